Source: an optimization exercise on an open RTL-to-GDS flow (aim: a short achievable clock period and few clock cycles per item). Production flows keep margins and buffers that such runs may drop.
The RTL was checked by simulation tests, not by an equivalence proof against the original design.
Runs are listed by start time; runs that overlapped did not see each other's results, and the first one shown may already differ from the original design.
The series may have gaps, and a smaller design here may also do less where the tests do not look.
Power figures rest on the tool's default switching activity, not on a simulated workload.

File: design.v
package rbms_pkg;
  localparam logic [31:0] LCG_MUL        = 32'd1103515245;
  localparam logic [31:0] LCG_INC        = 32'd12345;
  localparam logic [31:0] LCG_SEED       = 32'd12345;
  localparam logic [15:0] INTERVAL_RESET = 16'd5000;
  localparam logic [11:0] LEN_LO         = 12'd1000;
  localparam logic [31:0] GAP_LO         = 32'd50;
  localparam logic [4:0]  DELTA_LO       = 5'd15;    
  localparam logic [4:0]  RETRY_LO       = 5'd1;
  localparam int          RECIP_SHIFT    = 20;
  localparam logic [0:0]  REG_INTERVAL   = 1'b0;
  typedef enum logic [1:0] {
    SPAN_LEN,
    SPAN_DELTA,
    SPAN_GAP,
    SPAN_RETRY
  } span_sel_t;
  typedef enum logic [1:0] {
    PH_IDLE,
    PH_QUO,
    PH_REM
  } rng_phase_t;
  typedef enum logic [3:0] {
    ST_IDLE,
    ST_CYCLE,
    ST_LEN,
    ST_BURST,
    ST_DX,
    ST_DY,
    ST_RX,
    ST_RY,
    ST_GAP,
    ST_DONE
  } state_t;
  typedef struct packed {
    logic      start;
    logic      add;
    span_sel_t span;
  } rng_ctl_t;
  typedef struct packed {
    logic        busy;
    logic        done;
    logic [10:0] value;
  } rng_sts_t;
  function automatic logic [10:0] span_of(span_sel_t s);
    logic [10:0] r;
    case (s)
      2'd0: r = 11'd2001;
      2'd1: r = 11'd31;
      2'd2: r = 11'd151;
      2'd3: r = 11'd3;
      default:    r = 11'd3;
    endcase
    span_of = r;
  endfunction
  function automatic logic [18:0] recip_of(span_sel_t s);
    logic [18:0] r;
    case (s)
      2'd0: r = 19'd524;
      2'd1: r = 19'd33825;
      2'd2: r = 19'd6944;
      2'd3: r = 19'd349525;
      default:    r = 19'd349525;
    endcase
    recip_of = r;
  endfunction
endpackage
module rbms_rng (
  input  logic                clk,
  input  logic                rst,
  input  rbms_pkg::rng_ctl_t  ctl,
  input  logic [31:0]         add_val,
  output rbms_pkg::rng_sts_t  sts
);
  rbms_pkg::rng_phase_t phase, phase_next;
  rbms_pkg::span_sel_t  sel;
  logic [31:0] lcg_state;
  logic [14:0] raw_q;
  logic [33:0] prod;
  logic [13:0] quo;
  logic [15:0] rem_a;
  logic [15:0] rem_b;
  logic [10:0] span;
  logic        done;
  logic [10:0] value;
  assign span  = rbms_pkg::span_of(sel);
  assign quo   = prod[33:rbms_pkg::RECIP_SHIFT];
  assign rem_a = {1'b0, raw_q} - ({2'b0, quo} * {5'b0, span});
  assign rem_b = (rem_a >= {5'b0, span}) ? rem_a - {5'b0, span} : rem_a;
  always_comb begin
    phase_next = phase;
    case (phase)
      rbms_pkg::PH_IDLE: if (ctl.start) phase_next = rbms_pkg::PH_QUO;
      rbms_pkg::PH_QUO:  phase_next = rbms_pkg::PH_REM;
      rbms_pkg::PH_REM:  phase_next = rbms_pkg::PH_IDLE;
      default:           phase_next = rbms_pkg::PH_IDLE;
    endcase
  end
  always_ff @(posedge clk) begin
    if (rst) begin
      phase     <= rbms_pkg::PH_IDLE;
      lcg_state <= rbms_pkg::LCG_SEED;
      done      <= 1'b0;
    end else begin
      phase <= phase_next;
      done  <= (phase == rbms_pkg::PH_REM);
      if (phase == rbms_pkg::PH_IDLE && ctl.start) begin
        lcg_state <= 32'(lcg_state * rbms_pkg::LCG_MUL) + rbms_pkg::LCG_INC;
      end else if (phase == rbms_pkg::PH_IDLE && ctl.add) begin
        lcg_state <= lcg_state + add_val;
      end
    end
  end
  always_ff @(posedge clk) begin
    if (phase == rbms_pkg::PH_IDLE && ctl.start) sel <= ctl.span;
    if (phase == rbms_pkg::PH_QUO) begin
      raw_q <= lcg_state[30:16];
      prod  <= {19'b0, lcg_state[30:16]} * {15'b0, rbms_pkg::recip_of(sel)};
    end
    if (phase == rbms_pkg::PH_REM) value <= rem_b[10:0];
  end
  assign sts.busy  = (phase != rbms_pkg::PH_IDLE);
  assign sts.done  = done;
  assign sts.value = value;
endmodule
module random_burst_motion_scheduler (
  input  logic              clk,
  input  logic              rst,
  input  logic              psel,
  input  logic              penable,
  input  logic              pwrite,
  input  logic [2:0]        paddr,
  input  logic [31:0]       pwdata,
  output logic [31:0]       prdata,
  output logic              pready,
  input  logic              in_valid,
  output logic              in_stall,
  input  logic [31:0]       now_ms,
  input  logic              report_ready,
  output logic              out_valid,
  input  logic              out_stall,
  output logic              send_move,
  output logic signed [4:0] delta_x,
  output logic signed [4:0] delta_y
);
  rbms_pkg::state_t   state, state_next;
  rbms_pkg::rng_ctl_t ctl;
  rbms_pkg::rng_sts_t sts;
  logic [15:0] interval;
  logic [31:0] now_r;
  logic        ready_r;
  logic [31:0] cycle_start;
  logic [31:0] burst_start;
  logic [11:0] burst_length;
  logic [31:0] next_move;
  logic        burst_active;
  logic        cycle_begun;
  logic [4:0]  dx_w;
  logic [4:0]  dy_w;
  logic        send_w;
  logic elapsed;
  logic burst_go;
  logic both_zero;
  logic out_free;
  rbms_rng u_rng (
    .clk     (clk),
    .rst     (rst),
    .ctl     (ctl),
    .add_val (now_r),
    .sts     (sts)
  );
  assign pready    = 1'b1;
  assign prdata    = {16'b0, interval};
  assign elapsed   = (now_r - cycle_start) >= {16'b0, interval};
  assign burst_go  = cycle_begun && burst_active && (now_r >= next_move);
  assign both_zero = (dx_w == 5'd0) && (sts.value == 11'(rbms_pkg::DELTA_LO));
  assign out_free  = !out_valid || !out_stall;
  always_comb begin
    state_next = state;
    case (state)
      rbms_pkg::ST_IDLE:  if (in_valid) state_next = rbms_pkg::ST_CYCLE;
      rbms_pkg::ST_CYCLE: state_next = elapsed ? rbms_pkg::ST_LEN : rbms_pkg::ST_BURST;
      rbms_pkg::ST_LEN:   if (sts.done) state_next = rbms_pkg::ST_BURST;
      rbms_pkg::ST_BURST: begin
        if (!burst_go) state_next = rbms_pkg::ST_DONE;
        else if (ready_r) state_next = rbms_pkg::ST_DX;
        else state_next = rbms_pkg::ST_GAP;
      end
      rbms_pkg::ST_DX:    if (sts.done) state_next = rbms_pkg::ST_DY;
      rbms_pkg::ST_DY: begin
        if (sts.done) state_next = both_zero ? rbms_pkg::ST_RX : rbms_pkg::ST_GAP;
      end
      rbms_pkg::ST_RX:    if (sts.done) state_next = rbms_pkg::ST_RY;
      rbms_pkg::ST_RY:    if (sts.done) state_next = rbms_pkg::ST_GAP;
      rbms_pkg::ST_GAP:   if (sts.done) state_next = rbms_pkg::ST_DONE;
      rbms_pkg::ST_DONE:  if (out_free) state_next = rbms_pkg::ST_IDLE;
      default:            state_next = rbms_pkg::ST_IDLE;
    endcase
  end
  always_comb begin
    in_stall  = (state != rbms_pkg::ST_IDLE);
    ctl.start = 1'b0;
    ctl.add   = 1'b0;
    ctl.span  = rbms_pkg::SPAN_GAP;
    case (state)
      rbms_pkg::ST_CYCLE: begin
        ctl.start = elapsed;
        ctl.span  = rbms_pkg::SPAN_LEN;
      end
      rbms_pkg::ST_LEN:   ctl.add = sts.done;
      rbms_pkg::ST_BURST: begin
        ctl.start = burst_go;
        ctl.span  = ready_r ? rbms_pkg::SPAN_DELTA : rbms_pkg::SPAN_GAP;
      end
      rbms_pkg::ST_DX: begin
        ctl.start = sts.done;
        ctl.span  = rbms_pkg::SPAN_DELTA;
      end
      rbms_pkg::ST_DY: begin
        ctl.start = sts.done;
        ctl.span  = both_zero ? rbms_pkg::SPAN_RETRY : rbms_pkg::SPAN_GAP;
      end
      rbms_pkg::ST_RX: begin
        ctl.start = sts.done;
        ctl.span  = rbms_pkg::SPAN_RETRY;
      end
      rbms_pkg::ST_RY: begin
        ctl.start = sts.done;
        ctl.span  = rbms_pkg::SPAN_GAP;
      end
      default: begin
        ctl.start = 1'b0;
      end
    endcase
  end
  always_ff @(posedge clk) begin
    if (rst) begin
      state        <= rbms_pkg::ST_IDLE;
      interval     <= rbms_pkg::INTERVAL_RESET;
      cycle_start  <= 32'd0;
      burst_start  <= 32'd0;
      burst_length <= 12'd0;
      next_move    <= 32'd0;
      burst_active <= 1'b0;
      cycle_begun  <= 1'b0;
      out_valid    <= 1'b0;
    end else begin
      state <= state_next;
      if (psel && penable && pwrite && pready && paddr[2] == rbms_pkg::REG_INTERVAL) begin
        interval <= pwdata[15:0];
      end
      if (state == rbms_pkg::ST_CYCLE && elapsed) begin
        cycle_start  <= now_r;
        burst_start  <= now_r;
        cycle_begun  <= 1'b1;
        burst_active <= 1'b1;
        next_move    <= now_r;
      end
      if (state == rbms_pkg::ST_LEN && sts.done) begin
        burst_length <= 12'(sts.value) + rbms_pkg::LEN_LO;
      end
      if (state == rbms_pkg::ST_BURST && cycle_begun && burst_active &&
          (now_r - burst_start) >= {20'b0, burst_length}) begin
        burst_active <= 1'b0;
      end
      if (state == rbms_pkg::ST_GAP && sts.done) begin
        next_move <= now_r + 32'(sts.value) + rbms_pkg::GAP_LO;
      end
      if (state == rbms_pkg::ST_DONE && out_free) begin
        out_valid <= 1'b1;
      end else if (!out_stall) begin
        out_valid <= 1'b0;
      end
    end
  end
  always_ff @(posedge clk) begin
    if (state == rbms_pkg::ST_IDLE && in_valid) begin
      now_r   <= now_ms;
      ready_r <= report_ready;
      send_w  <= 1'b0;
      dx_w    <= 5'd0;
      dy_w    <= 5'd0;
    end
    if (sts.done) begin
      case (state)
        rbms_pkg::ST_DX: dx_w <= sts.value[4:0] - rbms_pkg::DELTA_LO;
        rbms_pkg::ST_DY: begin
          dy_w   <= sts.value[4:0] - rbms_pkg::DELTA_LO;
          send_w <= 1'b1;
        end
        rbms_pkg::ST_RX: dx_w <= sts.value[4:0] + rbms_pkg::RETRY_LO;
        rbms_pkg::ST_RY: dy_w <= sts.value[4:0] + rbms_pkg::RETRY_LO;
        default: begin
          send_w <= send_w;
        end
      endcase
    end
    if (state == rbms_pkg::ST_DONE && out_free) begin
      send_move <= send_w;
      delta_x   <= dx_w;
      delta_y   <= dy_w;
    end
  end
endmodule
File: run.sh
#!/bin/bash
# synth_recipe.tcl (not shown) runs the flow's synth.tcl, then flattens the netlist and writes it again
# the make line also repeats each setting of config.mk as NAME=value (left out here)
make -C /OpenROAD-flow-scripts/flow DESIGN_CONFIG=/design/flow/config.mk WORK_HOME=/design/flow/orfs CLKGATE_MAP_FILE= SYNTH_SCRIPT=/design/flow/synth_recipe.tcl finish
File: config.mk
export PLATFORM = sky130hd
export DESIGN_NAME = random_burst_motion_scheduler
export DESIGN_NICKNAME = random_burst_motion_scheduler
export VERILOG_FILES = /design/flow/design.v
export SDC_FILE = /design/flow/constraint.sdc
export NUM_CORES = 4
export LEC_CHECK = 0
export CAP_MARGIN = 20
export CORE_MARGIN = 2
export CORE_UTILIZATION = 40
export SLEW_MARGIN = 20
File: constraint.sdc
create_clock -name core_clock -period 8.0 [get_ports {clk}]
set_input_delay 1.6000 -clock core_clock [delete_from_list [all_inputs] [get_ports {clk}]]
set_output_delay 1.6000 -clock core_clock [all_outputs]
set_load 0.01 [all_outputs]
==> key figures, run 1 <==
Status
  • Outcome: no timing/DRC/antenna violations

Floorplanning
  • Chip height: 297 um
  • Die area: 0.0881 sq mm
  • Row cnt: 107
  • Die X: 297 um
  • Initial Utilization: 40.3%
  • Io pins: 121
  • Total core area: 0.0850 sq mm

Synth
  • Post-synthesis cell count: 3863
  • Syn. warnings: 2
  • Syn Std Cell Area: 0.0343 sq mm
  • Ys async rst share: 0%
  • Syn Area/Cell: 8.88 sq um
  • #FFs+latches synth: 230
  • Post-synth EDFFs: 87
  • Number of distinct library cells after synthesis: 88
  • Sequential area share after synthesis: 16.0%
  • Ys flop type: dfxtp_1

STA
  • Max-Slew Margin vs Limit: 31.5%
  • Worst slew pin tran: 1020 ps
  • Fin crit share: 93.7%
  • Setup total negative slack: 0 ps
  • Max Fclk: 0.133 GHz
  • Clock skew: 44.3 ps
  • Post-route setup slack: 502 ps
  • Worst hold slack: 431 ps
  • Final setup fails: 0
  • Final slew viol count: 0
  • Crit path time final: 7500 ps
  • Final hold vios: 0
  • RSZ-0062 raised after global routing: false

Route
  • Average wire per standard cell: 17.4 um
  • DRC viols: 0
  • DRT Pass-1 Iters: 5
  • Drt total wl: 88900 um
  • Vias/cell: 5.05
  • Via Count: 25834
  • DRT iter0 DRCs: 1331
  • DRT antenna net count: 0

Layout
  • # diodes: 0
  • Share of cells above drive strength 1: 4.03%
  • # fillers: 8316
  • Fin nets: 4979
  • P&R area growth vs syn: 9.69%
  • Most frequent cells in the layout: 911 x inv_1, 548 x ha_1, 409 x fa_1
  • Multi-input gate area: 0.0249 sq mm
  • Reg area: 0.00548 sq mm
  • Fin util: 44.2%
  • Leading cell type in the layout, fill and taps excluded: inv_1

Global route
  • Largest net degree at the start of global routing: 62
  • First-pass GRT wire length: 145000 um
  • Vias in the first global route: 26446
  • Initial antenna violation count: 0
  • GRT Total Usage: 20.4%
  • Grt ovf: 0

CTS
  • Later-pin clock latency in the skew report: 580 ps
  • Cts bufs inserted: 26
  • Htree depth: 1
  • CTS tree: built
  • Clk slew on worst S/H paths: 70 ps
  • CTS Buffer Depth: 3
  • Root Driver: clkbuf_16
  • Setup bufs post-CTS: 0
  • Sink Count: 230

Worst setup path
  • Kind of critical path: flip-flop to flip-flop
  • CP arrival: 7920 ps
  • CP max-delay cell: fa_1
  • Most common cell on crit path: fa_1
  • CP required: 8420 ps
  • Worst-path fanout max: 6
  • Worst setup SP type: flip-flop
  • Crit. Startpoint: u_rng.lcg_state[5]
  • Slowest stage delay, CP: 560 ps
  • CP Buf/Inv Count: 5
  • Critical Path End Type: flip-flop
  • Crit path max-delay family: adder cells
  • R2r startpoint: u_rng.lcg_state[5]

Job
  • Max cap viols: 0

Placed design
  • IO Port Bufs: 85
  • DP HPWL: 75200 um
  • Place WS: 540 ps
  • Placer Congestion: 0.964

Hold path
  • Min-Delay Path Class: flip-flop to flip-flop
  • Hold path start: dy_w[0]
## metrics by stage
stage          cells  instance area, sq um
2_1_floorplan   3878                 34300
3_3_place_gp    5063                 36600
3_5_place_dp    5063                 36600
4_1_cts         5111                 37600
5_1_grt         5111                 37600
6_report        5111                 37600
## registers in the layout, summed over array words and instances (netlist names), 12 cells and up
register,flops
burst_length,12
u_rng.lcg_state,31
burst_start,32
u_rng.raw_q,15
now_r,32
next_move,32
interval,16
u_rng.prod,14
## metal layers
layer	track usage [%]	vias to the layer above	share of wire, %
met2	33.6	553	46
met3	1.66	122	4.1
met5	0	-	0
met4	6.88	0	3.6
met1	28.3	12487	47
li1	-	12672	-
## cell usage after synthesis (all sizes together), types with 56 or more instances
master    n  area, sq um
inv     912         3420
ha      548         6860
fa      409         8190
nand2   285         1070
nor2    238          896
a21oi   181          913
dfxtp   143         2860
xnor2   123         1080
o21ai    94          470
edfxtp   87         2610
a21o     75          563
clkbuf   72          270
a211oi   59          443
xor2     58          508
nor3     56          292
## what timing repair did
item,CTS,global route
hold buffers,0,0
setup endpoints to repair,0,1
gates resized for setup,0,1
## worst paths after layout
path | cells after the start | slack, ps | to
hold reg to reg | 0 | 430 | delta_y[0]
hold / removal | 0 | 430 | delta_y[0]
setup reg to reg | 26 | 500 | u_rng.lcg_state[28]
setup / recovery | 26 | 500 | u_rng.lcg_state[28]
## area by class of cell
cell class / instances / share of cell area [%]
Tap cell: 1144 / 3.81
Sequential cell: 230 / 14.6
Clock inverter: 17 / 0.752
Clock buffer: 31 / 1.86
Timing Repair Buffer: 153 / 3.61
Inverter: 915 / 9.13
Multi-Input combinational cell: 2621 / 66.3
## worst register-to-register path: stages, from the launching register on
cell and delay [ps]:
dfxtp_1 500, buf_4 240, ha_1 180, xor2_1 280, ha_1 250, a21oi_1 90, fa_1 470, fa_1 560
inv_1 50, fa_1 450, ha_1 330, fa_1 540, inv_1 50, fa_1 520, inv_1 40, ha_1 350
a211oi_1 350, o211ai_1 220, a41o_1 280, a21oi_1 110, buf_4 160, o211ai_1 100, a31oi_1 240, o21ai_0 210
or3_1 350, a211oi_1 340, a311oi_1 80
## cells by family (layout without fill, tap and decap cells)
kind of cell,count (synthesis),after routing,share of synthesized area [%]
xor gates and xnor gates,181,181,4.62
buffers and inverters,1027,1116,11.6
adders and majority gates,957,957,43.9
AOI/OAI and AO/OA,634,634,12.5
and+or+nand+nor,817,817,11.0
other,2,17,0.0219
DFF,230,230,16.0
muxes,15,15,0.471
Testbench counts, summed over its fixed seeds: cycles 28,117, polls 4,800.
Power of run 1 is left out: the tool's default activity adds up to more than one toggle a clock period on the data nets, which glitch-free logic cannot reach.
==> run 2: too many edits to list; what changed since run 1 <==
design.v: 304 -> 5199 lines; modules unchanged: 0
  rbms_red1: new, 36 lines
  rbms_red2: new, 30 lines
  rbms_mul: new, 44 lines
  rbms_tab1: new, 277 lines
  rbms_tab2: new, 277 lines
  rbms_tab3: new, 277 lines, not shown
  rbms_tab4: new, 277 lines, not shown
  rbms_tab5: new, 277 lines, not shown
  rbms_tab6: new, 277 lines, not shown
  rbms_tab7: new, 277 lines, not shown
  rbms_tab8: new, 277 lines, not shown
  rbms_tabc1: new, 277 lines, not shown
  rbms_tabc2: new, 277 lines, not shown
  rbms_tabc3: new, 277 lines, not shown
  rbms_tabc4: new, 277 lines, not shown
  rbms_tabc5: new, 277 lines, not shown
  rbms_tabc6: new, 277 lines, not shown
  rbms_tabc7: new, 277 lines, not shown
  rbms_tabc8: new, 277 lines, not shown
  random_burst_motion_scheduler: edited, 179 -> 548 lines, shown in part
  removed: rbms_rng
  code outside the modules changed too, not shown
==> module rbms_red1 as of run 2 <==
module rbms_red1 (
  input  logic [31:0] raw,
  output logic [29:0] part
);
  logic [14:0] r;
  logic [6:0]  s31;
  logic [8:0]  s151;
  logic [11:0] s2001;
  assign r     = raw[30:16];
  assign s31   = {2'b0, r[4:0]} + {2'b0, r[9:5]} + {2'b0, r[14:10]};
  assign s151  = {1'b0, rbms_pkg::t151(r[14:8])} + {1'b0, r[7:0]};
  assign s2001 = {1'b0, rbms_pkg::t2001(r[14:11])} + {1'b0, r[10:0]};
  function automatic logic [1:0] r3(input logic [1:0] c);
    r3 = (c == 2'd3) ? 2'd0 : c;
  endfunction
  function automatic logic [1:0] add3(input logic [1:0] a, input logic [1:0] b);
    logic [2:0] t;
    t = {1'b0, a} + {1'b0, b};
    add3 = (t >= 3'd3) ? 2'(t - 3'd3) : t[1:0];
  endfunction
  logic [1:0] m3;
  logic [7:0][1:0] c3;
  logic [3:0][1:0] d3;
  logic [1:0][1:0] e3;
  for (genvar i = 0; i < 7; i++) begin : g_c3
    assign c3[i] = r3(r[2*i+1:2*i]);
  end
  assign c3[7] = {1'b0, r[14]};
  for (genvar i = 0; i < 4; i++) begin : g_d3
    assign d3[i] = add3(c3[2*i], c3[2*i+1]);
  end
  assign e3[0] = add3(d3[0], d3[1]);
  assign e3[1] = add3(d3[2], d3[3]);
  assign m3    = add3(e3[0], e3[1]);
  assign part  = {s2001, s151, m3, s31};
endmodule
==> module rbms_red2 as of run 2 <==
module rbms_red2 (
  input  logic [29:0] part,
  output logic [15:0] entry,
  output logic [10:0] len
);
  logic [6:0]  s31;
  logic [1:0]  m3;
  logic [8:0]  s151;
  logic [11:0] s2001;
  logic [6:0]  d31;
  logic [8:0]  d151;
  logic [11:0] d2001;
  logic [4:0]  delta;
  assign {s2001, s151, m3, s31} = part;
  always_comb begin
    if (s31 >= 7'd93)      d31 = s31 - 7'd93;
    else if (s31 >= 7'd62) d31 = s31 - 7'd62;
    else if (s31 >= 7'd31) d31 = s31 - 7'd31;
    else                   d31 = s31;
    if (s151 >= 9'd302)      d151 = s151 - 9'd302;
    else if (s151 >= 9'd151) d151 = s151 - 9'd151;
    else                     d151 = s151;
    if (s2001 >= 12'd4002)      d2001 = s2001 - 12'd4002;
    else if (s2001 >= 12'd2001) d2001 = s2001 - 12'd2001;
    else                        d2001 = s2001;
  end
  assign delta = d31[4:0] - 5'd15;
  assign entry = {(d31[4:0] == 5'd15), d151[7:0], m3 + 2'd1, delta};
  assign len   = d2001[10:0];
endmodule
==> module rbms_mul as of run 2 <==
module rbms_mul #(
  parameter int J    = 1,
  parameter bit CADD = 1'b0
) (
  input  logic [31:0] x,
  output logic [31:0] s,
  output logic [31:0] k
);
  logic [7:0][31:0] pp;
  if (!CADD) begin : g_n
    if (J == 1) begin : g_1 rbms_tab1 u (.x(x), .pp(pp)); end
    else if (J == 2) begin : g_2 rbms_tab2 u (.x(x), .pp(pp)); end
    else if (J == 3) begin : g_3 rbms_tab3 u (.x(x), .pp(pp)); end
    else if (J == 4) begin : g_4 rbms_tab4 u (.x(x), .pp(pp)); end
    else if (J == 5) begin : g_5 rbms_tab5 u (.x(x), .pp(pp)); end
    else if (J == 6) begin : g_6 rbms_tab6 u (.x(x), .pp(pp)); end
    else if (J == 7) begin : g_7 rbms_tab7 u (.x(x), .pp(pp)); end
    else if (J == 8) begin : g_8 rbms_tab8 u (.x(x), .pp(pp)); end
  end else begin : g_c
    if (J == 1) begin : g_1 rbms_tabc1 u (.x(x), .pp(pp)); end
    else if (J == 2) begin : g_2 rbms_tabc2 u (.x(x), .pp(pp)); end
    else if (J == 3) begin : g_3 rbms_tabc3 u (.x(x), .pp(pp)); end
    else if (J == 4) begin : g_4 rbms_tabc4 u (.x(x), .pp(pp)); end
    else if (J == 5) begin : g_5 rbms_tabc5 u (.x(x), .pp(pp)); end
    else if (J == 6) begin : g_6 rbms_tabc6 u (.x(x), .pp(pp)); end
    else if (J == 7) begin : g_7 rbms_tabc7 u (.x(x), .pp(pp)); end
    else if (J == 8) begin : g_8 rbms_tabc8 u (.x(x), .pp(pp)); end
  end
  logic [31:0] s1, k1, s2, k2, s3, k3, s4, k4, s5, k5, s6, k6;
  assign s1 = pp[0] ^ pp[1] ^ pp[2];
  assign k1 = ((pp[0] & pp[1]) | (pp[0] & pp[2]) | (pp[1] & pp[2])) << 1;
  assign s2 = pp[3] ^ pp[4] ^ pp[5];
  assign k2 = ((pp[3] & pp[4]) | (pp[3] & pp[5]) | (pp[4] & pp[5])) << 1;
  assign s3 = s1 ^ k1 ^ s2;
  assign k3 = ((s1 & k1) | (s1 & s2) | (k1 & s2)) << 1;
  assign s4 = k2 ^ pp[6] ^ pp[7];
  assign k4 = ((k2 & pp[6]) | (k2 & pp[7]) | (pp[6] & pp[7])) << 1;
  assign s5 = s3 ^ k3 ^ s4;
  assign k5 = ((s3 & k3) | (s3 & s4) | (k3 & s4)) << 1;
  assign s6 = s5 ^ k5 ^ k4;
  assign k6 = ((s5 & k5) | (s5 & k4) | (k5 & k4)) << 1;
  assign s  = s6;
  assign k  = k6;
endmodule
==> module rbms_tab1 as of run 2 <==
module rbms_tab1 (
  input  logic [31:0]      x,
  output logic [7:0][31:0] pp
);
  logic [15:0] oh0;
  assign oh0 = 16'b1 << x[3:0];
  assign pp[0][0] = |(oh0 & 16'haaaa);
  assign pp[0][1] = |(oh0 & 16'hcccc);
  assign pp[0][2] = |(oh0 & 16'h5a5a);
  assign pp[0][3] = |(oh0 & 16'h39c6);
  assign pp[0][4] = |(oh0 & 16'h5294);
  assign pp[0][5] = |(oh0 & 16'hc9b2);
  assign pp[0][6] = |(oh0 & 16'hc78e);
  assign pp[0][7] = |(oh0 & 16'h6ad4);
  assign pp[0][8] = |(oh0 & 16'h7318);
  assign pp[0][9] = |(oh0 & 16'h294a);
  assign pp[0][10] = |(oh0 & 16'h18c6);
  assign pp[0][11] = |(oh0 & 16'hf83e);
  assign pp[0][12] = |(oh0 & 16'had54);
  assign pp[0][13] = |(oh0 & 16'h3198);
  assign pp[0][14] = |(oh0 & 16'h6b4a);
  assign pp[0][15] = |(oh0 & 16'hb26c);
  assign pp[0][16] = |(oh0 & 16'h3c70);
  assign pp[0][17] = |(oh0 & 16'h952a);
  assign pp[0][18] = |(oh0 & 16'h8ce6);
  assign pp[0][19] = |(oh0 & 16'hd6b4);
  assign pp[0][20] = |(oh0 & 16'he738);
  assign pp[0][21] = |(oh0 & 16'h07c0);
  assign pp[0][22] = |(oh0 & 16'h52aa);
  assign pp[0][23] = |(oh0 & 16'hce66);
  assign pp[0][24] = |(oh0 & 16'h3e1e);
  assign pp[0][25] = |(oh0 & 16'hab54);
  assign pp[0][26] = |(oh0 & 16'h3398);
  assign pp[0][27] = |(oh0 & 16'hc3e0);
  assign pp[0][28] = |(oh0 & 16'hfc00);
  assign pp[0][29] = |(oh0 & 16'h0000);
  assign pp[0][30] = |(oh0 & 16'haaaa);
  assign pp[0][31] = |(oh0 & 16'hcccc);
  logic [15:0] oh1;
  assign oh1 = 16'b1 << x[7:4];
  assign pp[1][0] = |(oh1 & 16'h0000);
  assign pp[1][1] = |(oh1 & 16'h0000);
  assign pp[1][2] = |(oh1 & 16'h0000);
  assign pp[1][3] = |(oh1 & 16'h0000);
  assign pp[1][4] = |(oh1 & 16'haaaa);
  assign pp[1][5] = |(oh1 & 16'hcccc);
  assign pp[1][6] = |(oh1 & 16'h5a5a);
  assign pp[1][7] = |(oh1 & 16'h39c6);
  assign pp[1][8] = |(oh1 & 16'h5294);
  assign pp[1][9] = |(oh1 & 16'hc9b2);
  assign pp[1][10] = |(oh1 & 16'hc78e);
  assign pp[1][11] = |(oh1 & 16'h6ad4);
  assign pp[1][12] = |(oh1 & 16'h7318);
  assign pp[1][13] = |(oh1 & 16'h294a);
  assign pp[1][14] = |(oh1 & 16'h18c6);
  assign pp[1][15] = |(oh1 & 16'hf83e);
  assign pp[1][16] = |(oh1 & 16'had54);
  assign pp[1][17] = |(oh1 & 16'h3198);
  assign pp[1][18] = |(oh1 & 16'h6b4a);
  assign pp[1][19] = |(oh1 & 16'hb26c);
  assign pp[1][20] = |(oh1 & 16'h3c70);
  assign pp[1][21] = |(oh1 & 16'h952a);
  assign pp[1][22] = |(oh1 & 16'h8ce6);
  assign pp[1][23] = |(oh1 & 16'hd6b4);
  assign pp[1][24] = |(oh1 & 16'he738);
  assign pp[1][25] = |(oh1 & 16'h07c0);
  assign pp[1][26] = |(oh1 & 16'h52aa);
  assign pp[1][27] = |(oh1 & 16'hce66);
  assign pp[1][28] = |(oh1 & 16'h3e1e);
  assign pp[1][29] = |(oh1 & 16'hab54);
  assign pp[1][30] = |(oh1 & 16'h3398);
  assign pp[1][31] = |(oh1 & 16'hc3e0);
  logic [15:0] oh2;
  assign oh2 = 16'b1 << x[11:8];
  assign pp[2][0] = |(oh2 & 16'h0000);
  assign pp[2][1] = |(oh2 & 16'h0000);
  assign pp[2][2] = |(oh2 & 16'h0000);
  assign pp[2][3] = |(oh2 & 16'h0000);
  assign pp[2][4] = |(oh2 & 16'h0000);
  assign pp[2][5] = |(oh2 & 16'h0000);
  assign pp[2][6] = |(oh2 & 16'h0000);
  assign pp[2][7] = |(oh2 & 16'h0000);
  assign pp[2][8] = |(oh2 & 16'haaaa);
  assign pp[2][9] = |(oh2 & 16'hcccc);
  assign pp[2][10] = |(oh2 & 16'h5a5a);
  assign pp[2][11] = |(oh2 & 16'h39c6);
  assign pp[2][12] = |(oh2 & 16'h5294);
  assign pp[2][13] = |(oh2 & 16'hc9b2);
  assign pp[2][14] = |(oh2 & 16'hc78e);
  assign pp[2][15] = |(oh2 & 16'h6ad4);
  assign pp[2][16] = |(oh2 & 16'h7318);
  assign pp[2][17] = |(oh2 & 16'h294a);
  assign pp[2][18] = |(oh2 & 16'h18c6);
  assign pp[2][19] = |(oh2 & 16'hf83e);
  assign pp[2][20] = |(oh2 & 16'had54);
  assign pp[2][21] = |(oh2 & 16'h3198);
  assign pp[2][22] = |(oh2 & 16'h6b4a);
  assign pp[2][23] = |(oh2 & 16'hb26c);
  assign pp[2][24] = |(oh2 & 16'h3c70);
  assign pp[2][25] = |(oh2 & 16'h952a);
  assign pp[2][26] = |(oh2 & 16'h8ce6);
  assign pp[2][27] = |(oh2 & 16'hd6b4);
  assign pp[2][28] = |(oh2 & 16'he738);
  assign pp[2][29] = |(oh2 & 16'h07c0);
  assign pp[2][30] = |(oh2 & 16'h52aa);
  assign pp[2][31] = |(oh2 & 16'hce66);
  logic [15:0] oh3;
  assign oh3 = 16'b1 << x[15:12];
  assign pp[3][0] = |(oh3 & 16'h0000);
  assign pp[3][1] = |(oh3 & 16'h0000);
  assign pp[3][2] = |(oh3 & 16'h0000);
  assign pp[3][3] = |(oh3 & 16'h0000);
  assign pp[3][4] = |(oh3 & 16'h0000);
  assign pp[3][5] = |(oh3 & 16'h0000);
  assign pp[3][6] = |(oh3 & 16'h0000);
  assign pp[3][7] = |(oh3 & 16'h0000);
  assign pp[3][8] = |(oh3 & 16'h0000);
  assign pp[3][9] = |(oh3 & 16'h0000);
  assign pp[3][10] = |(oh3 & 16'h0000);
  assign pp[3][11] = |(oh3 & 16'h0000);
  assign pp[3][12] = |(oh3 & 16'haaaa);
  assign pp[3][13] = |(oh3 & 16'hcccc);
  assign pp[3][14] = |(oh3 & 16'h5a5a);
  assign pp[3][15] = |(oh3 & 16'h39c6);
  assign pp[3][16] = |(oh3 & 16'h5294);
  assign pp[3][17] = |(oh3 & 16'hc9b2);
  assign pp[3][18] = |(oh3 & 16'hc78e);
  assign pp[3][19] = |(oh3 & 16'h6ad4);
  assign pp[3][20] = |(oh3 & 16'h7318);
  assign pp[3][21] = |(oh3 & 16'h294a);
  assign pp[3][22] = |(oh3 & 16'h18c6);
  assign pp[3][23] = |(oh3 & 16'hf83e);
  assign pp[3][24] = |(oh3 & 16'had54);
  assign pp[3][25] = |(oh3 & 16'h3198);
  assign pp[3][26] = |(oh3 & 16'h6b4a);
  assign pp[3][27] = |(oh3 & 16'hb26c);
  assign pp[3][28] = |(oh3 & 16'h3c70);
  assign pp[3][29] = |(oh3 & 16'h952a);
  assign pp[3][30] = |(oh3 & 16'h8ce6);
  assign pp[3][31] = |(oh3 & 16'hd6b4);
  logic [15:0] oh4;
  assign oh4 = 16'b1 << x[19:16];
  assign pp[4][0] = |(oh4 & 16'h0000);
  assign pp[4][1] = |(oh4 & 16'h0000);
  assign pp[4][2] = |(oh4 & 16'h0000);
  assign pp[4][3] = |(oh4 & 16'h0000);
  assign pp[4][4] = |(oh4 & 16'h0000);
  assign pp[4][5] = |(oh4 & 16'h0000);
  assign pp[4][6] = |(oh4 & 16'h0000);
  assign pp[4][7] = |(oh4 & 16'h0000);
  assign pp[4][8] = |(oh4 & 16'h0000);
  assign pp[4][9] = |(oh4 & 16'h0000);
  assign pp[4][10] = |(oh4 & 16'h0000);
  assign pp[4][11] = |(oh4 & 16'h0000);
  assign pp[4][12] = |(oh4 & 16'h0000);
  assign pp[4][13] = |(oh4 & 16'h0000);
  assign pp[4][14] = |(oh4 & 16'h0000);
  assign pp[4][15] = |(oh4 & 16'h0000);
  assign pp[4][16] = |(oh4 & 16'haaaa);
  assign pp[4][17] = |(oh4 & 16'hcccc);
  assign pp[4][18] = |(oh4 & 16'h5a5a);
  assign pp[4][19] = |(oh4 & 16'h39c6);
  assign pp[4][20] = |(oh4 & 16'h5294);
  assign pp[4][21] = |(oh4 & 16'hc9b2);
  assign pp[4][22] = |(oh4 & 16'hc78e);
  assign pp[4][23] = |(oh4 & 16'h6ad4);
  assign pp[4][24] = |(oh4 & 16'h7318);
  assign pp[4][25] = |(oh4 & 16'h294a);
  assign pp[4][26] = |(oh4 & 16'h18c6);
  assign pp[4][27] = |(oh4 & 16'hf83e);
  assign pp[4][28] = |(oh4 & 16'had54);
  assign pp[4][29] = |(oh4 & 16'h3198);
  assign pp[4][30] = |(oh4 & 16'h6b4a);
  assign pp[4][31] = |(oh4 & 16'hb26c);
  logic [15:0] oh5;
  assign oh5 = 16'b1 << x[23:20];
  assign pp[5][0] = |(oh5 & 16'h0000);
  assign pp[5][1] = |(oh5 & 16'h0000);
  assign pp[5][2] = |(oh5 & 16'h0000);
  assign pp[5][3] = |(oh5 & 16'h0000);
  assign pp[5][4] = |(oh5 & 16'h0000);
  assign pp[5][5] = |(oh5 & 16'h0000);
  assign pp[5][6] = |(oh5 & 16'h0000);
  assign pp[5][7] = |(oh5 & 16'h0000);
  assign pp[5][8] = |(oh5 & 16'h0000);
  assign pp[5][9] = |(oh5 & 16'h0000);
  assign pp[5][10] = |(oh5 & 16'h0000);
  assign pp[5][11] = |(oh5 & 16'h0000);
  assign pp[5][12] = |(oh5 & 16'h0000);
  assign pp[5][13] = |(oh5 & 16'h0000);
  assign pp[5][14] = |(oh5 & 16'h0000);
  assign pp[5][15] = |(oh5 & 16'h0000);
  assign pp[5][16] = |(oh5 & 16'h0000);
  assign pp[5][17] = |(oh5 & 16'h0000);
  assign pp[5][18] = |(oh5 & 16'h0000);
  assign pp[5][19] = |(oh5 & 16'h0000);
  assign pp[5][20] = |(oh5 & 16'haaaa);
  assign pp[5][21] = |(oh5 & 16'hcccc);
  assign pp[5][22] = |(oh5 & 16'h5a5a);
  assign pp[5][23] = |(oh5 & 16'h39c6);
  assign pp[5][24] = |(oh5 & 16'h5294);
  assign pp[5][25] = |(oh5 & 16'hc9b2);
  assign pp[5][26] = |(oh5 & 16'hc78e);
  assign pp[5][27] = |(oh5 & 16'h6ad4);
  assign pp[5][28] = |(oh5 & 16'h7318);
  assign pp[5][29] = |(oh5 & 16'h294a);
  assign pp[5][30] = |(oh5 & 16'h18c6);
  assign pp[5][31] = |(oh5 & 16'hf83e);
  logic [15:0] oh6;
  assign oh6 = 16'b1 << x[27:24];
  assign pp[6][0] = |(oh6 & 16'h0000);
  assign pp[6][1] = |(oh6 & 16'h0000);
  assign pp[6][2] = |(oh6 & 16'h0000);
  assign pp[6][3] = |(oh6 & 16'h0000);
  assign pp[6][4] = |(oh6 & 16'h0000);
  assign pp[6][5] = |(oh6 & 16'h0000);
  assign pp[6][6] = |(oh6 & 16'h0000);
  assign pp[6][7] = |(oh6 & 16'h0000);
  assign pp[6][8] = |(oh6 & 16'h0000);
  assign pp[6][9] = |(oh6 & 16'h0000);
  assign pp[6][10] = |(oh6 & 16'h0000);
  assign pp[6][11] = |(oh6 & 16'h0000);
  assign pp[6][12] = |(oh6 & 16'h0000);
  assign pp[6][13] = |(oh6 & 16'h0000);
  assign pp[6][14] = |(oh6 & 16'h0000);
  assign pp[6][15] = |(oh6 & 16'h0000);
  assign pp[6][16] = |(oh6 & 16'h0000);
  assign pp[6][17] = |(oh6 & 16'h0000);
  assign pp[6][18] = |(oh6 & 16'h0000);
  assign pp[6][19] = |(oh6 & 16'h0000);
  assign pp[6][20] = |(oh6 & 16'h0000);
  assign pp[6][21] = |(oh6 & 16'h0000);
  assign pp[6][22] = |(oh6 & 16'h0000);
  assign pp[6][23] = |(oh6 & 16'h0000);
  assign pp[6][24] = |(oh6 & 16'haaaa);
  assign pp[6][25] = |(oh6 & 16'hcccc);
  assign pp[6][26] = |(oh6 & 16'h5a5a);
  assign pp[6][27] = |(oh6 & 16'h39c6);
  assign pp[6][28] = |(oh6 & 16'h5294);
  assign pp[6][29] = |(oh6 & 16'hc9b2);
  assign pp[6][30] = |(oh6 & 16'hc78e);
  assign pp[6][31] = |(oh6 & 16'h6ad4);
  logic [15:0] oh7;
  assign oh7 = 16'b1 << x[31:28];
  assign pp[7][0] = |(oh7 & 16'h0000);
  assign pp[7][1] = |(oh7 & 16'h0000);
  assign pp[7][2] = |(oh7 & 16'h0000);
  assign pp[7][3] = |(oh7 & 16'h0000);
  assign pp[7][4] = |(oh7 & 16'h0000);
  assign pp[7][5] = |(oh7 & 16'h0000);
  assign pp[7][6] = |(oh7 & 16'h0000);
  assign pp[7][7] = |(oh7 & 16'h0000);
  assign pp[7][8] = |(oh7 & 16'h0000);
  assign pp[7][9] = |(oh7 & 16'h0000);
  assign pp[7][10] = |(oh7 & 16'h0000);
  assign pp[7][11] = |(oh7 & 16'h0000);
  assign pp[7][12] = |(oh7 & 16'h0000);
  assign pp[7][13] = |(oh7 & 16'h0000);
  assign pp[7][14] = |(oh7 & 16'h0000);
  assign pp[7][15] = |(oh7 & 16'h0000);
  assign pp[7][16] = |(oh7 & 16'h0000);
  assign pp[7][17] = |(oh7 & 16'h0000);
  assign pp[7][18] = |(oh7 & 16'h0000);
  assign pp[7][19] = |(oh7 & 16'h0000);
  assign pp[7][20] = |(oh7 & 16'h0000);
  assign pp[7][21] = |(oh7 & 16'h0000);
  assign pp[7][22] = |(oh7 & 16'h0000);
  assign pp[7][23] = |(oh7 & 16'h0000);
  assign pp[7][24] = |(oh7 & 16'h0000);
  assign pp[7][25] = |(oh7 & 16'h0000);
  assign pp[7][26] = |(oh7 & 16'h0000);
  assign pp[7][27] = |(oh7 & 16'h0000);
  assign pp[7][28] = |(oh7 & 16'haaaa);
  assign pp[7][29] = |(oh7 & 16'hcccc);
  assign pp[7][30] = |(oh7 & 16'h5a5a);
  assign pp[7][31] = |(oh7 & 16'h39c6);
endmodule
==> module rbms_tab2 as of run 2 <==
module rbms_tab2 (
  input  logic [31:0]      x,
  output logic [7:0][31:0] pp
);
  logic [15:0] oh0;
  assign oh0 = 16'b1 << x[3:0];
  assign pp[0][0] = |(oh0 & 16'haaaa);
  assign pp[0][1] = |(oh0 & 16'hcccc);
  assign pp[0][2] = |(oh0 & 16'hf0f0);
  assign pp[0][3] = |(oh0 & 16'h55aa);
  assign pp[0][4] = |(oh0 & 16'h66cc);
  assign pp[0][5] = |(oh0 & 16'hd25a);
  assign pp[0][6] = |(oh0 & 16'h31c6);
  assign pp[0][7] = |(oh0 & 16'h5a94);
  assign pp[0][8] = |(oh0 & 16'h6318);
  assign pp[0][9] = |(oh0 & 16'h294a);
  assign pp[0][10] = |(oh0 & 16'hb26c);
  assign pp[0][11] = |(oh0 & 16'h96da);
  assign pp[0][12] = |(oh0 & 16'h71c6);
  assign pp[0][13] = |(oh0 & 16'h5a94);
  assign pp[0][14] = |(oh0 & 16'h6318);
  assign pp[0][15] = |(oh0 & 16'h294a);
  assign pp[0][16] = |(oh0 & 16'hb26c);
  assign pp[0][17] = |(oh0 & 16'h96da);
  assign pp[0][18] = |(oh0 & 16'hdb6c);
  assign pp[0][19] = |(oh0 & 16'h1c70);
  assign pp[0][20] = |(oh0 & 16'h1f80);
  assign pp[0][21] = |(oh0 & 16'h4aaa);
  assign pp[0][22] = |(oh0 & 16'h6ccc);
  assign pp[0][23] = |(oh0 & 16'hda5a);
  assign pp[0][24] = |(oh0 & 16'h936c);
  assign pp[0][25] = |(oh0 & 16'hb6da);
  assign pp[0][26] = |(oh0 & 16'hdb6c);
  assign pp[0][27] = |(oh0 & 16'h1c70);
  assign pp[0][28] = |(oh0 & 16'h1f80);
  assign pp[0][29] = |(oh0 & 16'he000);
  assign pp[0][30] = |(oh0 & 16'haaaa);
  assign pp[0][31] = |(oh0 & 16'h6666);
  logic [15:0] oh1;
  assign oh1 = 16'b1 << x[7:4];
  assign pp[1][0] = |(oh1 & 16'h0000);
  assign pp[1][1] = |(oh1 & 16'h0000);
  assign pp[1][2] = |(oh1 & 16'h0000);
  assign pp[1][3] = |(oh1 & 16'h0000);
  assign pp[1][4] = |(oh1 & 16'haaaa);
  assign pp[1][5] = |(oh1 & 16'hcccc);
  assign pp[1][6] = |(oh1 & 16'hf0f0);
  assign pp[1][7] = |(oh1 & 16'h55aa);
  assign pp[1][8] = |(oh1 & 16'h66cc);
  assign pp[1][9] = |(oh1 & 16'hd25a);
  assign pp[1][10] = |(oh1 & 16'h31c6);
  assign pp[1][11] = |(oh1 & 16'h5a94);
  assign pp[1][12] = |(oh1 & 16'h6318);
  assign pp[1][13] = |(oh1 & 16'h294a);
  assign pp[1][14] = |(oh1 & 16'hb26c);
  assign pp[1][15] = |(oh1 & 16'h96da);
  assign pp[1][16] = |(oh1 & 16'h71c6);
  assign pp[1][17] = |(oh1 & 16'h5a94);
  assign pp[1][18] = |(oh1 & 16'h6318);
  assign pp[1][19] = |(oh1 & 16'h294a);
  assign pp[1][20] = |(oh1 & 16'hb26c);
  assign pp[1][21] = |(oh1 & 16'h96da);
  assign pp[1][22] = |(oh1 & 16'hdb6c);
  assign pp[1][23] = |(oh1 & 16'h1c70);
  assign pp[1][24] = |(oh1 & 16'h1f80);
  assign pp[1][25] = |(oh1 & 16'h4aaa);
  assign pp[1][26] = |(oh1 & 16'h6ccc);
  assign pp[1][27] = |(oh1 & 16'hda5a);
  assign pp[1][28] = |(oh1 & 16'h936c);
  assign pp[1][29] = |(oh1 & 16'hb6da);
  assign pp[1][30] = |(oh1 & 16'hdb6c);
  assign pp[1][31] = |(oh1 & 16'h1c70);
  logic [15:0] oh2;
  assign oh2 = 16'b1 << x[11:8];
  assign pp[2][0] = |(oh2 & 16'h0000);
  assign pp[2][1] = |(oh2 & 16'h0000);
  assign pp[2][2] = |(oh2 & 16'h0000);
  assign pp[2][3] = |(oh2 & 16'h0000);
  assign pp[2][4] = |(oh2 & 16'h0000);
  assign pp[2][5] = |(oh2 & 16'h0000);
  assign pp[2][6] = |(oh2 & 16'h0000);
  assign pp[2][7] = |(oh2 & 16'h0000);
  assign pp[2][8] = |(oh2 & 16'haaaa);
  assign pp[2][9] = |(oh2 & 16'hcccc);
  assign pp[2][10] = |(oh2 & 16'hf0f0);
  assign pp[2][11] = |(oh2 & 16'h55aa);
  assign pp[2][12] = |(oh2 & 16'h66cc);
  assign pp[2][13] = |(oh2 & 16'hd25a);
  assign pp[2][14] = |(oh2 & 16'h31c6);
  assign pp[2][15] = |(oh2 & 16'h5a94);
  assign pp[2][16] = |(oh2 & 16'h6318);
  assign pp[2][17] = |(oh2 & 16'h294a);
  assign pp[2][18] = |(oh2 & 16'hb26c);
  assign pp[2][19] = |(oh2 & 16'h96da);
  assign pp[2][20] = |(oh2 & 16'h71c6);
  assign pp[2][21] = |(oh2 & 16'h5a94);
  assign pp[2][22] = |(oh2 & 16'h6318);
  assign pp[2][23] = |(oh2 & 16'h294a);
  assign pp[2][24] = |(oh2 & 16'hb26c);
  assign pp[2][25] = |(oh2 & 16'h96da);
  assign pp[2][26] = |(oh2 & 16'hdb6c);
  assign pp[2][27] = |(oh2 & 16'h1c70);
  assign pp[2][28] = |(oh2 & 16'h1f80);
  assign pp[2][29] = |(oh2 & 16'h4aaa);
  assign pp[2][30] = |(oh2 & 16'h6ccc);
  assign pp[2][31] = |(oh2 & 16'hda5a);
  logic [15:0] oh3;
  assign oh3 = 16'b1 << x[15:12];
  assign pp[3][0] = |(oh3 & 16'h0000);
  assign pp[3][1] = |(oh3 & 16'h0000);
  assign pp[3][2] = |(oh3 & 16'h0000);
  assign pp[3][3] = |(oh3 & 16'h0000);
  assign pp[3][4] = |(oh3 & 16'h0000);
  assign pp[3][5] = |(oh3 & 16'h0000);
  assign pp[3][6] = |(oh3 & 16'h0000);
  assign pp[3][7] = |(oh3 & 16'h0000);
  assign pp[3][8] = |(oh3 & 16'h0000);
  assign pp[3][9] = |(oh3 & 16'h0000);
  assign pp[3][10] = |(oh3 & 16'h0000);
  assign pp[3][11] = |(oh3 & 16'h0000);
  assign pp[3][12] = |(oh3 & 16'haaaa);
  assign pp[3][13] = |(oh3 & 16'hcccc);
  assign pp[3][14] = |(oh3 & 16'hf0f0);
  assign pp[3][15] = |(oh3 & 16'h55aa);
  assign pp[3][16] = |(oh3 & 16'h66cc);
  assign pp[3][17] = |(oh3 & 16'hd25a);
  assign pp[3][18] = |(oh3 & 16'h31c6);
  assign pp[3][19] = |(oh3 & 16'h5a94);
  assign pp[3][20] = |(oh3 & 16'h6318);
  assign pp[3][21] = |(oh3 & 16'h294a);
  assign pp[3][22] = |(oh3 & 16'hb26c);
  assign pp[3][23] = |(oh3 & 16'h96da);
  assign pp[3][24] = |(oh3 & 16'h71c6);
  assign pp[3][25] = |(oh3 & 16'h5a94);
  assign pp[3][26] = |(oh3 & 16'h6318);
  assign pp[3][27] = |(oh3 & 16'h294a);
  assign pp[3][28] = |(oh3 & 16'hb26c);
  assign pp[3][29] = |(oh3 & 16'h96da);
  assign pp[3][30] = |(oh3 & 16'hdb6c);
  assign pp[3][31] = |(oh3 & 16'h1c70);
  logic [15:0] oh4;
  assign oh4 = 16'b1 << x[19:16];
  assign pp[4][0] = |(oh4 & 16'h0000);
  assign pp[4][1] = |(oh4 & 16'h0000);
  assign pp[4][2] = |(oh4 & 16'h0000);
  assign pp[4][3] = |(oh4 & 16'h0000);
  assign pp[4][4] = |(oh4 & 16'h0000);
  assign pp[4][5] = |(oh4 & 16'h0000);
  assign pp[4][6] = |(oh4 & 16'h0000);
  assign pp[4][7] = |(oh4 & 16'h0000);
  assign pp[4][8] = |(oh4 & 16'h0000);
  assign pp[4][9] = |(oh4 & 16'h0000);
  assign pp[4][10] = |(oh4 & 16'h0000);
  assign pp[4][11] = |(oh4 & 16'h0000);
  assign pp[4][12] = |(oh4 & 16'h0000);
  assign pp[4][13] = |(oh4 & 16'h0000);
  assign pp[4][14] = |(oh4 & 16'h0000);
  assign pp[4][15] = |(oh4 & 16'h0000);
  assign pp[4][16] = |(oh4 & 16'haaaa);
  assign pp[4][17] = |(oh4 & 16'hcccc);
  assign pp[4][18] = |(oh4 & 16'hf0f0);
  assign pp[4][19] = |(oh4 & 16'h55aa);
  assign pp[4][20] = |(oh4 & 16'h66cc);
  assign pp[4][21] = |(oh4 & 16'hd25a);
  assign pp[4][22] = |(oh4 & 16'h31c6);
  assign pp[4][23] = |(oh4 & 16'h5a94);
  assign pp[4][24] = |(oh4 & 16'h6318);
  assign pp[4][25] = |(oh4 & 16'h294a);
  assign pp[4][26] = |(oh4 & 16'hb26c);
  assign pp[4][27] = |(oh4 & 16'h96da);
  assign pp[4][28] = |(oh4 & 16'h71c6);
  assign pp[4][29] = |(oh4 & 16'h5a94);
  assign pp[4][30] = |(oh4 & 16'h6318);
  assign pp[4][31] = |(oh4 & 16'h294a);
  logic [15:0] oh5;
  assign oh5 = 16'b1 << x[23:20];
  assign pp[5][0] = |(oh5 & 16'h0000);
  assign pp[5][1] = |(oh5 & 16'h0000);
  assign pp[5][2] = |(oh5 & 16'h0000);
  assign pp[5][3] = |(oh5 & 16'h0000);
  assign pp[5][4] = |(oh5 & 16'h0000);
  assign pp[5][5] = |(oh5 & 16'h0000);
  assign pp[5][6] = |(oh5 & 16'h0000);
  assign pp[5][7] = |(oh5 & 16'h0000);
  assign pp[5][8] = |(oh5 & 16'h0000);
  assign pp[5][9] = |(oh5 & 16'h0000);
  assign pp[5][10] = |(oh5 & 16'h0000);
  assign pp[5][11] = |(oh5 & 16'h0000);
  assign pp[5][12] = |(oh5 & 16'h0000);
  assign pp[5][13] = |(oh5 & 16'h0000);
  assign pp[5][14] = |(oh5 & 16'h0000);
  assign pp[5][15] = |(oh5 & 16'h0000);
  assign pp[5][16] = |(oh5 & 16'h0000);
  assign pp[5][17] = |(oh5 & 16'h0000);
  assign pp[5][18] = |(oh5 & 16'h0000);
  assign pp[5][19] = |(oh5 & 16'h0000);
  assign pp[5][20] = |(oh5 & 16'haaaa);
  assign pp[5][21] = |(oh5 & 16'hcccc);
  assign pp[5][22] = |(oh5 & 16'hf0f0);
  assign pp[5][23] = |(oh5 & 16'h55aa);
  assign pp[5][24] = |(oh5 & 16'h66cc);
  assign pp[5][25] = |(oh5 & 16'hd25a);
  assign pp[5][26] = |(oh5 & 16'h31c6);
  assign pp[5][27] = |(oh5 & 16'h5a94);
  assign pp[5][28] = |(oh5 & 16'h6318);
  assign pp[5][29] = |(oh5 & 16'h294a);
  assign pp[5][30] = |(oh5 & 16'hb26c);
  assign pp[5][31] = |(oh5 & 16'h96da);
  logic [15:0] oh6;
  assign oh6 = 16'b1 << x[27:24];
  assign pp[6][0] = |(oh6 & 16'h0000);
  assign pp[6][1] = |(oh6 & 16'h0000);
  assign pp[6][2] = |(oh6 & 16'h0000);
  assign pp[6][3] = |(oh6 & 16'h0000);
  assign pp[6][4] = |(oh6 & 16'h0000);
  assign pp[6][5] = |(oh6 & 16'h0000);
  assign pp[6][6] = |(oh6 & 16'h0000);
  assign pp[6][7] = |(oh6 & 16'h0000);
  assign pp[6][8] = |(oh6 & 16'h0000);
  assign pp[6][9] = |(oh6 & 16'h0000);
  assign pp[6][10] = |(oh6 & 16'h0000);
  assign pp[6][11] = |(oh6 & 16'h0000);
  assign pp[6][12] = |(oh6 & 16'h0000);
  assign pp[6][13] = |(oh6 & 16'h0000);
  assign pp[6][14] = |(oh6 & 16'h0000);
  assign pp[6][15] = |(oh6 & 16'h0000);
  assign pp[6][16] = |(oh6 & 16'h0000);
  assign pp[6][17] = |(oh6 & 16'h0000);
  assign pp[6][18] = |(oh6 & 16'h0000);
  assign pp[6][19] = |(oh6 & 16'h0000);
  assign pp[6][20] = |(oh6 & 16'h0000);
  assign pp[6][21] = |(oh6 & 16'h0000);
  assign pp[6][22] = |(oh6 & 16'h0000);
  assign pp[6][23] = |(oh6 & 16'h0000);
  assign pp[6][24] = |(oh6 & 16'haaaa);
  assign pp[6][25] = |(oh6 & 16'hcccc);
  assign pp[6][26] = |(oh6 & 16'hf0f0);
  assign pp[6][27] = |(oh6 & 16'h55aa);
  assign pp[6][28] = |(oh6 & 16'h66cc);
  assign pp[6][29] = |(oh6 & 16'hd25a);
  assign pp[6][30] = |(oh6 & 16'h31c6);
  assign pp[6][31] = |(oh6 & 16'h5a94);
  logic [15:0] oh7;
  assign oh7 = 16'b1 << x[31:28];
  assign pp[7][0] = |(oh7 & 16'h0000);
  assign pp[7][1] = |(oh7 & 16'h0000);
  assign pp[7][2] = |(oh7 & 16'h0000);
  assign pp[7][3] = |(oh7 & 16'h0000);
  assign pp[7][4] = |(oh7 & 16'h0000);
  assign pp[7][5] = |(oh7 & 16'h0000);
  assign pp[7][6] = |(oh7 & 16'h0000);
  assign pp[7][7] = |(oh7 & 16'h0000);
  assign pp[7][8] = |(oh7 & 16'h0000);
  assign pp[7][9] = |(oh7 & 16'h0000);
  assign pp[7][10] = |(oh7 & 16'h0000);
  assign pp[7][11] = |(oh7 & 16'h0000);
  assign pp[7][12] = |(oh7 & 16'h0000);
  assign pp[7][13] = |(oh7 & 16'h0000);
  assign pp[7][14] = |(oh7 & 16'h0000);
  assign pp[7][15] = |(oh7 & 16'h0000);
  assign pp[7][16] = |(oh7 & 16'h0000);
  assign pp[7][17] = |(oh7 & 16'h0000);
  assign pp[7][18] = |(oh7 & 16'h0000);
  assign pp[7][19] = |(oh7 & 16'h0000);
  assign pp[7][20] = |(oh7 & 16'h0000);
  assign pp[7][21] = |(oh7 & 16'h0000);
  assign pp[7][22] = |(oh7 & 16'h0000);
  assign pp[7][23] = |(oh7 & 16'h0000);
  assign pp[7][24] = |(oh7 & 16'h0000);
  assign pp[7][25] = |(oh7 & 16'h0000);
  assign pp[7][26] = |(oh7 & 16'h0000);
  assign pp[7][27] = |(oh7 & 16'h0000);
  assign pp[7][28] = |(oh7 & 16'haaaa);
  assign pp[7][29] = |(oh7 & 16'hcccc);
  assign pp[7][30] = |(oh7 & 16'hf0f0);
  assign pp[7][31] = |(oh7 & 16'h55aa);
endmodule
==> module random_burst_motion_scheduler, changes in run 2, first 53 of 677 lines <==
@@ -18,162 +18,531 @@
   output logic signed [4:0] delta_x,
   output logic signed [4:0] delta_y
 );
-  rbms_pkg::state_t   state, state_next;
-  rbms_pkg::rng_ctl_t ctl;
-  rbms_pkg::rng_sts_t sts;
+  localparam int NW  = 16;   
+  localparam int NG  = 4;    
+  localparam int NB  = 16 / NG;   
+  localparam int BW  = (NB > 2) ? 2 : 1;   
+  localparam int QD  = 10;   
+  localparam int OD  = 4;    
+  localparam int LIM = 10;   
   logic [15:0] interval;
-  logic [31:0] now_r;
-  logic        ready_r;
-  logic [31:0] cycle_start;
-  logic [31:0] burst_start;
-  logic [11:0] burst_length;
-  logic [31:0] next_move;
-  logic        burst_active;
-  logic        cycle_begun;
-  logic [4:0]  dx_w;
-  logic [4:0]  dy_w;
-  logic        send_w;
-  logic elapsed;
-  logic burst_go;
-  logic both_zero;
-  logic out_free;
-  rbms_rng u_rng (
-    .clk     (clk),
-    .rst     (rst),
-    .ctl     (ctl),
-    .add_val (now_r),
-    .sts     (sts)
-  );
-  assign pready    = 1'b1;
-  assign prdata    = {16'b0, interval};
-  assign elapsed   = (now_r - cycle_start) >= {16'b0, interval};
-  assign burst_go  = cycle_begun && burst_active && (now_r >= next_move);
-  assign both_zero = (dx_w == 5'd0) && (sts.value == 11'(rbms_pkg::DELTA_LO));
-  assign out_free  = !out_valid || !out_stall;
-  always_comb begin
-    state_next = state;
-    case (state)
-      rbms_pkg::ST_IDLE:  if (in_valid) state_next = rbms_pkg::ST_CYCLE;
-      rbms_pkg::ST_CYCLE: state_next = elapsed ? rbms_pkg::ST_LEN : rbms_pkg::ST_BURST;
-      rbms_pkg::ST_LEN:   if (sts.done) state_next = rbms_pkg::ST_BURST;
-      rbms_pkg::ST_BURST: begin
-        if (!burst_go) state_next = rbms_pkg::ST_DONE;
-        else if (ready_r) state_next = rbms_pkg::ST_DX;
-        else state_next = rbms_pkg::ST_GAP;
--- a/config.mk
+++ b/config.mk
@@ -5,7 +5,10 @@
 export SDC_FILE = /design/flow/constraint.sdc
 export NUM_CORES = 4
 export LEC_CHECK = 0
+export ABC_CLOCK_PERIOD_IN_PS = 1000
 export CAP_MARGIN = 20
 export CORE_MARGIN = 2
-export CORE_UTILIZATION = 40
+export CORE_UTILIZATION = 55
+export SETUP_SLACK_MARGIN = 5
 export SLEW_MARGIN = 20
+export TNS_END_PERCENT = 10
==> run 2 against run 1 <==
Sequential cell count grew 3168. Largest cell class unchanged. Via count grew to 5.4 times the previous value. Die area increased to 3.6 times the previous value. Clock skew is 74 ps higher. Register-to-register slack better by 2900 ps. Final cell count grew to 4.2 times the previous value. Global-route usage is 16 points higher. Design area grew to 5.6 times the previous value. Worst hold slack got worse by 200 ps.
==> key figures, run 2 <==
Placed design
  • Place WS: 2060 ps (+1520 ps)
  • IO Port Bufs: 85 (unchanged)
  • DP HPWL: 394000 um (+420%)
  • Placer Congestion: 0.993 (+3.0%)

Synth
  • Dominant cells by area after synthesis: edfxtp_1 31%, dfxtp_1 19%, ha_1 6.6%
  • Sequential area share after synthesis: 49.8% (+34 points)
  • Syn Area/Cell: 10.4 sq um (+18%)
  • Syn Std Cell Area: 0.172 sq mm (+400%)
  • Most frequent cell after synthesis: nand2_1
  • Yosys top cell area share: 30.7% (+6.8 points)
  • Synth cell count leaders: 1944 x nand2_1, 1753 x edfxtp_1, 1645 x dfxtp_1
  • Ys flop type: edfxtp_1
  • Syn. warnings: 3 (+1)
  • Number of distinct library cells after synthesis: 91 (+3.4%)
  • Ys async rst share: 0% (unchanged)
  • Post-synth EDFFs: 1753 (+1900%)
  • Post-synthesis cell count: 16456 (+330%)
  • Yosys top cell by area: edfxtp_1
  • #FFs+latches synth: 3398 (+1400%)

Worst setup path
  • Worst Reg2Reg Path Length in Cells: 20 (-23%)
  • CP required: 8740 ps (+320 ps)
  • Kind of critical path: flip-flop to flip-flop
  • Critical Path End Type: flip-flop
  • R2r startpoint: i_n[0]
  • Worst reg-to-reg setup slack: 3440 ps (+2940 ps)
  • Crit. Startpoint: i_n[0]
  • Worst setup SP type: flip-flop
  • CP arrival: 5300 ps (-2620 ps)
  • Worst-path fanout max: 3 (-3)

Power
  • Peak VDD IR: 0.00124 V
  • Power Total: 0.0931 W
  • P_leak: 81.3 nW
  • Pwr Density: 443 mW/mm^2

Route
  • Drt total wl: 635000 um (+610%)
  • Via Count: 139634 (+440%)
  • Average wire per standard cell: 29.3 um (+69%)
  • DRT antenna net count: 0 (unchanged)
  • DRT Pass-1 Iters: 11 (+6)
  • DRC viols: 0 (unchanged)
  • Vias/cell: 6.45 (+28%)
  • DRT iter0 DRCs: 19576 (+1400%)

Layout
  • Leading cell type in the layout, fill and taps excluded: nand2_1
  • # fillers: 22736 (+170%)
  • P&R area growth vs syn: 22.6%
  • Reg area: 0.0859 sq mm (+1500%)
  • Multi-input gate area: 0.0869 sq mm (+250%)
  • Largest registers: q: 713 flops, cb_raw: 488 flops, cb_l: 176 flops
  • Largest register FFs: 713
  • Most flops, register: q
  • Fin nets: 18424 (+270%)
  • Share of cells above drive strength 1: 23.3% (+19 points)
  • Most frequent cells in the layout: 1784 x nand2_1, 1753 x edfxtp_1, 1537 x dfxtp_1

CTS
  • Htree depth: 5 (+4)
  • Root Driver: clkbuf_16
  • Clk slew on worst S/H paths: 60 ps (about the same)
  • CTS tree: built
  • Sink Count: 3398 (+1400%)
  • CTS Buffer Depth: 4 (+1)
  • Later-pin clock latency in the skew report: 970 ps (+390 ps)
  • Cts bufs inserted: 355 (+1300%)

Global route
  • First-pass GRT wire length: 866000 um (+500%)
  • Initial antenna violation count: 72 (+72)
  • Vias in the first global route: 128866 (+390%)
  • Grt ovf: 0 (unchanged)
  • GRT Total Usage: 36.7% (+16 points)
  • Largest net degree at the start of global routing: 118 (+90%)

Floorplanning
  • Die area: 0.317 sq mm (+260%)
  • Io pins: 121 (unchanged)
  • Total core area: 0.311 sq mm (+270%)
  • Initial Utilization: 55.2% (+15 points)
  • Die X: 563 um (+90%)
  • Row cnt: 205 (+92%)
  • Chip height: 563 um (+90%)

STA
  • Fin crit share: 57.0% (-37 points)
  • Clock skew: 118 ps (+73.5 ps)
  • Max-Slew Margin vs Limit: 16.0% (-16 points)
  • Final setup fails: 0 (unchanged)
  • RSZ-0062 raised after global routing: true
  • Post-route setup slack: 3440 ps (+2940 ps)
  • Worst slew pin tran: 1250 ps (+225 ps)
  • Final hold vios: 0 (unchanged)
  • Max Fclk: 0.219 GHz (+64%)
  • Final slew viol count: 0 (unchanged)
  • Crit path time final: 4560 ps (-2940 ps)

Hold path
  • Min-Delay Path Class: flip-flop to flip-flop
  • Hold path start: p3[61]
  • WHS Path Cells: 0 (unchanged)

Status
  • Outcome: no timing/DRC/antenna violations

Job
  • Max cap viols: 0 (unchanged)
-- run 2: cell types whose count changed after synthesis, moves of 187 or more --
cell and change:
a21oi_1 +890, buf_1 +187, clkbuf_1 +818, dfxtp_1 +1502, edfxtp_1 +1666, ha_1 +355
mux2_2 +434, mux4_2 +216, nand2_1 +1659, nand3_1 +192, nor2_1 +1296, nor3_1 +215
o21ai_0 +979, xnor2_1 +239
-- run 2: power by group --
part | switching [W] | leakage [nW] | internal [W]
registers | 0.00323 | 29.9 | 0.0228
logic | 0.0285 | 45.5 | 0.0218
clock network | 0.00727 | 5.90 | 0.00966
total | 0.0390 | 81.3 | 0.0542
-- run 2: final timing paths --
kind,endpoint
worst max-delay path,p1_ee
worst min-delay path,p4[61]
worst max register to register,p1_ee
worst min register to register,p4[61]
-- run 2: layout make-up --
cell class,count,share of cell area (%)
well taps,4140,2.46
multi-input cells,11160,41.3
clock buffers,474,4.76
repair buffers,1348,7.96
inverters,825,1.60
repair inverters,4,0.0161
diodes,112,0.133
flip-flops and latches,3398,40.8
clock inverters,185,0.943
-- run 2: what timing repair did --
action | 4_1_cts | 5_1_grt
gates cloned | 104 | 85
endpoints found under the setup margin | 2739 | 2773
setup buffers | 221 | 636
hold buffers | 0 | 0
pin swaps | 184 | 615
resized for setup | 842 | 1933
-- run 2: through the flow --
step                      util (%)  setup TNS [ps]  hold WS [ps]  cells  area (sq um)
after floorplan                  -         -361690           310  16472        172000
after global placement        56.6               0           310  19829        176000
after global routing          67.6               0           245  21611        210000
final                         67.6               0           233  21646        210000
after detailed placement      56.6               0           312  19829        176000
after CTS                     62.9               0           233  20813        196000
-- run 2: metal layers --
layer | global-route usage [%] | share of wire (%) | vias to the layer above | wire length (um)
met5 | 0 | 0.067 | - | 425
met4 | 19.7 | 7.0 | 38 | 44500
met3 | 9.00 | 12 | 2094 | 74000
met2 | 55.7 | 43 | 8907 | 276000
met1 | 48.7 | 38 | 68091 | 240000
li1 | - | - | 60504 | -
-- run 2: cell families after synthesis --
kind of cell / count (synthesis) / synth area share [%]
AOI/OAI and AO/OA: 3807 / 14.0
xor gates and xnor gates: 496 / 2.53
adders and majority gates: 1260 / 10.7
buffers and inverters: 1931 / 4.26
DFF: 3398 / 49.8
muxes: 837 / 6.78
other: 2 / 0.00437
and+or+nand+nor: 4725 / 11.9
-- run 2: worst max-delay path: stages (launching register included) --
cell and delay, ps:
dfxtp_4 360, inv_4 70, ha_4 130, inv_2 30
fa_2 370, a211oi_4 260, o211a_1 230, buf_6 100
buf_6 90, o211ai_1 110, a21oi_2 190, xnor2_2 160
ha_1 270, o21a_1 130, o21ai_2 200, a31oi_4 70
or4_4 460, a2111oi_4 190, or4b_4 510, nor4_4 290
a41oi_2 170
Testbench counts for the RTL of run 2, summed over its fixed seeds: cycles 4,921, polls 4,800.
==> inputs of run 3 (changes only) <==
--- a/design.v
+++ b/design.v
@@ -106,6 +106,36 @@
     else                    d = s;
     mod2001 = d[10:0];
   endfunction
+  function automatic logic [32:0] ks_add(input logic [31:0] a, input logic [31:0] b,
+                                         input logic ci);
+    logic [31:0] g;
+    logic [31:0] p;
+    logic [31:0] g1;
+    logic [31:0] p1;
+    logic [31:0] c;
+    logic [32:0] r;
+    g = a & b;
+    p = a ^ b;
+    g[0] = g[0] | (p[0] & ci);
+    for (int d = 1; d < 32; d = d * 2) begin
+      g1 = g;
+      p1 = p;
+      for (int i = d; i < 32; i++) begin
+        g1[i] = g[i] | (p[i] & g[i - d]);
+        p1[i] = p[i] & p[i - d];
+      end
+      g = g1;
+      p = p1;
+    end
+    c = {g[30:0], ci};
+    r = {g[31], (a ^ b) ^ c};
+    ks_add = r;
+  endfunction
+  function automatic logic ks_ge(input logic [31:0] a, input logic [31:0] b);
+    logic [32:0] r;
+    r = ks_add(a, ~b, 1'b1);
+    ks_ge = r[32];
+  endfunction
 endpackage
 module rbms_red1 (
   input  logic [31:0] raw,
@@ -123,9 +153,14 @@
     r3 = (c == 2'd3) ? 2'd0 : c;
   endfunction
   function automatic logic [1:0] add3(input logic [1:0] a, input logic [1:0] b);
-    logic [2:0] t;
-    t = {1'b0, a} + {1'b0, b};
-    add3 = (t >= 3'd3) ? 2'(t - 3'd3) : t[1:0];
+    logic a0, a1, a2, b0, b1, b2;
+    a0 = (a == 2'd0);
+    a1 = (a == 2'd1);
+    a2 = (a == 2'd2);
+    b0 = (b == 2'd0);
+    b1 = (b == 2'd1);
+    b2 = (b == 2'd2);
+    add3 = {(a2 & b0) | (a0 & b2) | (a1 & b1), (a1 & b0) | (a0 & b1) | (a2 & b2)};
   endfunction
   logic [1:0] m3;
   logic [7:0][1:0] c3;
@@ -178,8 +213,7 @@
   parameter bit CADD = 1'b0
 ) (
   input  logic [31:0] x,
-  output logic [31:0] s,
-  output logic [31:0] k
+  output logic [127:0] rows
 );
   logic [7:0][31:0] pp;
   if (!CADD) begin : g_n
@@ -201,7 +235,7 @@
     else if (J == 7) begin : g_7 rbms_tabc7 u (.x(x), .pp(pp)); end
     else if (J == 8) begin : g_8 rbms_tabc8 u (.x(x), .pp(pp)); end
   end
-  logic [31:0] s1, k1, s2, k2, s3, k3, s4, k4, s5, k5, s6, k6;
+  logic [31:0] s1, k1, s2, k2, s3, k3, s4, k4;
   assign s1 = pp[0] ^ pp[1] ^ pp[2];
   assign k1 = ((pp[0] & pp[1]) | (pp[0] & pp[2]) | (pp[1] & pp[2])) << 1;
   assign s2 = pp[3] ^ pp[4] ^ pp[5];
@@ -210,12 +244,7 @@
   assign k3 = ((s1 & k1) | (s1 & s2) | (k1 & s2)) << 1;
   assign s4 = k2 ^ pp[6] ^ pp[7];
   assign k4 = ((k2 & pp[6]) | (k2 & pp[7]) | (pp[6] & pp[7])) << 1;
-  assign s5 = s3 ^ k3 ^ s4;
-  assign k5 = ((s3 & k3) | (s3 & s4) | (k3 & s4)) << 1;
-  assign s6 = s5 ^ k5 ^ k4;
-  assign k6 = ((s5 & k5) | (s5 & k4) | (k5 & k4)) << 1;
-  assign s  = s6;
-  assign k  = k6;
+  assign rows = {k4, s4, k3, s3};
 endmodule
 module rbms_tab1 (
   input  logic [31:0]      x,
@@ -4697,57 +4726,64 @@
     i_rdy <= report_ready;
     i_iv  <= apb_wr ? pwdata[15:0] : interval;
   end
-  logic [31:0] cs_b;
-  logic        last_e;
+  logic [31:0] cs;
+  logic        le;
   logic [31:0] last_n;
   logic        last_v;
-  logic [31:0] p1_d_last;
-  logic [31:0] p1_d_cs;
-  logic        p1_e_last;
-  logic        p1_e_cs;
-  logic [31:0] p1_diff;
-  logic        p1_e;
+  logic [32:0] p1_s_last;
+  logic [32:0] p1_s_cs;
   logic [8:0]  p1_w9;
-  assign p1_d_last = i_n - last_n;
-  assign p1_d_cs   = i_n - cs_b;
-  assign p1_e_last = (p1_d_last[31:16] != 16'd0) || (p1_d_last[15:0] >= i_iv);
-  assign p1_e_cs   = (p1_d_cs[31:16] != 16'd0) || (p1_d_cs[15:0] >= i_iv);
-  assign p1_e      = last_e ? p1_e_last : p1_e_cs;
-  assign p1_diff   = last_e ? p1_d_last : p1_d_cs;
+  assign p1_s_last = rbms_pkg::ks_add(i_n, ~last_n, 1'b1);
+  assign p1_s_cs   = rbms_pkg::ks_add(i_n, ~cs, 1'b1);
   assign p1_w9     = 9'h1CE - last_n[8:0];
   logic                 p1_v;
   logic [31:0]          p1_n;
   logic                 p1_rdy;
-  logic                 p1_ee;
-  logic [31:0]          p1_df;
+  logic [15:0]          p1_iv;
+  logic [31:0]          p1_dl;
+  logic [31:0]          p1_dc;
   logic [32:0]          p1_dd;
   logic                 p1_lv;
   logic [8:0]           p1_wc;
   always_ff @(posedge clk) begin
     if (rst_r) begin
-      cs_b   <= 32'd0;
-      last_e <= 1'b0;
       last_n <= 32'd0;
       last_v <= 1'b0;
       p1_v   <= 1'b0;
     end else begin
       p1_v <= i_v;
       if (i_v) begin
-        if (last_e) cs_b <= last_n;
-        last_e <= p1_e;
         last_n <= i_n;
         last_v <= 1'b1;
       end
     end
     p1_n    <= i_n;
     p1_rdy  <= i_rdy;
-    p1_ee   <= p1_e;
-    p1_df   <= p1_diff;
-    p1_dd   <= {1'b0, i_n} - {1'b0, last_n};
+    p1_iv   <= i_iv;
+    p1_dl   <= p1_s_last[31:0];
+    p1_dc   <= p1_s_cs[31:0];
+    p1_dd   <= {~p1_s_last[32], p1_s_last[31:0]};
     p1_lv   <= last_v;
     p1_wc   <= (last_n >= 32'hFFFF_FFCE) ? 9'd0 :
                (last_n <= 32'hFFFF_FECE) ? 9'd256 : p1_w9;
   end
+  logic        p2_e_last;
+  logic        p2_e_cs;
+  logic        p2_e;
+  logic [31:0] p2_diff;
+  assign p2_e_last = (p1_dl[31:16] != 16'd0) || (p1_dl[15:0] >= p1_iv);
+  assign p2_e_cs   = (p1_dc[31:16] != 16'd0) || (p1_dc[15:0] >= p1_iv);
+  assign p2_e      = le ? p2_e_last : p2_e_cs;
+  assign p2_diff   = le ? p1_dl : p1_dc;
+  always_ff @(posedge clk) begin
+    if (rst_r) begin
+      cs <= 32'd0;
+      le <= 1'b0;
+    end else if (p1_v) begin
+      if (p2_e) cs <= p1_n;
+      le <= p2_e;
+    end
+  end
   localparam int F_N    = 0;
   localparam int F_RDY  = 32;
   localparam int F_E    = 33;
@@ -4780,12 +4816,12 @@
                    (p1_dd[31:0] < 32'd49) ? 9'd0 : (p1_dd[31:0] >= 32'd305) ? 9'd256 : p2_lo;
   assign p2_bt   = ~p1_lv ? 9'd0 : ~dd_neg ? 9'd256 :
                    (p1_dd[31:0] < 32'd49) ? 9'd0 : (p1_dd[31:0] >= 32'd305) ? 9'd256 : p2_lo;
-  assign p2_dsat = p1_ee ? 13'd0 : (p1_df[31:12] != 20'd0) ? 13'd4096 : {1'b0, p1_df[11:0]};
+  assign p2_dsat = p2_e ? 13'd0 : (p2_diff[31:12] != 20'd0) ? 13'd4096 : {1'b0, p2_diff[11:0]};
   always_ff @(posedge clk) begin
     p2_v                 <= p1_v & ~rst_r;
     p2[F_N +: 32]        <= p1_n;
     p2[F_RDY]            <= p1_rdy;
-    p2[F_E]              <= p1_ee;
+    p2[F_E]              <= p2_e;
     p2[F_DSAT +: 13]     <= p2_dsat;
     p2[F_AT +: 9]        <= p2_at;
     p2[F_BT +: 9]        <= p2_bt;
@@ -4801,8 +4837,13 @@
     p7_v <= p6_v & ~rst_r;
     p7   <= p6;
   end
-  poll_t [QD-1:0] q;
-  logic  [3:0]    qc;
+  poll_t [QD-1:0] qb;
+  logic  [3:0]    qn;
+  logic  [3:0]    qwp;
+  logic  [3:0]    qrp;
+  poll_t          qf;
+  logic           qfv;
+  logic           hfree;
   logic           fire;
   poll_t       h;
   logic        hv;
@@ -4817,10 +4858,10 @@
   logic [8:0]  x_at;
   logic [8:0]  x_bt;
   logic [8:0]  x_wc;
-  assign h  = q[0];
-  assign hv = (qc != 4'd0);
-  assign xv = (qc >= 4'd2) || p7_v;
-  assign x  = (qc >= 4'd2) ? q[1] : p7;
+  assign qf  = (qn != 4'd0) ? qb[qrp] : p7;
+  assign qfv = (qn != 4'd0) | p7_v;
+  assign xv  = qfv;
+  assign x   = qf;
   assign h_n    = h[F_N +: 32];
   assign h_rdy  = h[F_RDY];
   assign h_e    = h[F_E];
@@ -4830,25 +4871,26 @@
   assign x_at   = x[F_AT +: 9];
   assign x_bt   = x[F_BT +: 9];
   assign x_wc   = x[F_WC +: 9];
+  function automatic logic [3:0] inc_q(input logic [3:0] i);
+    inc_q = (i == 4'(QD - 1)) ? 4'd0 : i + 4'd1;
+  endfunction
+  assign hfree = ~hv | fire;
   always_ff @(posedge clk) begin
-    if (rst_r) qc <= 4'd0;
-    else qc <= qc - {3'b0, fire} + {3'b0, p7_v};
+    if (rst_r) begin
+      hv  <= 1'b0;
+      qn  <= 4'd0;
+      qwp <= 4'd0;
+      qrp <= 4'd0;
+    end else begin
+      if (hfree) hv <= qfv;
+      qn <= qn + {3'b0, p7_v} - {3'b0, hfree & qfv};
+      if (p7_v) qwp <= inc_q(qwp);
+      if (hfree & qfv) qrp <= inc_q(qrp);
+    end
+    if (hfree) h <= qf;
   end
   for (genvar i = 0; i < QD; i++) begin : g_q
-    poll_t nxt;
-    if (i + 1 < QD) begin : g_n
-      assign nxt = q[i + 1];
-    end else begin : g_l
-      assign nxt = q[i];
-    end
-    always_ff @(posedge clk) begin
-      if (fire) begin
-        if (4'(i + 1) < qc) q[i] <= nxt;
-        else if (p7_v && 4'(i + 1) == qc) q[i] <= p7;
-      end else begin
-        if (p7_v && 4'(i) == qc) q[i] <= p7;
-      end
-    end
+    always_ff @(posedge clk) if (p7_v && qwp == 4'(i)) qb[i] <= p7;
   end
   logic [3:0] e_cnt;
   always_ff @(posedge clk) begin
@@ -4881,8 +4923,7 @@
   logic [BW-1:0]     gblk;
   logic              ga_v;
   logic [BW-1:0]     ga_blk;
-  logic [NG:1][31:0] ga_lo;
-  logic [NG:1][31:0] ga_hi;
+  logic [NG:1][127:0] ga_r;
   logic              gb_v;
   logic [BW-1:0]     gb_blk;
   logic [NG:1][31:0] gb_raw;
@@ -4962,8 +5003,12 @@
   assign rs_early = (en_v | en_new) & ~rb_pend & ~(begun & active) & ~(hv & h_e & ~ph) & rr1_ok & ~rst_r;
   assign rs       = rs_early | rs_late;
   assign rs_n     = en_v ? en : p2[F_N +: 32];
-  assign rs_sum_h = rb_w1 + h_n;
-  assign rs_sum_e = rb_w1 + rs_n;
+  logic [32:0] rs_add_h;
+  logic [32:0] rs_add_e;
+  assign rs_add_h = rbms_pkg::ks_add(rb_w1, h_n, 1'b0);
+  assign rs_add_e = rbms_pkg::ks_add(rb_w1, rs_n, 1'b0);
+  assign rs_sum_h = rs_add_h[31:0];
+  assign rs_sum_e = rs_add_e[31:0];
   assign rb_fold  = fire & xv & x_e & rb_pend;
   assign rb_apply = rb_fold | (hv & h_e & ~ph & rb_pend & ~rst_r);
   always_ff @(posedge clk) begin
@@ -4987,19 +5032,38 @@
   logic [31:0] nm_c1;
   logic [31:0] nm_c3;
   logic [31:0] nm_c5;
-  assign nm_c1 = h_n + {23'b0, {1'b0, f_g(w[1])} + 9'd50};
-  assign nm_c3 = h_n + {23'b0, {1'b0, f_g(w[3])} + 9'd50};
-  assign nm_c5 = h_n + {23'b0, {1'b0, f_g(w[5])} + 9'd50};
-  logic [8:0] gg;
+  logic [32:0] nm_s1;
+  logic [32:0] nm_s3;
+  logic [32:0] nm_s5;
+  assign nm_s1 = rbms_pkg::ks_add(h_n, {23'b0, {1'b0, f_g(w[1])} + 9'd50}, 1'b0);
+  assign nm_s3 = rbms_pkg::ks_add(h_n, {23'b0, {1'b0, f_g(w[3])} + 9'd50}, 1'b0);
+  assign nm_s5 = rbms_pkg::ks_add(h_n, {23'b0, {1'b0, f_g(w[5])} + 9'd50}, 1'b0);
+  assign nm_c1 = nm_s1[31:0];
+  assign nm_c3 = nm_s3[31:0];
+  assign nm_c5 = nm_s5[31:0];
   logic       cmp_next;
-  assign gg       = {1'b0, gsel};
+  function automatic logic gap_ok(input logic [7:0] g, input logic [PW-1:0] e);
+    logic [8:0] gx;
+    gx = {1'b0, g};
+    gap_ok = (gx < e[F_WC +: 9]) ? (gx < e[F_AT +: 9]) : (gx < e[F_BT +: 9]);
+  endfunction
   logic cn_q;
   logic cn_p;
-  assign cn_q = mv ? ((gg < q[1][F_WC +: 9]) ? (gg < q[1][F_AT +: 9]) : (gg < q[1][F_BT +: 9]))
-                   : (q[1][F_N +: 32] >= nm);
-  assign cn_p = mv ? ((gg < p7[F_WC +: 9]) ? (gg < p7[F_AT +: 9]) : (gg < p7[F_BT +: 9]))
-                   : (p7[F_N +: 32] >= nm);
-  assign cmp_next = (qc >= 4'd2) ? cn_q : cn_p;
+  logic [5:1] gq;
+  logic [5:1] gp7;
+  for (genvar j = 1; j <= 5; j += 2) begin : g_gap
+    assign gq[j]  = gap_ok(f_g(w[j]), qb[qrp]);
+    assign gp7[j] = gap_ok(f_g(w[j]), p7);
+  end
+  assign gq[2]  = 1'b0;
+  assign gq[4]  = 1'b0;
+  assign gp7[2] = 1'b0;
+  assign gp7[4] = 1'b0;
+  assign cn_q = mv ? (~rdy ? gq[1] : (bz ? gq[5] : gq[3]))
+                   : rbms_pkg::ks_ge(qb[qrp][F_N +: 32], nm);
+  assign cn_p = mv ? (~rdy ? gp7[1] : (bz ? gp7[5] : gp7[3]))
+                   : rbms_pkg::ks_ge(p7[F_N +: 32], nm);
+  assign cmp_next = (qn != 4'd0) ? cn_q : cn_p;
   always_ff @(posedge clk) begin
     if (rst_r) begin
       begun  <= 1'b0;
@@ -5017,7 +5081,7 @@
         cmp_v <= xv;
         ph    <= 1'b0;
       end else if (do_prep) begin
-        cmp_h <= (h_n >= nm);
+        cmp_h <= rbms_pkg::ks_ge(h_n, nm);
         cmp_v <= 1'b1;
       end
       if (rb_apply) begin
@@ -5111,14 +5175,11 @@
                    ({1'b0, wv} + (gb_v ? 6'(NG) : 6'd0) + (gp_v ? 6'(NG) : 6'd0) +
                     (gc_v ? 6'(NG) : 6'd0) + 6'(NG) <= 6'(NW));
   for (genvar m = 1; m <= NG; m++) begin : g_gen
-    logic [31:0] ms;
-    logic [31:0] mk;
+    logic [127:0] mr;
+    logic [31:0] r0, r1, r2, r3;
     logic [29:0] pt;
     always_ff @(posedge clk) begin
-      if (g_issue) begin
-        ga_lo[m] <= ms;
-        ga_hi[m] <= mk;
-      end
+      if (g_issue) ga_r[m] <= mr;
       gb_raw[m]  <= gb_sum[m];
       gp_raw[m]  <= gb_raw[m];
       gp_part[m] <= pt;
@@ -5126,8 +5187,16 @@
       gc_l[m]    <= gb_l[m];
       gc_w[m]    <= gb_w[m];
     end
-    rbms_mul #(.J(m), .CADD(1'b1)) u_mul (.x(tail), .s(ms), .k(mk));
-    assign gb_sum[m] = ga_lo[m] + ga_hi[m];
+    rbms_mul #(.J(m), .CADD(1'b1)) u_mul (.x(tail), .rows(mr));
+    logic [31:0] s5, k5, s6, k6;
+    logic [32:0] sm;
+    assign {r3, r2, r1, r0} = ga_r[m];
+    assign s5 = r0 ^ r1 ^ r2;
+    assign k5 = ((r0 & r1) | (r0 & r2) | (r1 & r2)) << 1;
+    assign s6 = s5 ^ k5 ^ r3;
+    assign k6 = ((s5 & k5) | (s5 & r3) | (k5 & r3)) << 1;
+    assign sm        = rbms_pkg::ks_add(s6, k6, 1'b0);
+    assign gb_sum[m] = sm[31:0];
     rbms_red1 u_r1 (.raw(gb_raw[m]), .part(pt));
     rbms_red2 u_r2 (.part(gp_part[m]), .entry(gb_w[m]), .len(gb_l[m]));
   end
--- a/config.mk
+++ b/config.mk
@@ -7,8 +7,11 @@
 export LEC_CHECK = 0
 export ABC_CLOCK_PERIOD_IN_PS = 1000
 export CAP_MARGIN = 20
+export CELL_PAD_IN_SITES_DETAIL_PLACEMENT = 1
+export CELL_PAD_IN_SITES_GLOBAL_PLACEMENT = 2
 export CORE_MARGIN = 2
-export CORE_UTILIZATION = 55
-export SETUP_SLACK_MARGIN = 5
+export CORE_UTILIZATION = 35
+export PLACE_DENSITY = 0.45
+export SETUP_SLACK_MARGIN = 4.5
 export SLEW_MARGIN = 20
-export TNS_END_PERCENT = 10
+export TNS_END_PERCENT = 5
==> run 3 against run 2 <==
Still clean on timing, DRC and antenna. Design area is 1.0% lower. Die area is 62% higher. Worst hold slack better by 34 ps. Non-clock buffer count is 563 lower. First-iteration DRC count is 48% lower. Combinational power is 16% lower. Synthesized cell count is 1.4% lower. Global-route usage is 9.5 points lower. Critical endpoint is now ga_r[140]. Highest routed layer unchanged.
==> key figures, run 3 <==
Status
  • Outcome: no timing/DRC/antenna violations

Placed design
  • DP HPWL: 493000 um (+25%)
  • Cell Area, Placed: 0.186 sq mm (+5.6%)
  • Placer Congestion: 0.896 (-9.7%)
  • IO Port Bufs: 85 (unchanged)

Synth
  • Share of synthesized cell area in full adder, half adder and majority cells: 10.8% (+0.11 points)
  • Ys flop type: edfxtp_1
  • Syn Std Cell Area: 0.177 sq mm (+3.3%)
  • Most frequent cell after synthesis: edfxtp_1
  • Number of distinct library cells after synthesis: 92 (+1.1%)
  • Yosys top cell area share: 32.4% (+1.8 points)
  • Sequential area share after synthesis: 51.3% (+1.4 points)
  • Compound-Gate Fraction of Synth Area: 14.8% (+0.80 points)
  • Multiplexer share of the synthesized area: 6.24% (-0.54 points)
  • XOR/XNOR share of the synthesized area: 2.60% (+0.073 points)
  • Dominant cells by area after synthesis: edfxtp_1 32%, dfxtp_1 19%, ha_1 7.1%
  • Syn. warnings: 3 (unchanged)
  • Syn Area/Cell: 10.9 sq um (+4.8%)
  • Synth cell count leaders: 1915 x edfxtp_1, 1669 x dfxtp_1, 1660 x nand2_1
  • Ys async rst share: 0% (unchanged)
  • Simple-gate share of the synthesized area: 10.4% (-1.5 points)
  • Post-synthesis cell count: 16222 (-1.4%)
  • Post-synth EDFFs: 1915 (+9.2%)
  • #FFs+latches synth: 3584 (+5.5%)
  • Yosys top cell by area: edfxtp_1
  • Largest family of logic cells by synthesized area: compound AO/OA/AOI/OAI gates

Layout
  • Finished Cell Area: 0.208 sq mm (-1.0%)
  • Most flops, register: qb
  • Largest registers: qb: 740 flops, cb_raw: 488 flops, ga_r: 302 flops
  • Share of cells above drive strength 1: 15.5% (-7.8 points)
  • Leading cell type in the layout, fill and taps excluded: edfxtp_1
  • Fin util: 41.3% (-26 points)
  • Largest register FFs: 740 (+3.8%)
  • Fin nets: 17774 (-3.5%)
  • P&R area growth vs syn: 17.5%
  • # fillers: 53795 (+140%)
  • Most frequent cells in the layout: 1915 x edfxtp_1, 1614 x dfxtp_1, 1581 x nand2_1

CTS
  • Clk slew on worst S/H paths: 70 ps (about the same)
  • Htree depth: 5 (unchanged)
  • Root Driver: clkbuf_16
  • CTS Buffer Depth: 4 (unchanged)
  • Cts bufs inserted: 403 (+14%)
  • CTS tree: built
  • Later-pin clock latency in the skew report: 1110 ps (+140 ps)
  • Hold_buf cts: 0 (unchanged)
  • Sink Count: 3584 (+5.5%)

Worst setup path
  • R2r startpoint: tail[6]
  • Worst Reg2Reg Path Length in Cells: 10 (-50%)
  • Kind of critical path: flip-flop to flip-flop
  • CP arrival: 4840 ps (-460 ps)
  • Worst reg-to-reg setup slack: 3970 ps (+530 ps)
  • Worst-path fanout max: 24 (+21)
  • Critical Path End Type: flip-flop
  • RR Endpoint: ga_r[140]
  • Worst setup SP type: flip-flop
  • CP required: 8810 ps (+70 ps)

Route
  • Via Count: 132953 (-4.8%)
  • Drt total wl: 715000 um (+13%)
  • DRC viols: 0 (unchanged)
  • Average wire per standard cell: 30.5 um (+3.9%)
  • Vias/cell: 5.66 (-12%)
  • DRT iter0 DRCs: 10083 (-48%)
  • DRT antenna net count: 0 (unchanged)
  • DRT Pass-1 Iters: 6 (-5)

Floorplanning
  • Total core area: 0.505 sq mm (+62%)
  • Die area: 0.512 sq mm (+62%)
  • Die X: 716 um (+27%)
  • Initial Utilization: 35.1% (-20 points)
  • Io pins: 121 (unchanged)
  • Chip height: 716 um (+27%)
  • Row cnt: 261 (+27%)

Job
  • Max cap viols: 0 (unchanged)

Global route
  • Grt ovf: 0 (unchanged)
  • Largest net degree at the start of global routing: 123 (+4.2%)
  • GRT Total Usage: 27.2% (-9.5 points)
  • First-pass GRT wire length: 1020000 um (+18%)
  • Vias in the first global route: 137829 (+7.0%)
  • Initial antenna violation count: 52 (-28%)

STA
  • Final setup fails: 0 (unchanged)
  • Crit path time final: 4030 ps (-530 ps)
  • Fin crit share: 50.4% (-6.6 points)
  • Final slew viol count: 0 (unchanged)
  • Max-Slew Margin vs Limit: 16.9% (+0.85 points)
  • Clock skew: 162 ps (+44.2 ps)
  • RSZ-0062 raised after global routing: true
  • Final hold vios: 0 (unchanged)
  • Worst slew pin tran: 1230 ps (-12.5 ps)
  • Setup total negative slack: 0 ps (unchanged)
  • Max Fclk: 0.248 GHz (+13%)

Power
  • P_leak: 78.3 nW (-3.7%)
  • Peak VDD IR: 0.000483 V (-61%)
  • Pwr Density: 429 mW/mm^2 (-3.1%)

Hold path
  • Hold path start: gp_raw[78]
  • Hold-critical path endpoint: gc_raw[78]
  • Min-Delay Path Class: flip-flop to flip-flop
  • WHS Path Cells: 0 (unchanged)
==> run 3: cell types whose count changed after synthesis, sizes merged, moves of 96 or more <==
cell / delta
a22oi: +97
mux4: +147
nand2: -285
mux2: -308
ha: +105
o21ai: -171
o32ai: -96
a21oi: +111
inv: -121
edfxtp: +162
==> run 3: through the flow <==
stage / setup WS [ps] / cells / hold slack (ps) / total power (W)
6_report: 3970 / 23472 / 267 / 0.0893
5_1_grt: 3890 / 23446 / 275 / 0.0946
4_1_cts: 4040 / 23302 / 262 / 0.0888
3_5_place_dp: 2490 / 22295 / 313 / 0.0654
3_3_place_gp: 2520 / 22292 / 311 / 0.0647
2_1_floorplan: 900 / 16238 / 310 / 0.0489
==> run 3: cells by family after synthesis <==
family / after synthesis
adder cells (fa/ha/maj): 1340
AO/OA/AOI/OAI: 4081
multiplexers: 634
AND/OR/NAND/NOR: 4273
flip-flops: 3584
buffers and inverters: 1781
XOR/XNOR: 527
other: 2
==> run 3: repair_timing <==
action                     4_1_cts  5_1_grt
pin swaps                      136      124
setup buffers                  214      114
gates cloned                    32       10
setup endpoints to repair     1407     1133
resized for setup              657      316
==> run 3: power by group <==
part	internal [W]	switching [W]	leakage (nW)	total, W
Clock	0.0118	0.00822	7.08	0.0200
Combinational	0.0162	0.0258	39.4	0.0420
Sequential	0.0236	0.00373	31.8	0.0273
==> run 3: area by class of cell <==
| cell class | instances | area, sq um | share of cell area [%] |
|---|---|---|---|
| Clock inverter | 210 | 2720 | 1.31 |
| Sequential cell | 3584 | 91000 | 43.7 |
| Inverter | 708 | 2780 | 1.33 |
| Tap cell | 6706 | 8390 | 4.03 |
| Multi-Input combinational cell | 10879 | 83300 | 40.0 |
| Timing Repair inverter | 3 | 22.5 | 0.0108 |
| Antenna cell | 46 | 115 | 0.0553 |
| Clock buffer | 551 | 11800 | 5.65 |
| Timing Repair Buffer | 785 | 8170 | 3.92 |
==> run 3: how the worst max path moves through the flow <==
stage / from / to / depth (start not counted)
floorplan: wv[2] / ga_blk[0] / 11
CTS: qrp[0] / cmp_h / 17
finish: tail[6] / ga_r[140] / 10
detailed placement: oc[2] / flip-flop / 8
global route: ga_r[8] / gb_raw[24] / 15
global placement: oc[2] / flip-flop / 8
==> run 3: per-layer routing <==
metal	GRT usage, %	vias to the layer above	part of all wire, %
met4	8.69	6	3.7
met1	36.6	68920	44
met5	0	-	0.0046
met3	3.13	945	4.6
met2	45.8	3510	48
li1	-	59572	-
==> run 3: worst max-delay path: stages (launching register included) <==
cell and delay (ps):
dfxtp_1 350, buf_4 380, inv_2 270, nor2_1 670, nand2_1 340, a21oi_1 200, a31o_2 290, inv_1 110
fa_1 550, fa_1 560, inv_1 40
Testbench counts for the RTL of run 3, summed over its fixed seeds: cycles 4,921, polls 4,800.
==> inputs of run 4 (changes only) <==
--- a/config.mk
+++ b/config.mk
@@ -10,8 +10,8 @@
 export CELL_PAD_IN_SITES_DETAIL_PLACEMENT = 1
 export CELL_PAD_IN_SITES_GLOBAL_PLACEMENT = 2
 export CORE_MARGIN = 2
-export CORE_UTILIZATION = 35
-export PLACE_DENSITY = 0.45
+export CORE_UTILIZATION = 45
+export PLACE_DENSITY = 0.55
 export SETUP_SLACK_MARGIN = 4.5
 export SLEW_MARGIN = 20
 export TNS_END_PERCENT = 5
==> run 4 against run 3 <==
Routed wire length fell by 6.0%. Worst hold slack improved by 20 ps. Die area fell by 22%. Via count rose by 1.4%. Total power fell by 1.9%. Design area fell by 1.3%. Critical path depth rose by 3. Non-clock buffer count rose by 12. Clock skew fell by 92 ps. Critical path type unchanged.
==> key figures, run 4 <==
Synth
  • Synth cell count leaders: 1915 x edfxtp_1, 1669 x dfxtp_1, 1660 x nand2_1
  • Ys async rst share: 0% (unchanged)
  • XOR/XNOR share of the synthesized area: 2.60% (unchanged)
  • Dominant cells by area after synthesis: edfxtp_1 32%, dfxtp_1 19%, ha_1 7.1%
  • Compound-Gate Fraction of Synth Area: 14.8% (unchanged)
  • Ys flop type: edfxtp_1
  • Multiplexer share of the synthesized area: 6.24% (unchanged)
  • Syn. warnings: 3 (unchanged)
  • Yosys top cell by area: edfxtp_1
  • Sequential area share after synthesis: 51.3% (unchanged)
  • Largest family of logic cells by synthesized area: compound AO/OA/AOI/OAI gates
  • Number of distinct library cells after synthesis: 92 (unchanged)
  • Simple-gate share of the synthesized area: 10.4% (unchanged)
  • Share of synthesized cell area in full adder, half adder and majority cells: 10.8% (unchanged)
  • Most frequent cell after synthesis: edfxtp_1
  • Post-synth EDFFs: 1915 (unchanged)
  • #FFs+latches synth: 3584 (unchanged)
  • Syn Area/Cell: 10.9 sq um (unchanged)
  • Post-synthesis cell count: 16222 (unchanged)
  • Syn Std Cell Area: 0.177 sq mm (unchanged)
  • Yosys top cell area share: 32.4% (unchanged)

Worst setup path
  • Critical Path End Type: flip-flop
  • Worst setup SP type: flip-flop
  • CP arrival: 4730 ps (-110 ps)
  • Worst-path fanout max: 4 (-83%)
  • CP required: 8800 ps (about the same)
  • Kind of critical path: flip-flop to flip-flop

STA
  • Crit path time final: 3930 ps (-96.5 ps)
  • Setup total negative slack: 0 ps (unchanged)
  • Fin crit share: 49.2% (-1.2 points)
  • Max-Slew Margin vs Limit: 13.3% (-3.5 points)
  • Clock skew: 70.1 ps (-91.9 ps)
  • Final hold vios: 0 (unchanged)
  • Worst slew pin tran: 1300 ps (+65.9 ps)
  • RSZ-0062 raised after global routing: true
  • Final slew viol count: 0 (unchanged)
  • Final setup fails: 0 (unchanged)
  • Max Fclk: 0.254 GHz (+2.5%)

Floorplanning
  • Initial Utilization: 45.2% (+10 points)
  • Chip height: 632 um (-12%)
  • Die area: 0.399 sq mm (-22%)
  • Total core area: 0.392 sq mm (-22%)
  • Io pins: 121 (unchanged)
  • Die X: 632 um (-12%)
  • Row cnt: 230 (-12%)

CTS
  • Root Driver: clkbuf_16
  • Sink Count: 3584 (unchanged)
  • CTS tree: built
  • Clk slew on worst S/H paths: 60 ps (about the same)
  • Later-pin clock latency in the skew report: 980 ps (-130 ps)
  • CTS Buffer Depth: 4 (unchanged)
  • Cts bufs inserted: 386 (-4.2%)
  • Htree depth: 5 (unchanged)

Placed design
  • Cell count after placement: 20770 (-6.8%)
  • Placer Congestion: 0.931 (+3.8%)
  • Cell Area, Placed: 0.184 sq mm (-1.2%)
  • IO Port Bufs: 85 (unchanged)
  • DP HPWL: 453000 um (-8.0%)

Route
  • Vias/cell: 6.14 (+8.4%)
  • Via Count: 134878 (+1.4%)
  • DRT iter0 DRCs: 12119 (+20%)
  • Average wire per standard cell: 30.6 um (+0.47%)
  • DRT antenna net count: 0 (unchanged)
  • Drt total wl: 672000 um (-6.0%)
  • DRT Pass-1 Iters: 6 (unchanged)
  • DRC viols: 0 (unchanged)

Layout
  • Fin nets: 17763 (-0.062%)
  • Most frequent cells in the layout: 1915 x edfxtp_1, 1620 x dfxtp_1, 1578 x nand2_1
  • P&R area growth vs syn: 16.0%
  • Largest register FFs: 740 (unchanged)
  • Largest registers: qb: 740 flops, cb_raw: 488 flops, ga_r: 302 flops
  • Multi-input gate area: 0.0835 sq mm (+0.32%)
  • Share of cells above drive strength 1: 15.6% (+0.033 points)
  • Layout Cells excl Fill: 21959 (-6.4%)
  • # fillers: 40623 (-24%)
  • Finished Cell Area: 0.206 sq mm (-1.3%)
  • Leading cell type in the layout, fill and taps excluded: edfxtp_1
  • Reg area: 0.0911 sq mm (about the same)
  • Most flops, register: qb

Global route
  • Vias in the first global route: 138959 (+0.82%)
  • Initial antenna violation count: 45 (-13%)
  • Grt ovf: 0 (unchanged)
  • Largest net degree at the start of global routing: 115 (-6.5%)
  • GRT Total Usage: 32.7% (+5.5 points)
  • First-pass GRT wire length: 969000 um (-5.0%)

Power
  • Switching power: 0.0368 W (-2.5%)
  • Flop pwr share: 31.2% (+0.6 points)
  • P_int: 0.0508 W (-1.4%)
  • Pwr Density: 426 mW/mm^2 (-0.62%)
  • Clk pwr share: 21.2% (-1.2 points)
  • P_leak: 77.7 nW (-0.75%)
  • Switching Share: 42.0% (-0.28 points)
  • Combinational power share: 47.6% (+0.6 points)
  • Peak VDD IR: 0.000654 V (+35%)

Status
  • Outcome: no timing/DRC/antenna violations

Hold path
  • Min-Delay Path Class: flip-flop to flip-flop

Job
  • Max cap viols: 0 (unchanged)
run 4: what timing repair did:
item / in CTS / in global routing
gates cloned: 27 / 15
setup endpoints to repair: 1167 / 951
hold buffers: 0 / 0
setup buffers: 203 / 170
gates resized for setup: 692 / 410
pin swaps: 121 / 198
run 4: cell type report:
class                      count  share of cell area [%]
antenna                       48                  0.0584
clock buffer                 518                    5.27
clock inverter               208                    1.11
inverter                     708                    1.37
multi-input combinational  10876                    40.6
sequential                  3584                    44.3
tap                         5220                    3.18
timing repair buffer         797                    4.10
run 4: metal layers:
metal,track usage [%],wire length [um]
met1,43.0,278000
met2,54.0,320000
met3,4.02,39900
met4,15.1,34100
met5,0,84
run 4: critical path, stage by stage, from the launching register on:
cell and delay (ps):
edfxtp_1 420, ha_1 360, ha_4 270, ha_1 300
a21o_1 170, a21oi_1 290, o21bai_1 200, a31oi_4 290
a21oi_2 170, a2111oi_1 490, nor3_1 160, a21o_1 200
a21oi_1 220, xnor2_2 240
run 4: final timing paths:
kind / from / to / slack [ps] / cells after the start
max: ga_r[137] / gb_raw[61] / 4070 / 13
min reg2reg: gb_raw[12] / gp_raw[12] / 290 / 0
min: gb_raw[12] / gp_raw[12] / 290 / 0
max reg2reg: ga_r[137] / gb_raw[61] / 4070 / 13
run 4: stage by stage:
step | hold WS, ps | power, W | setup slack (ps) | util, %
floorplan | 310 | 0.0489 | 900 | -
global placement | 310 | 0.0622 | 2480 | 46.8
detailed placement | 313 | 0.0635 | 2370 | 46.8
CTS | 291 | 0.0852 | 4170 | 51.5
global route | 293 | 0.0923 | 3970 | 52.4
finish | 288 | 0.0876 | 4070 | 52.4
run 4: cell families (layout without fill, tap and decap cells):
kind of cell | after synthesis | count (layout)
buffers and inverters | 1781 | 2231
muxes | 634 | 634
AOI/OAI and AO/OA | 4081 | 4081
adders and majority gates | 1340 | 1340
and+or+nand+nor | 4273 | 4276
other | 2 | 66
DFF | 3584 | 3584
xor gates and xnor gates | 527 | 527
run 4: power by group through the flow:
stage               clock network, W  logic (W)  registers (W)
floorplan                          0     0.0236         0.0253
global placement                   0     0.0346         0.0276
detailed placement                 0     0.0357         0.0278
CTS                           0.0188     0.0390         0.0274
global route                  0.0195     0.0451         0.0277
finish                        0.0186     0.0417         0.0273

## afterwards: timing with drivers on the ports
How much do the figures lean on ideal ports? The routed layouts below were timed once more, with nothing changed but the port constraints. Step 1, drivers: a clkbuf_16 drives clk and a buf_2 each remaining input, both assumed. Step 2, shift: input delay + t, output delay - t, t = (earliest + latest rising clock arrival at the registers) / 2. This alone moves slack from input paths to output paths. Slacks: ideal ports / drivers / drivers and shift; pairs: ideal ports / drivers.
| run | shift t [ns] | slack for setup (ns) | hold slack, ns | clock arrival spread, ns | slew at the worst register clock pin (ns) |
|---|---|---|---|---|---|
| run 1 | 0.611 | 0.502 / 0.502 / 0.502 | 0.431 / 0.431 / 0.431 | 0.045 / 0.045 | 0.07 / 0.07 |
| run 2 | 1.018 | 3.441 / 3.441 / 3.441 | 0.233 / 0.233 / 0.233 | 0.127 / 0.127 | 0.07 / 0.07 |
| run 3 | 1.145 | 3.971 / 3.971 / 3.577 | 0.267 / 0.267 / 0.267 | 0.167 / 0.168 | 0.07 / 0.07 |
| run 4 | 1.055 | 4.067 / 4.067 / 4.067 | 0.288 / 0.288 / 0.288 | 0.083 / 0.083 | 0.07 / 0.07 |
After both steps setup and hold are still met in every run listed. For run 3, which loses most, drivers alone change the setup slack by 0.000 ns; drivers and shift together by -0.394 ns.
